What follows belongs to an exercise in optimizing a design on an open flow for small area, a short achievable clock period and few clock cycles per item; a production flow would make more cautious choices.
The RTL was checked by simulation tests, not by an equivalence proof against the original design.
Order is by start time. A run may have started before the one above it ended, and the first run may already hold edits.
The series may have gaps, and a smaller design here may also do less where the tests do not look.

[config.mk]
export PLATFORM = sky130hd
export DESIGN_NAME = sma_crossover_backtest
export DESIGN_NICKNAME = sma_crossover_backtest
export VERILOG_FILES = /design/flow/design.v
export SDC_FILE = /design/flow/constraint.sdc
export NUM_CORES = 4
export LEC_CHECK = 0
export CAP_MARGIN = 20
export CORE_MARGIN = 2
export CORE_UTILIZATION = 40
export SLEW_MARGIN = 20
[constraint.sdc]
create_clock -name core_clock -period 10.0 [get_ports {clk}]
set_input_delay 2.0000 -clock core_clock [delete_from_list [all_inputs] [get_ports {clk}]]
set_output_delay 2.0000 -clock core_clock [all_outputs]
set_load 0.01 [all_outputs]
[design.v]
package smac_pkg;
    localparam int MAX_WINDOW = 64;
    localparam int PTR_W      = $clog2(MAX_WINDOW);
    localparam int PRICE_BITS = 32;
    localparam int SUM_W      = 38;
    localparam int SEEN_W     = 7;
    localparam int Q_FRAC     = 16;
    localparam int DIV_STEPS  = 64;
    localparam logic [63:0] START_CASH  = 64'd10000 << Q_FRAC;
    localparam logic [31:0] PERCENT_DIV = 32'd100;
    localparam logic [0:0] REG_SHORT = 1'b0;
    localparam logic [0:0] REG_LONG  = 1'b1;
    localparam logic [1:0] ACT_HOLD = 2'd0;
    localparam logic [1:0] ACT_BUY  = 2'd1;
    localparam logic [1:0] ACT_SELL = 2'd2;
    typedef enum logic [3:0] {
        S_IDLE,
        S_RD_S,
        S_RD_L,
        S_SUM,
        S_MUL_A,
        S_MUL_B,
        S_CMP,
        S_SELL_LO,
        S_SELL_HI,
        S_SELL_ADD,
        S_SELL_ACC,
        S_LAST,
        S_ROI,
        S_DIV,
        S_DIV_END,
        S_OUT
    } state_t;
endpackage
module smac_ram #(
    parameter int WIDTH = 32,
    parameter int DEPTH = 64
) (
    input  logic                     clk,
    input  logic                     we,
    input  logic [$clog2(DEPTH)-1:0] waddr,
    input  logic [WIDTH-1:0]         wdata,
    input  logic [$clog2(DEPTH)-1:0] raddr,
    output logic [WIDTH-1:0]         rdata
);
    logic [WIDTH-1:0] mem [DEPTH];
    always_ff @(posedge clk)
    begin
        if (we)
        begin
            mem[waddr] <= wdata;
        end
        rdata <= mem[raddr];
    end
endmodule
module sma_crossover_backtest (
    input  logic        clk,
    input  logic        rst_n,
    input  logic        s_tvalid,
    output logic        s_tready,
    input  logic [31:0] s_tdata,    
    input  logic        s_tlast,    
    output logic        m_tvalid,
    input  logic        m_tready,
    output logic [39:0] m_tdata,    
    output logic        m_tlast,    
    input  logic        cfg_we,
    input  logic [0:0]  cfg_index,
    input  logic [6:0]  cfg_data
);
    localparam int PW = smac_pkg::PTR_W;
    localparam int SW = smac_pkg::SUM_W;
    localparam int NW = smac_pkg::SEEN_W;
    smac_pkg::state_t state_reg, state_next;
    logic [5:0]  short_win_reg, short_win_next;
    logic [6:0]  long_win_reg,  long_win_next;
    logic [PW-1:0] ptr_reg,   ptr_next;
    logic [NW-1:0] seen_reg,  seen_next;
    logic [SW-1:0] ssum_reg,  ssum_next;
    logic [SW-1:0] lsum_reg,  lsum_next;
    logic [63:0]   cash_reg,  cash_next;
    logic [63:0]   pos_reg,   pos_next;
    logic          holding_reg, holding_next;
    logic [31:0]   price_reg, price_next;
    logic          last_reg,  last_next;
    logic [31:0]   sdat_reg,  sdat_next;
    logic [SW+6:0] prod_a_reg, prod_a_next;
    logic [SW+6:0] prod_b_reg, prod_b_next;
    logic [63:0]   pp_lo_reg, pp_lo_next;
    logic [63:0]   pp_hi_reg, pp_hi_next;
    logic [63:0]   gain_reg,  gain_next;
    logic          ret_roi_reg, ret_roi_next;    
    logic [32:0]   rem_reg,   rem_next;
    logic [63:0]   low_reg,   low_next;
    logic [63:0]   quo_reg,   quo_next;
    logic [31:0]   dvs_reg,   dvs_next;
    logic [5:0]    cnt_reg,   cnt_next;
    logic          div_buy_reg, div_buy_next;
    logic          neg_reg,   neg_next;
    logic [1:0]    action_reg, action_next;
    logic          final_reg,  final_next;
    logic [31:0]   roi_reg,    roi_next;
    logic          ram_we;
    logic [PW-1:0] ram_raddr;
    logic [31:0]   ram_rdata;
    logic          win_ok;
    logic [NW-1:0] seen_inc;
    logic          trade_en;
    logic [33:0]   trial;
    logic [32:0]   rem_sh;
    logic [64:0]   cash_sum;
    logic          div_busy;
    smac_ram #(
        .WIDTH (smac_pkg::PRICE_BITS),
        .DEPTH (smac_pkg::MAX_WINDOW)
    ) u_ring (
        .clk   (clk),
        .we    (ram_we),
        .waddr (ptr_reg),
        .wdata (price_reg),
        .raddr (ram_raddr),
        .rdata (ram_rdata)
    );
    assign win_ok = (short_win_reg != 6'd0) && ({1'b0, short_win_reg} < long_win_reg)
                 && (long_win_reg <= 7'(smac_pkg::MAX_WINDOW));
    assign seen_inc = (seen_reg < NW'(smac_pkg::MAX_WINDOW + 1)) ? seen_reg + 1'b1 : seen_reg;
    assign trade_en = win_ok && (seen_inc >= long_win_reg)
                   && !(last_reg && (seen_inc == long_win_reg));
    assign rem_sh   = {rem_reg[31:0], low_reg[63]};
    assign trial    = {1'b0, rem_sh} - {2'b00, dvs_reg};
    assign cash_sum = {1'b0, cash_reg} + {1'b0, gain_reg};
    assign s_tready = (state_reg == smac_pkg::S_IDLE);
    assign m_tvalid = (state_reg == smac_pkg::S_OUT);
    assign m_tdata  = {6'd0, roi_reg, action_reg};
    assign m_tlast  = final_reg;
    assign ram_we   = (state_reg == smac_pkg::S_SUM);
    assign ram_raddr = (state_reg == smac_pkg::S_RD_S) ? ptr_reg - short_win_reg
                                                      : ptr_reg - long_win_reg[PW-1:0];
    assign div_busy = (state_reg == smac_pkg::S_DIV) && (cnt_reg != 6'd0);
    always_comb
    begin
        state_next = state_reg;
        unique case (state_reg)
            smac_pkg::S_IDLE:     if (s_tvalid) state_next = smac_pkg::S_RD_S;
            smac_pkg::S_RD_S:     state_next = smac_pkg::S_RD_L;
            smac_pkg::S_RD_L:     state_next = smac_pkg::S_SUM;
            smac_pkg::S_SUM:      state_next = trade_en ? smac_pkg::S_MUL_A : smac_pkg::S_LAST;
            smac_pkg::S_MUL_A:    state_next = smac_pkg::S_MUL_B;
            smac_pkg::S_MUL_B:    state_next = smac_pkg::S_CMP;
            smac_pkg::S_CMP:
            begin
                priority if (prod_a_reg > prod_b_reg && !holding_reg && price_reg != 32'd0)
                    state_next = (price_reg <= cash_reg[63:32]) ? smac_pkg::S_LAST
                                                                : smac_pkg::S_DIV;
                else if (prod_a_reg < prod_b_reg && holding_reg)
                    state_next = smac_pkg::S_SELL_LO;
                else
                    state_next = smac_pkg::S_LAST;
            end
            smac_pkg::S_SELL_LO:  state_next = smac_pkg::S_SELL_HI;
            smac_pkg::S_SELL_HI:  state_next = smac_pkg::S_SELL_ADD;
            smac_pkg::S_SELL_ADD: state_next = smac_pkg::S_SELL_ACC;
            smac_pkg::S_SELL_ACC: state_next = ret_roi_reg ? smac_pkg::S_ROI : smac_pkg::S_LAST;
            smac_pkg::S_LAST:
            begin
                priority if (last_reg && win_ok && seen_reg > long_win_reg)
                    state_next = holding_reg ? smac_pkg::S_SELL_LO : smac_pkg::S_ROI;
                else
                    state_next = smac_pkg::S_OUT;
            end
            smac_pkg::S_ROI:      state_next = smac_pkg::S_DIV;
            smac_pkg::S_DIV:      if (cnt_reg == 6'd0) state_next = smac_pkg::S_DIV_END;
            smac_pkg::S_DIV_END:  state_next = div_buy_reg ? smac_pkg::S_LAST : smac_pkg::S_OUT;
            smac_pkg::S_OUT:      if (m_tready) state_next = smac_pkg::S_IDLE;
            default:              state_next = smac_pkg::S_IDLE;
        endcase
    end
    always_comb
    begin
        short_win_next = short_win_reg;
        long_win_next  = long_win_reg;
        ptr_next       = ptr_reg;
        seen_next      = seen_reg;
        ssum_next      = ssum_reg;
        lsum_next      = lsum_reg;
        cash_next      = cash_reg;
        pos_next       = pos_reg;
        holding_next   = holding_reg;
        price_next     = price_reg;
        last_next      = last_reg;
        sdat_next      = sdat_reg;
        prod_a_next    = prod_a_reg;
        prod_b_next    = prod_b_reg;
        pp_lo_next     = pp_lo_reg;
        pp_hi_next     = pp_hi_reg;
        gain_next      = gain_reg;
        ret_roi_next   = ret_roi_reg;
        rem_next       = rem_reg;
        low_next       = low_reg;
        quo_next       = quo_reg;
        dvs_next       = dvs_reg;
        cnt_next       = cnt_reg;
        div_buy_next   = div_buy_reg;
        neg_next       = neg_reg;
        action_next    = action_reg;
        final_next     = final_reg;
        roi_next       = roi_reg;
        unique case (state_reg)
            smac_pkg::S_IDLE:
            begin
                price_next  = s_tdata;
                last_next   = s_tlast;
                action_next = smac_pkg::ACT_HOLD;
                final_next  = 1'b0;
                roi_next    = 32'd0;
                ret_roi_next = 1'b0;
            end
            smac_pkg::S_RD_S: ;
            smac_pkg::S_RD_L:
            begin
                sdat_next = ram_rdata;
            end
            smac_pkg::S_SUM:
            begin
                if (win_ok)
                begin
                    ssum_next = ssum_reg + SW'(price_reg)
                              - ((seen_reg >= {1'b0, short_win_reg}) ? SW'(sdat_reg) : '0);
                    lsum_next = lsum_reg + SW'(price_reg)
                              - ((seen_reg >= long_win_reg) ? SW'(ram_rdata) : '0);
                end
                ptr_next  = ptr_reg + 1'b1;
                seen_next = seen_inc;
            end
            smac_pkg::S_MUL_A:
            begin
                prod_a_next = (SW+7)'(ssum_reg) * (SW+7)'(long_win_reg);
            end
            smac_pkg::S_MUL_B:
            begin
                prod_b_next = (SW+7)'(lsum_reg) * (SW+7)'(short_win_reg);
            end
            smac_pkg::S_CMP:
            begin
                priority if (prod_a_reg > prod_b_reg && !holding_reg && price_reg != 32'd0)
                begin
                    action_next = smac_pkg::ACT_BUY;
                    if (price_reg <= cash_reg[63:32])
                    begin
                        pos_next     = '1;
                        cash_next    = 64'd0;
                        holding_next = 1'b1;
                    end
                    else
                    begin
                        rem_next     = {1'b0, cash_reg[63:32]};
                        low_next     = {cash_reg[31:0], 32'd0};
                        quo_next     = 64'd0;
                        dvs_next     = price_reg;
                        cnt_next     = 6'(smac_pkg::DIV_STEPS - 1);
                        div_buy_next = 1'b1;
                    end
                end
                else if (prod_a_reg < prod_b_reg && holding_reg)
                begin
                    action_next = smac_pkg::ACT_SELL;
                end
                else
                begin
                end
            end
            smac_pkg::S_SELL_LO:
            begin
                pp_lo_next = 64'(pos_reg[31:0]) * 64'(price_reg);
            end
            smac_pkg::S_SELL_HI:
            begin
                pp_hi_next = 64'(pos_reg[63:32]) * 64'(price_reg);
            end
            smac_pkg::S_SELL_ADD:
            begin
                gain_next = pp_hi_reg + {32'd0, pp_lo_reg[63:32]};
            end
            smac_pkg::S_SELL_ACC:
            begin
                cash_next    = cash_sum[64] ? '1 : cash_sum[63:0];
                pos_next     = 64'd0;
                holding_next = 1'b0;
            end
            smac_pkg::S_LAST:
            begin
                if (last_reg)
                begin
                    final_next = 1'b1;
                    if (win_ok && seen_reg > long_win_reg && holding_reg)
                    begin
                        ret_roi_next = 1'b1;
                    end
                end
            end
            smac_pkg::S_ROI:
            begin
                if (cash_reg >= smac_pkg::START_CASH)
                begin
                    low_next = cash_reg - smac_pkg::START_CASH;
                    neg_next = 1'b0;
                end
                else
                begin
                    low_next = smac_pkg::START_CASH - cash_reg;
                    neg_next = 1'b1;
                end
                rem_next     = 33'd0;
                quo_next     = 64'd0;
                dvs_next     = smac_pkg::PERCENT_DIV;
                cnt_next     = 6'(smac_pkg::DIV_STEPS - 1);
                div_buy_next = 1'b0;
            end
            smac_pkg::S_DIV:
            begin
                rem_next = trial[33] ? rem_sh : trial[32:0];
                low_next = {low_reg[62:0], 1'b0};
                quo_next = {quo_reg[62:0], ~trial[33]};
                cnt_next = cnt_reg - 1'b1;
            end
            smac_pkg::S_DIV_END:
            begin
                if (div_buy_reg)
                begin
                    pos_next     = quo_reg;
                    cash_next    = 64'd0;
                    holding_next = 1'b1;
                    div_buy_next = 1'b0;
                end
                else if (neg_reg)
                begin
                    roi_next = 32'd0 - quo_reg[31:0];
                end
                else
                begin
                    roi_next = (quo_reg[63:31] != '0) ? 32'h7FFF_FFFF : quo_reg[31:0];
                end
            end
            smac_pkg::S_OUT:
            begin
                if (m_tready && last_reg)
                begin
                    ptr_next     = '0;
                    seen_next    = '0;
                    ssum_next    = '0;
                    lsum_next    = '0;
                    cash_next    = smac_pkg::START_CASH;
                    pos_next     = 64'd0;
                    holding_next = 1'b0;
                end
            end
            default: ;
        endcase
        if (cfg_we)
        begin
            unique case (cfg_index)
                smac_pkg::REG_SHORT: short_win_next = cfg_data[5:0];
                smac_pkg::REG_LONG:  long_win_next  = cfg_data;
                default: ;
            endcase
            ptr_next     = '0;
            seen_next    = '0;
            ssum_next    = '0;
            lsum_next    = '0;
            cash_next    = smac_pkg::START_CASH;
            pos_next     = 64'd0;
            holding_next = 1'b0;
        end
    end
    always_ff @(posedge clk or negedge rst_n)
    begin
        if (!rst_n)
        begin
            state_reg     <= smac_pkg::S_IDLE;
            short_win_reg <= 6'd5;
            long_win_reg  <= 7'd10;
            ptr_reg       <= '0;
            seen_reg      <= '0;
            ssum_reg      <= '0;
            lsum_reg      <= '0;
            cash_reg      <= smac_pkg::START_CASH;
            pos_reg       <= '0;
            holding_reg   <= 1'b0;
            div_buy_reg   <= 1'b0;
            ret_roi_reg   <= 1'b0;
            cnt_reg       <= '0;
        end
        else
        begin
            state_reg     <= state_next;
            short_win_reg <= short_win_next;
            long_win_reg  <= long_win_next;
            ptr_reg       <= ptr_next;
            seen_reg      <= seen_next;
            ssum_reg      <= ssum_next;
            lsum_reg      <= lsum_next;
            cash_reg      <= cash_next;
            pos_reg       <= pos_next;
            holding_reg   <= holding_next;
            div_buy_reg   <= div_buy_next;
            ret_roi_reg   <= ret_roi_next;
            cnt_reg       <= cnt_next;
        end
    end
    always_ff @(posedge clk)
    begin
        price_reg  <= price_next;
        last_reg   <= last_next;
        sdat_reg   <= sdat_next;
        prod_a_reg <= prod_a_next;
        prod_b_reg <= prod_b_next;
        pp_lo_reg  <= pp_lo_next;
        pp_hi_reg  <= pp_hi_next;
        gain_reg   <= gain_next;
        rem_reg    <= rem_next;
        low_reg    <= low_next;
        quo_reg    <= quo_next;
        dvs_reg    <= dvs_next;
        neg_reg    <= neg_next;
        action_reg <= action_next;
        final_reg  <= final_next;
        roi_reg    <= roi_next;
    end
endmodule
[run.sh]
#!/bin/bash
# synth_recipe.tcl (not shown) runs the flow's synth.tcl, then flattens the netlist and writes it again
# the make line also repeats each setting of config.mk as NAME=value (left out here)
make -C /OpenROAD-flow-scripts/flow DESIGN_CONFIG=/design/flow/config.mk WORK_HOME=/design/flow/orfs CLKGATE_MAP_FILE= SYNTH_SCRIPT=/design/flow/synth_recipe.tcl finish
==> results.py, run 1 <==
metrics = {
    "drt": {
        "vias_per_cell": 5.571,
        "antenna_left": 0,
        "wl_per_cell_um": 26.18,
        "drcViolationCount": 0,
        "first_pass_iters": 6,
        "vias": 130096,
        "drt-initial-drc-count": 14394,
        "totalWireLength_um": 611400,
    },
    "die": {
        "core_um2": 508800,
        "initial_core_util": 0.4011,
        "std_cell_rows": 262,
        "dieArea_um2": 515900,
        "ios": 89,
        "die_y_um": 718.2,
        "die_w_um": 718.2,
    },
    "clock_tree": {
        "cts_tree": "done",
        "insertion_delay_ns": 1.00,
        "cts_root_buf": "clkbuf_16",
        "clock_path_buffers": 4,
        "hold_buffers": 0,
        "cts_resized": 0,
        "cts.clk_slew.worst_paths_ns": 0.06,
        "htreeDepth": 5,
        "postCtsSetupBuffers": 0,
        "numClockSinks": 2865,
        "cts_buffers": 298,
    },
    "global_routing": {
        "grt_pass1_vias": 132234,
        "grt.total_usage": 0.2349,
        "overflow": 0,
        "antenna_found_initial": 57,
        "grt_max_degree": 126,
        "grt_pass1_wl_um": 898200,
    },
    "logic_synthesis": {
        "synth_common_cells": "edfxtp_1 (2,590), inv_1 (2,416), fa_1 (2,183)",
        "seq_area_frac_synth": 0.4141,
        "syn_area_um2": 204100,
        "synth_seq_cells": 2865,
        "yosys.cell_count.top_type": "edfxtp_1",
        "ys_types": 99,
        "postSynth.asyncResetShare": 0.08482,
        "netlist.area_leader.share": 0.3811,
        "synthCells": 16466,
        "syn_avg_cell_area_um2": 12.39,
        "yosysTopAreaCell": "edfxtp_1",
        "synth_ff_type": "edfxtp_1",
        "ys_warn_count": 2,
        "synth_area_leaders": "edfxtp_1 (38%), fa_1 (21%), mux4_2 (7.1%), ha_1 (5.9%), inv_1 (4.4%)",
        "synth_edf_count": 2590,
    },
    "timing": {
        "final-hold-violation-count": 0,
        "max_freq_ghz": 0.1047,
        "slew_viol_final": 0,
        "finalCriticalPeriod_ns": 9.552,
        "worst_pin_slew_ns": 1.299,
        "skew_ns": 0.1100,
        "fin_setup_tns_ns": 0,
        "maxSlewHeadroom": 0.1287,
        "rsz0062_at_grt": "false",
        "setup_violations": 0,
        "finalCritPeriodShare": 0.9552,
    },
    "layout": {
        "drive_gt1_frac": 0.1002,
        "largest_reg_flops": 2048,
        "area.growth.synth_to_final_pct": 9.819,
        "top_register": "u_ring.mem",
        "fin_nets": 19546,
    },
    "place": {
        "gp_congestion": 0.8964,
        "portBuffers": 82,
        "place_hpwl_um": 427600,
    },
    "critical_path": {
        "crit_arrival_ns": 10.23,
        "crit_required_ns": 10.68,
        "end_kind": "flip-flop",
        "path_class": "flip-flop to flip-flop",
        "worstSetupStartpointType": "flip-flop",
        "critPathMaxFanout": 18,
    },
    "run": {
        "cap_viol_max_count": 0,
    },
    "run_status": {
        "outcome": "finished clean",
    },
    "hold_path": {
        "hold_class": "flip-flop to flip-flop",
    },
}
==> area by class of cell <==
type,count,area [um2]
diodes,24,60.06
clock buffers,373,7860
clock inverters,162,1789
fillers,46359,284700
inverters,2417,9072
multi-input cells,10297,107800
flip-flops and latches,2865,84520
well taps,6732,8423
repair buffers,481,4532
==> per-layer routing <==
metal / vias up / track usage / routed length, um
met5: - / 0 / 210
met2: 5713 / 0.3668 / 278700
met1: 68229 / 0.3303 / 251200
met3: 957 / 0.04681 / 58830
li1: 55169 / - / -
met4: 28 / 0.07633 / 22500
==> cell families after synthesis <==
| group | Yosys count | share of synthesized area |
|---|---|---|
| XOR/XNOR | 453 | 0.01944 |
| AO/OA/AOI/OAI | 1756 | 0.05552 |
| buffers and inverters | 3309 | 0.06115 |
| multiplexers | 714 | 0.07433 |
| flip-flops | 2865 | 0.4141 |
| AND/OR/NAND/NOR | 4228 | 0.1026 |
| other | 1 | 0.00001838 |
| adder cells (fa/ha/maj) | 3140 | 0.2728 |
==> worst max-delay path, stage by stage (launching register included) <==
cell,delay (ns)
edfxtp_1,0.96
buf_12,0.30
nand2_1,0.12
fa_1,0.55
inv_1,0.05
fa_1,0.51
fa_1,0.56
fa_1,0.45
fa_1,0.52
fa_1,0.44
fa_1,0.50
inv_1,0.05
fa_1,0.49
inv_1,0.05
ha_1,0.34
a21oi_1,0.16
o21ai_0,0.13
nor4_1,0.31
o21ai_0,0.18
o2111ai_1,0.81
a211oi_1,0.36
and3b_1,0.35
o31ai_1,0.11
o41a_1,0.41
a21o_1,0.21
a21oi_1,0.18
xnor2_1,0.08
==> placed cells by master (no fill, tap or decap), types with 36 or more instances in the layout <==
cell type	n
nand4_1	77
a31oi_1	50
fa_1	2182
edfxtp_1	2590
mux2i_1	64
xor2_1	156
xnor2_1	293
clkdlybuf4s50_1	80
nand2_1	1610
buf_12	57
o21ai_0	320
nand3_1	100
o22ai_1	69
a211oi_1	54
mux4_2	640
clkbuf_16	299
a21o_1	289
nor2_1	484
a21oi_1	509
buf_4	343
clkinv_2	49
clkbuf_1	64
a22o_1	68
o21bai_1	59
nand2b_1	68
dfrtp_1	227
nor2_4	70
and3_1	103
a22oi_1	36
clkinv_1	41
nor3_1	144
ha_1	956
inv_1	2416
and2_1	1261
nor2b_1	153
o21a_1	42
==> through the flow <==
step           hold slack [ns]  instances  area [um2]    util  setup slack (ns)
2_1_floorplan           0.4005      16471      204100       -             1.302
4_1_cts                 0.4316      23327      224000  0.4403            0.5975
5_1_grt                 0.4454      23334      224000  0.4404            0.2843
3_5_place_dp            0.4107      22792      214300  0.4213            0.6718
6_report                0.4308      23351      224100  0.4405            0.4479
3_3_place_gp            0.4134      22792      214300  0.4213            0.6980
==> final timing paths <==
kind                                  start         endpoint  slack (ns)  depth (start not counted)
setup / recovery              price_reg[26]    pp_lo_reg[63]        0.45                         26
hold / removal             u_ring.rdata[11]     sdat_reg[11]        0.43                          0
setup reg to reg              price_reg[26]    pp_lo_reg[63]        0.45                         26
hold reg to reg            u_ring.rdata[11]     sdat_reg[11]        0.43                          0
max in group asynchronous             rst_n  long_win_reg[4]        6.77                          3
min in group asynchronous             rst_n       pos_reg[7]        1.13                          1
Testbench counts, summed over its fixed seeds: cycles 240,285, items 19,495.
Power of run 1 is left out: the tool's default activity adds up to more than one toggle a clock period on the data nets, which glitch-free logic cannot reach.
==> run 2: changes to the inputs <==
==> design.v (replaced) <==
package smac_pkg;
    localparam int MAX_WINDOW = 64;
    localparam int PTR_W      = $clog2(MAX_WINDOW);
    localparam int SUM_W      = 38;
    localparam int SEEN_W     = 7;
    localparam int Q_FRAC     = 16;
    localparam logic [63:0] START_CASH = 64'd10000 << Q_FRAC;
    localparam logic [63:0] SAT_CASH   = START_CASH + 64'd100 * 64'h8000_0000;
    localparam logic [0:0] REG_SHORT = 1'b0;
    localparam logic [0:0] REG_LONG  = 1'b1;
    localparam logic [1:0] ACT_HOLD = 2'd0;
    localparam logic [1:0] ACT_BUY  = 2'd1;
    localparam logic [1:0] ACT_SELL = 2'd2;
endpackage
module smac_ram #(
    parameter int WIDTH = 32,
    parameter int DEPTH = 64
) (
    input  logic                     clk,
    input  logic                     we,
    input  logic [$clog2(DEPTH)-1:0] waddr,
    input  logic [WIDTH-1:0]         wdata,
    input  logic [$clog2(DEPTH)-1:0] raddr_a,
    output logic [WIDTH-1:0]         rdata_a,
    input  logic [$clog2(DEPTH)-1:0] raddr_b,
    output logic [WIDTH-1:0]         rdata_b
);
    logic [WIDTH-1:0] mem [DEPTH];
    always_ff @(posedge clk)
    begin
        if (we)
        begin
            mem[waddr] <= wdata;
        end
    end
    assign rdata_a = mem[raddr_a];
    assign rdata_b = mem[raddr_b];
endmodule
module sma_crossover_backtest (
    input  logic        clk,
    input  logic        rst_n,
    input  logic        s_tvalid,
    output logic        s_tready,
    input  logic [31:0] s_tdata,    
    input  logic        s_tlast,    
    output logic        m_tvalid,
    input  logic        m_tready,
    output logic [39:0] m_tdata,    
    output logic        m_tlast,    
    input  logic        cfg_we,
    input  logic [0:0]  cfg_index,
    input  logic [6:0]  cfg_data
);
    localparam int PW = smac_pkg::PTR_W;
    localparam int SW = smac_pkg::SUM_W;
    localparam int NW = smac_pkg::SEEN_W;
    localparam int DW = 46;               
    localparam int EQ_D = 8;              
    localparam int EQ_W = $clog2(EQ_D);
    localparam int RQ_D = 16;             
    localparam int RQ_W = $clog2(RQ_D);
    function automatic logic [DW-1:0] maj3(input logic [DW-1:0] a, input logic [DW-1:0] b,
                                           input logic [DW-1:0] c);
        maj3 = (a & b) | (a & c) | (b & c);
    endfunction
    logic          cfg_we_q;
    logic [0:0]    cfg_idx_q;
    logic [6:0]    cfg_data_q;
    logic [5:0]    short_win;
    logic [6:0]    long_win;
    logic          restart;           
    logic [5:0]    short_new;
    logic [6:0]    long_new;
    logic          win_ok;
    assign restart   = cfg_we_q;
    assign short_new = (cfg_idx_q == smac_pkg::REG_SHORT) ? cfg_data_q[5:0] : short_win;
    assign long_new  = (cfg_idx_q == smac_pkg::REG_LONG)  ? cfg_data_q      : long_win;
    assign win_ok    = (short_win != 6'd0) && ({1'b0, short_win} < long_win)
                    && (long_win <= 7'(smac_pkg::MAX_WINDOW));
    always_ff @(posedge clk or negedge rst_n)
    begin
        if (!rst_n)
        begin
            cfg_we_q  <= 1'b0;
            short_win <= 6'd5;
            long_win  <= 7'd10;
        end
        else
        begin
            cfg_we_q <= cfg_we;
            if (restart)
            begin
                short_win <= short_new;
                long_win  <= long_new;
            end
        end
    end
    always_ff @(posedge clk)
    begin
        cfg_idx_q  <= cfg_index;
        cfg_data_q <= cfg_data;
    end
    logic          rdy_q;
    logic          acc;
    logic          v1;
    logic [31:0]   pr1;
    logic          l1;
    assign s_tready = rdy_q;
    assign acc      = s_tvalid && rdy_q;
    always_ff @(posedge clk)
    begin
        pr1 <= s_tdata;
        l1  <= s_tlast;
    end
    logic [PW-1:0] ptr, ptr_s, ptr_l;
    logic [NW-1:0] seen;
    logic [NW-1:0] seen_inc;
    logic [31:0]   rd_s, rd_l;
    logic          sub_s1, sub_l1, te1, re1;
    smac_ram #(
        .WIDTH (32),
        .DEPTH (smac_pkg::MAX_WINDOW)
    ) u_ring (
        .clk     (clk),
        .we      (v1),
        .waddr   (ptr),
        .wdata   (pr1),
        .raddr_a (ptr_s),
        .rdata_a (rd_s),
        .raddr_b (ptr_l),
        .rdata_b (rd_l)
    );
    assign seen_inc = (seen < NW'(smac_pkg::MAX_WINDOW + 1)) ? seen + 1'b1 : seen;
    assign sub_s1   = (seen >= {1'b0, short_win});
    assign sub_l1   = (seen >= long_win);
    assign te1      = win_ok && (seen_inc >= long_win) && !(l1 && (seen_inc == long_win));
    assign re1      = l1 && win_ok && (seen_inc > long_win);
    always_ff @(posedge clk or negedge rst_n)
    begin
        if (!rst_n)
        begin
            ptr   <= '0;
            ptr_s <= PW'(0) - PW'(5);
            ptr_l <= PW'(0) - PW'(10);
            seen  <= '0;
        end
        else if (restart)
        begin
            ptr   <= '0;
            ptr_s <= PW'(0) - short_new;
            ptr_l <= PW'(0) - long_new[PW-1:0];
            seen  <= '0;
        end
        else if (v1)
        begin
            ptr   <= ptr + 1'b1;
            ptr_s <= ptr_s + 1'b1;
            ptr_l <= ptr_l + 1'b1;
            seen  <= l1 ? '0 : seen_inc;
        end
    end
    logic          v2;
    logic [31:0]   pr2, os2, ol2;
    logic          l2, ms2, ml2, te2, re2, nz2;
    always_ff @(posedge clk)
    begin
        pr2 <= pr1;
        os2 <= rd_s;
        ol2 <= rd_l;
        l2  <= l1;
        ms2 <= sub_s1;
        ml2 <= sub_l1;
        te2 <= te1;
        re2 <= re1;
        nz2 <= (pr1 != 32'd0);
    end
    logic [SW-1:0] ssum;              
    logic [SW:0]   nls;               
    logic          sfresh;            
    always_ff @(posedge clk or negedge rst_n)
    begin
        if (!rst_n)
            sfresh <= 1'b1;
        else if (restart)
            sfresh <= 1'b1;
        else if (v2)
            sfresh <= l2;
    end
    always_ff @(posedge clk)
    begin
        if (v2)
        begin
            ssum <= (sfresh ? SW'(0) : ssum) + SW'(pr2) - (ms2 ? SW'(os2) : SW'(0));
            nls  <= (sfresh ? (SW+1)'(0) : nls) - (SW+1)'(pr2) + (ml2 ? (SW+1)'(ol2) : (SW+1)'(0));
        end
    end
    logic          v3;
    logic [31:0]   pr3;
    logic          l3, te3, re3, nz3;
    always_ff @(posedge clk)
    begin
        pr3 <= pr2;
        l3  <= l2;
        te3 <= te2;
        re3 <= re2;
        nz3 <= nz2;
    end
    logic [DW-1:0] rows [13];
    logic [DW-1:0] c1 [9];
    logic [DW-1:0] c2 [6];
    logic [DW-1:0] c3 [4];
    logic [DW-1:0] c4 [3];
    logic [DW-1:0] c5 [2];
    always_comb
    begin
        for (int i = 0; i < 7; i++)
            rows[i] = long_win[i] ? (DW'(ssum) << i) : '0;
        for (int j = 0; j < 6; j++)
            rows[7 + j] = short_win[j] ? ({{(DW-SW-1){nls[SW]}}, nls} << j) : '0;
        for (int k = 0; k < 4; k++)
        begin
            c1[2*k]     = rows[3*k] ^ rows[3*k+1] ^ rows[3*k+2];
            c1[2*k + 1] = maj3(rows[3*k], rows[3*k+1], rows[3*k+2]) << 1;
        end
        c1[8] = rows[12];
        for (int k = 0; k < 3; k++)
        begin
            c2[2*k]     = c1[3*k] ^ c1[3*k+1] ^ c1[3*k+2];
            c2[2*k + 1] = maj3(c1[3*k], c1[3*k+1], c1[3*k+2]) << 1;
        end
        for (int k = 0; k < 2; k++)
        begin
            c3[2*k]     = c2[3*k] ^ c2[3*k+1] ^ c2[3*k+2];
            c3[2*k + 1] = maj3(c2[3*k], c2[3*k+1], c2[3*k+2]) << 1;
        end
        c4[0] = c3[0] ^ c3[1] ^ c3[2];
        c4[1] = maj3(c3[0], c3[1], c3[2]) << 1;
        c4[2] = c3[3];
        c5[0] = c4[0] ^ c4[1] ^ c4[2];
        c5[1] = maj3(c4[0], c4[1], c4[2]) << 1;
    end
    logic          v4;
    logic [31:0]   pr4;
    logic          l4, te4, re4, nz4;
    logic [DW-1:0] ds4, dc4;
    always_ff @(posedge clk)
    begin
        pr4 <= pr3;
        l4  <= l3;
        te4 <= te3;
        re4 <= re3;
        nz4 <= nz3;
        ds4 <= c5[0];
        dc4 <= c5[1];
    end
    logic [DW-1:0] dsum;
    logic          gt4, lt4;
    logic          holding;
    logic          buy4, sell4;
    logic          ev4;               
    assign dsum  = ds4 + dc4;
    assign lt4   = dsum[DW-1];
    assign gt4   = !dsum[DW-1] && (dsum != '0);
    assign buy4  = te4 && gt4 && !holding && nz4;
    assign sell4 = te4 && lt4 && holding;
    assign ev4   = buy4 || sell4 || l4;
    always_ff @(posedge clk or negedge rst_n)
    begin
        if (!rst_n)
            holding <= 1'b0;
        else if (restart)
            holding <= 1'b0;
        else if (v4)
        begin
            if (l4)
                holding <= 1'b0;
            else if (buy4)
                holding <= 1'b1;
            else if (sell4)
                holding <= 1'b0;
        end
    end
    logic [31:0]   eq_p   [EQ_D];
    logic [3:0]    eq_f   [EQ_D];
    logic [EQ_W-1:0] eq_wp, eq_rp;
    logic [EQ_W:0]   eq_n;
    logic          eq_push, eq_pop;
    assign eq_push = v4 && ev4;
    always_ff @(posedge clk)
    begin
        if (eq_push)
        begin
            eq_p[eq_wp] <= pr4;
            eq_f[eq_wp] <= {buy4, sell4, l4, re4};
        end
    end
    always_ff @(posedge clk or negedge rst_n)
    begin
        if (!rst_n)
        begin
            eq_wp <= '0;
            eq_rp <= '0;
            eq_n  <= '0;
        end
        else if (restart)
        begin
            eq_wp <= '0;
            eq_rp <= '0;
            eq_n  <= '0;
        end
        else
        begin
            if (eq_push)
                eq_wp <= eq_wp + 1'b1;
            if (eq_pop)
                eq_rp <= eq_rp + 1'b1;
            eq_n <= eq_n + (EQ_W+1)'(eq_push) - (EQ_W+1)'(eq_pop);
        end
    end
    logic [3:0]    rq_f   [RQ_D];
    logic [RQ_W-1:0] rq_wp, rq_rp;
    logic [RQ_W:0]   rq_n;
    logic          rq_push, rq_pop;
    logic [3:0]    rq_head;
    assign rq_push = v4;
    assign rq_head = rq_f[rq_rp];
    always_ff @(posedge clk)
    begin
        if (rq_push)
            rq_f[rq_wp] <= {(buy4 ? smac_pkg::ACT_BUY : sell4 ? smac_pkg::ACT_SELL
                                                          : smac_pkg::ACT_HOLD), l4, re4};
    end
    always_ff @(posedge clk or negedge rst_n)
    begin
        if (!rst_n)
        begin
            rq_wp <= '0;
            rq_rp <= '0;
            rq_n  <= '0;
        end
        else
        begin
            if (rq_push)
                rq_wp <= rq_wp + 1'b1;
            if (rq_pop)
                rq_rp <= rq_rp + 1'b1;
            rq_n <= rq_n + (RQ_W+1)'(rq_push) - (RQ_W+1)'(rq_pop);
        end
    end
    logic [EQ_W:0] cr_e, cr_e_next;
    logic [RQ_W:0] cr_r, cr_r_next;
    assign cr_e_next = (restart ? (EQ_W+1)'(0) : cr_e - (EQ_W+1)'(v4 && !ev4) - (EQ_W+1)'(eq_pop))
                     + (EQ_W+1)'(acc);
    assign cr_r_next = cr_r + (RQ_W+1)'(acc) - (RQ_W+1)'(rq_pop);
    always_ff @(posedge clk or negedge rst_n)
    begin
        if (!rst_n)
        begin
            v1    <= 1'b0;
            v2    <= 1'b0;
            v3    <= 1'b0;
            v4    <= 1'b0;
            cr_e  <= '0;
            cr_r  <= '0;
            rdy_q <= 1'b1;
        end
        else
        begin
            v1    <= acc;
            v2    <= v1;
            v3    <= v2;
            v4    <= v3;
            cr_e  <= cr_e_next;
            cr_r  <= cr_r_next;
            rdy_q <= (cr_e_next < (EQ_W+1)'(EQ_D)) && (cr_r_next < (RQ_W+1)'(RQ_D));
        end
    end
    typedef enum logic [2:0] {
        T_IDLE,
        T_DISP,
        T_DIV,
        T_MUL,
        T_MULEND,
        T_FIN
    } tstate_t;
    tstate_t       tst;
    logic [31:0]   tp;                
    logic [33:0]   tp3;               
    logic          t_buy, t_sell, t_last, t_roi;
    logic          t_hold;            
    logic          t_close;           
    logic          cfresh;            
    logic [63:0]   cash;
    logic [63:0]   cash_cur;
    logic [31:0]   rr;                
    logic [32:0]   rc;                
    logic [63:0]   ll;                
    logic [4:0]    tcnt;
    logic          mlong;             
    logic          roi_start, roi_free;
    assign cash_cur = cfresh ? smac_pkg::START_CASH : cash;
    assign eq_pop   = (tst == T_IDLE) && (eq_n != '0);
    logic          q_sat, q_34, q_38;
    logic [127:0]  dvd;
    assign q_sat  = (cash_cur[63:32] >= tp);
    assign q_34   = (cash_cur < {30'd0, tp, 2'b00});
    assign q_38   = (cash_cur < {26'd0, tp, 6'd0});
    assign dvd    = {32'd0, cash_cur, 32'd0};
    logic [33:0]   dx;
    logic [34:0]   dt1, dt2, dt3;
    logic [31:0]   dr_n;
    logic [1:0]    dq;
    assign dx  = {rr, ll[63:62]};
    assign dt1 = {1'b0, dx} - {3'b0, tp};
    assign dt2 = {1'b0, dx} - {2'b0, tp, 1'b0};
    assign dt3 = {1'b0, dx} - {1'b0, tp3};
    always_comb
    begin
        if (!dt3[34])
        begin
            dq   = 2'd3;
            dr_n = dt3[31:0];
        end
        else if (!dt2[34])
        begin
            dq   = 2'd2;
            dr_n = dt2[31:0];
        end
        else if (!dt1[34])
        begin
            dq   = 2'd1;
            dr_n = dt1[31:0];
        end
        else
        begin
            dq   = 2'd0;
            dr_n = dx[31:0];
        end
    end
    logic [32:0]   ms [7];
    logic [32:0]   mc [7];
    logic [63:0]   ml [7];
    logic [32:0]   mpp;
    logic [32:0]   msum, mcar;
    always_comb
    begin
        ms[0] = {1'b0, rr};
        mc[0] = rc;
        ml[0] = ll;
        for (int i = 0; i < 6; i++)
        begin
            mpp  = (ml[i][0] && !(mlong && tcnt == 5'd0 && i >= 4)) ? {1'b0, tp} : 33'd0;
            msum = ms[i] ^ mc[i] ^ mpp;
            mcar = (ms[i] & mc[i]) | (ms[i] & mpp) | (mc[i] & mpp);
            ms[i+1] = {1'b0, msum[32:1]};
            mc[i+1] = mcar;
            ml[i+1] = {msum[0], ml[i][63:1]};
        end
    end
    logic [32:0]   macc;
    assign macc = {1'b0, rr} + rc;
    always_ff @(posedge clk or negedge rst_n)
    begin
        if (!rst_n)
        begin
            tst    <= T_IDLE;
            t_hold <= 1'b0;
            cfresh <= 1'b1;
        end
        else if (restart)
        begin
            tst    <= T_IDLE;
            t_hold <= 1'b0;
            cfresh <= 1'b1;
        end
        else
        begin
            unique case (tst)
                T_IDLE:
                    if (eq_n != '0)
                        tst <= T_DISP;
                T_DISP:
                begin
                    if (t_buy)
                    begin
                        if (q_sat)
                        begin
                            t_hold <= 1'b1;
                            cfresh <= 1'b0;
                            tst    <= T_FIN;
                        end
                        else
                            tst <= T_DIV;
                    end
                    else if (t_sell)
                        tst <= T_MUL;
                    else
                        tst <= T_FIN;
                end
                T_DIV:
                    if (tcnt == 5'd0)
                    begin
                        t_hold <= 1'b1;
                        cfresh <= 1'b0;
                        tst    <= T_FIN;
                    end
                T_MUL:
                    if (tcnt == 5'd0)
                        tst <= T_MULEND;
                T_MULEND:
                begin
                    t_hold <= 1'b0;
                    cfresh <= 1'b0;
                    tst    <= T_FIN;
                end
                T_FIN:
                begin
                    if (!t_last)
                        tst <= T_IDLE;
                    else if (t_roi && t_hold)
                        tst <= T_MUL;
                    else if (!t_roi || roi_free)
                    begin
                        t_hold <= 1'b0;
                        cfresh <= 1'b1;
                        tst    <= T_IDLE;
                    end
                end
                default:
                    tst <= T_IDLE;
            endcase
        end
    end
    assign roi_start = (tst == T_FIN) && t_last && t_roi && !t_hold && roi_free && !restart;
    always_ff @(posedge clk)
    begin
        unique case (tst)
            T_IDLE:
            begin
                tp     <= eq_p[eq_rp];
                tp3    <= {2'b00, eq_p[eq_rp]} + {1'b0, eq_p[eq_rp], 1'b0};
                {t_buy, t_sell, t_last, t_roi} <= eq_f[eq_rp];
            end
            T_DISP:
            begin
                if (t_buy)
                begin
                    if (q_sat)
                    begin
                        ll   <= '1;
                        cash <= '0;
                    end
                    else if (q_34)
                    begin
                        {rr, ll} <= 96'(dvd << 30);
                        tcnt     <= 5'd16;
                    end
                    else if (q_38)
                    begin
                        {rr, ll} <= 96'(dvd << 26);
                        tcnt     <= 5'd18;
                    end
                    else
                    begin
                        {rr, ll} <= 96'(dvd);
                        tcnt     <= 5'd31;
                    end
                end
                else if (t_sell)
                begin
                    rr    <= '0;
                    rc    <= '0;
                    mlong <= (ll[63:36] != 28'd0);
                    tcnt  <= (ll[63:36] != 28'd0) ? 5'd10 : 5'd5;
                end
            end
            T_DIV:
            begin
                rr   <= dr_n;
                ll   <= {ll[61:0], dq};
                tcnt <= tcnt - 1'b1;
                if (tcnt == 5'd0)
                    cash <= '0;
            end
            T_MUL:
            begin
                rr   <= ms[6][31:0];
                rc   <= mc[6];
                ll   <= ml[6];
                tcnt <= tcnt - 1'b1;
            end
            T_MULEND:
            begin
                if (mlong)
                    cash <= {macc[29:0], ll[63:30]};
                else
                    cash <= {28'd0, macc[31:0], ll[63:60]};
            end
            T_FIN:
            begin
                if (t_last && t_roi && t_hold)
                begin
                    rr    <= '0;
                    rc    <= '0;
                    mlong <= (ll[63:36] != 28'd0);
                    tcnt  <= (ll[63:36] != 28'd0) ? 5'd10 : 5'd5;
                end
            end
            default: ;
        endcase
    end
    typedef enum logic [1:0] {
        R_IDLE,
        R_DIV,
        R_END,
        R_DONE
    } rstate_t;
    rstate_t       rst_s;
    logic [35:0]   ry;                
    logic [4:0]    rrem;
    logic          rneg, rsat;
    logic [2:0]    rcnt;
    logic [31:0]   roi_res;
    logic          roi_take;
    logic [37:0]   rx_pos, rx_neg;
    assign roi_free = (rst_s == R_IDLE);
    assign rx_pos   = cash_cur[37:0] - smac_pkg::START_CASH[37:0];
    assign rx_neg   = smac_pkg::START_CASH[37:0] - cash_cur[37:0];
    logic [35:0]   rdy_y [7];
    logic [4:0]    rdy_r [7];
    logic [5:0]    rtwo;
    always_comb
    begin
        rdy_y[0] = ry;
        rdy_r[0] = rrem;
        for (int i = 0; i < 6; i++)
        begin
            rtwo = {rdy_r[i], rdy_y[i][35]};
            if (rtwo >= 6'd25)
            begin
                rdy_r[i+1] = 5'(rtwo - 6'd25);
                rdy_y[i+1] = {rdy_y[i][34:0], 1'b1};
            end
            else
            begin
                rdy_r[i+1] = rtwo[4:0];
                rdy_y[i+1] = {rdy_y[i][34:0], 1'b0};
            end
        end
    end
    always_ff @(posedge clk or negedge rst_n)
    begin
        if (!rst_n)
            rst_s <= R_IDLE;
        else if (restart)
            rst_s <= R_IDLE;
        else
        begin
            unique case (rst_s)
                R_IDLE: if (roi_start) rst_s <= R_DIV;
                R_DIV:  if (rcnt == 3'd0) rst_s <= R_END;
                R_END:  rst_s <= R_DONE;
                R_DONE: if (roi_take) rst_s <= R_IDLE;
                default: rst_s <= R_IDLE;
            endcase
        end
    end
    always_ff @(posedge clk)
    begin
        unique case (rst_s)
            R_IDLE:
            begin
                rneg <= (cash_cur < smac_pkg::START_CASH);
                rsat <= (cash_cur >= smac_pkg::SAT_CASH);
                ry   <= (cash_cur < smac_pkg::START_CASH) ? rx_neg[37:2] : rx_pos[37:2];
                rrem <= '0;
                rcnt <= 3'd5;
            end
            R_DIV:
            begin
                ry   <= rdy_y[6];
                rrem <= rdy_r[6];
                rcnt <= rcnt - 1'b1;
            end
            R_END:
            begin
                if (rsat)
                    roi_res <= 32'h7FFF_FFFF;
                else if (rneg)
                    roi_res <= 32'd0 - ry[31:0];
                else
                    roi_res <= ry[31:0];
            end
            default: ;
        endcase
    end
    logic          out_v;
    logic [1:0]    out_act;
    logic [31:0]   out_roi;
    logic          out_last;
    logic          out_load;
    assign out_load = (!out_v || m_tready) && (rq_n != '0)
                   && (!rq_head[0] || rst_s == R_DONE);
    assign rq_pop   = out_load;
    assign roi_take = out_load && rq_head[0];
    always_ff @(posedge clk or negedge rst_n)
    begin
        if (!rst_n)
            out_v <= 1'b0;
        else if (out_load)
            out_v <= 1'b1;
        else if (m_tready)
            out_v <= 1'b0;
    end
    always_ff @(posedge clk)
    begin
        if (out_load)
        begin
            out_act  <= rq_head[3:2];
            out_last <= rq_head[1];
            out_roi  <= rq_head[0] ? roi_res : 32'd0;
        end
    end
    assign m_tvalid = out_v;
    assign m_tdata  = {6'd0, out_roi, out_act};
    assign m_tlast  = out_last;
endmodule
==> run 2 against run 1 <==
  * Still clean on timing, DRC and antenna
  * Via count is 19% lower
  * Hold slack worse by 0.14 ns
  * Fmax is 17% higher
  * Clock skew is 0.018 ns lower
  * Sequential share of layout area is 10 points higher
  * Die area is 13% lower
  * Highest routed layer unchanged
==> results.py, run 2 <==
metrics = {
    "global_routing": {
        "antenna_found_initial": 27,
        "grt_max_degree": 137,
        "overflow": 0,
        "grt_pass1_wl_um": 765300,
        "grt.total_usage": 0.2342,
        "grt_pass1_vias": 110262,
    },
    "layout": {
        "largest_reg_flops": 2048,
        "drive_gt1_frac": 0.2070,
        "multiInputGateArea_um2": 77600,
        "fin_nets": 12824,
        "largest_registers": "u_ring.mem (2048), eq_p (256)",
        "layout_commonest_cell": "edfxtp_1",
        "fillers": 38389,
        "area.growth.synth_to_final_pct": 11.64,
        "layout_common_cells": "edfxtp_1 (2,857), mux4_2 (1,424), inv_1 (941)",
        "top_register": "u_ring.mem",
        "register_area_um2": 94170,
    },
    "critical_path": {
        "crit_required_ns": 10.75,
        "crit_top_cell": "ha_1",
        "path_class": "flip-flop to flip-flop",
        "critPathTopFamily": "compound AO/OA/AOI/OAI gates",
        "end_kind": "flip-flop",
        "worst_path_max_delay_cell": "or4b_1",
        "critPathMaxFanout": 8,
        "critPathMaxStageDelay_ns": 0.61,
        "crit_arrival_ns": 8.92,
        "worstSetupStartpointType": "flip-flop",
        "worst-path-buf-inv": 5,
    },
    "clock_tree": {
        "hold_buffers": 0,
        "postCtsSetupBuffers": 0,
        "insertion_delay_ns": 0.98,
        "clock_path_buffers": 4,
        "cts_tree": "done",
        "numClockSinks": 3247,
        "htreeDepth": 5,
        "cts_buffers": 354,
        "cts_root_buf": "clkbuf_16",
        "cts_resized": 0,
        "cts.clk_slew.worst_paths_ns": 0.06,
    },
    "hold_path": {
        "hold_class": "flip-flop to flip-flop",
    },
    "logic_synthesis": {
        "ys_types": 100,
        "synth.mux.area_fraction": 0.1919,
        "netlist.area_leader.share": 0.4852,
        "syn_area_um2": 176800,
        "synth_seq_cells": 3247,
        "synth_xor_xnor_area_share": 0.01698,
        "yosysTopAreaCell": "edfxtp_1",
        "yosys.cell_count.top_type": "edfxtp_1",
        "synth_fa_ha_area_frac": 0.1122,
        "synth_area_leaders": "edfxtp_1 (49%), mux4_2 (18%), fa_1 (7.8%), ha_1 (3.5%), dfxtp_1 (3.4%)",
        "synthCells": 11523,
        "synth_compound_area_frac": 0.04896,
        "postSynth.asyncResetShare": 0.02649,
        "synth-simple-area-share": 0.06504,
        "ys_warn_count": 13,
        "synth_comb_area_leader": "multiplexers",
        "synth_ff_type": "edfxtp_1",
        "seq_area_frac_synth": 0.5319,
        "synth_common_cells": "edfxtp_1 (2,857), mux4_2 (1,424), inv_1 (942)",
        "synth_edf_count": 2857,
        "syn_avg_cell_area_um2": 15.35,
    },
    "drt": {
        "vias_per_cell": 5.947,
        "wl_per_cell_um": 29.60,
        "antenna_left": 0,
        "drcViolationCount": 0,
        "vias": 105972,
        "first_pass_iters": 7,
        "totalWireLength_um": 527500,
        "drt-initial-drc-count": 12308,
    },
    "die": {
        "dieArea_um2": 447400,
        "std_cell_rows": 244,
        "ios": 89,
        "initial_core_util": 0.4011,
        "core_um2": 440800,
        "die_w_um": 668.9,
        "die_y_um": 668.9,
    },
    "timing": {
        "fin_setup_tns_ns": 0,
        "final-hold-violation-count": 0,
        "finalCritPeriodShare": 0.8180,
        "finalCriticalPeriod_ns": 8.180,
        "skew_ns": 0.09218,
        "rsz0062_at_grt": "false",
        "setup_violations": 0,
        "max_freq_ghz": 0.1223,
        "worst_pin_slew_ns": 1.183,
        "maxSlewHeadroom": 0.2090,
        "slew_viol_final": 0,
    },
    "place": {
        "place_hpwl_um": 337900,
        "portBuffers": 82,
        "gp_congestion": 0.9114,
    },
    "run_status": {
        "outcome": "finished clean",
    },
    "run": {
        "cap_viol_max_count": 0,
    },
}
run 2: kinds of logic after synthesis:
group                    count (synthesis)
flip-flops                            3247
AND/OR/NAND/NOR                       2280
multiplexers                          1603
buffers and inverters                 1547
AO/OA/AOI/OAI                         1329
adder cells (fa/ha/maj)               1174
XOR/XNOR                               342
other                                    1
run 2: per-stage QoR:
| step | hold slack, ns | cell area, um2 | util | instances | worst slack (ns) |
|---|---|---|---|---|---|
| finish | 0.2889 | 197400 | 0.4478 | 17820 | 1.820 |
| global route | 0.2866 | 197400 | 0.4477 | 17807 | 1.140 |
| CTS | 0.2743 | 197300 | 0.4476 | 17804 | 1.880 |
| detailed placement | 0.3121 | 185500 | 0.4207 | 17150 | 1.957 |
| global placement | 0.3121 | 185500 | 0.4207 | 17150 | 2.136 |
| floorplan | 0.3096 | 176900 | - | 11528 | 1.823 |
run 2: layout make-up:
class / count / share of cell area
multi-input combinational: 6734 / 0.3931
sequential: 3247 / 0.4770
timing repair buffer: 322 / 0.01426
tap: 5904 / 0.03742
clock inverter: 190 / 0.01095
antenna: 14 / 0.0001775
clock buffer: 464 / 0.04909
inverter: 945 / 0.01797
run 2: path summary, 6_finish.rpt:
kind                          from        to  slack [ns]  cells after the start
hold reg to reg            pr3[31]   pr4[31]        0.29                      0
max in group asynchronous    rst_n  ptr_l[0]        7.64                      2
min in group asynchronous    rst_n  eq_rp[2]        1.13                      1
setup / recovery           rrem[0]   rrem[1]        1.82                     32
setup reg to reg           rrem[0]   rrem[1]        1.82                     32
hold / removal             pr3[31]   pr4[31]        0.29                      0
run 2: metal layers:
layer,wire [um],track usage
met5,40,0
met4,26840,0.1046
met3,43380,0.04008
met2,257100,0.3909
met1,200100,0.3004
Testbench counts for the RTL of run 2, summed over its fixed seeds: cycles 35,611, items 19,495.
Power of run 2 is not shown: the default activity estimate is doubtful for this run.
==> run 3: changes to the inputs <==
--- a/design.v
+++ b/design.v
@@ -59,3 +59,3 @@
     localparam int EQ_W = $clog2(EQ_D);
-    localparam int RQ_D = 16;             
+    localparam int RQ_D = 32;             
     localparam int RQ_W = $clog2(RQ_D);
@@ -258,4 +258,4 @@
     logic          holding;
-    logic          buy4, sell4;
-    logic          ev4;               
+    logic          buy5, sell5;
+    logic          ev5;               
     assign dsum  = ds4 + dc4;
@@ -263,5 +263,18 @@
     assign gt4   = !dsum[DW-1] && (dsum != '0);
-    assign buy4  = te4 && gt4 && !holding && nz4;
-    assign sell4 = te4 && lt4 && holding;
-    assign ev4   = buy4 || sell4 || l4;
+    logic          v5;
+    logic [31:0]   pr5;
+    logic          l5, te5, re5, nz5, gt5, lt5;
+    always_ff @(posedge clk)
+    begin
+        pr5 <= pr4;
+        l5  <= l4;
+        te5 <= te4;
+        re5 <= re4;
+        nz5 <= nz4;
+        gt5 <= gt4;
+        lt5 <= lt4;
+    end
+    assign buy5  = te5 && gt5 && !holding && nz5;
+    assign sell5 = te5 && lt5 && holding;
+    assign ev5   = buy5 || sell5 || l5;
     always_ff @(posedge clk or negedge rst_n)
@@ -272,9 +285,9 @@
             holding <= 1'b0;
-        else if (v4)
+        else if (v5)
         begin
-            if (l4)
+            if (l5)
                 holding <= 1'b0;
-            else if (buy4)
+            else if (buy5)
                 holding <= 1'b1;
-            else if (sell4)
+            else if (sell5)
                 holding <= 1'b0;
@@ -287,3 +300,3 @@
     logic          eq_push, eq_pop;
-    assign eq_push = v4 && ev4;
+    assign eq_push = v5 && ev5;
     always_ff @(posedge clk)
@@ -292,4 +305,4 @@
         begin
-            eq_p[eq_wp] <= pr4;
-            eq_f[eq_wp] <= {buy4, sell4, l4, re4};
+            eq_p[eq_wp] <= pr5;
+            eq_f[eq_wp] <= {buy5, sell5, l5, re5};
         end
@@ -324,3 +337,3 @@
     logic [3:0]    rq_head;
-    assign rq_push = v4;
+    assign rq_push = v5;
     assign rq_head = rq_f[rq_rp];
@@ -329,4 +342,4 @@
         if (rq_push)
-            rq_f[rq_wp] <= {(buy4 ? smac_pkg::ACT_BUY : sell4 ? smac_pkg::ACT_SELL
-                                                          : smac_pkg::ACT_HOLD), l4, re4};
+            rq_f[rq_wp] <= {(buy5 ? smac_pkg::ACT_BUY : sell5 ? smac_pkg::ACT_SELL
+                                                          : smac_pkg::ACT_HOLD), l5, re5};
     end
@@ -351,3 +364,3 @@
     logic [RQ_W:0] cr_r, cr_r_next;
-    assign cr_e_next = (restart ? (EQ_W+1)'(0) : cr_e - (EQ_W+1)'(v4 && !ev4) - (EQ_W+1)'(eq_pop))
+    assign cr_e_next = (restart ? (EQ_W+1)'(0) : cr_e - (EQ_W+1)'(v5 && !ev5) - (EQ_W+1)'(eq_pop))
                      + (EQ_W+1)'(acc);
@@ -362,2 +375,3 @@
             v4    <= 1'b0;
+            v5    <= 1'b0;
             cr_e  <= '0;
@@ -372,2 +386,3 @@
             v4    <= v3;
+            v5    <= v4;
             cr_e  <= cr_e_next;
@@ -377,5 +392,28 @@
     end
+    logic          hv;
+    logic [31:0]   hp;
+    logic          h_buy, h_sell, h_last, h_roi;
+    logic          h_take;
+    assign eq_pop = (eq_n != '0) && (!hv || h_take);
+    always_ff @(posedge clk or negedge rst_n)
+    begin
+        if (!rst_n)
+            hv <= 1'b0;
+        else if (restart)
+            hv <= 1'b0;
+        else if (eq_pop)
+            hv <= 1'b1;
+        else if (h_take)
+            hv <= 1'b0;
+    end
+    always_ff @(posedge clk)
+    begin
+        if (eq_pop)
+        begin
+            hp <= eq_p[eq_rp];
+            {h_buy, h_sell, h_last, h_roi} <= eq_f[eq_rp];
+        end
+    end
     typedef enum logic [2:0] {
         T_IDLE,
-        T_DISP,
         T_DIV,
@@ -388,5 +426,4 @@
     logic [33:0]   tp3;               
-    logic          t_buy, t_sell, t_last, t_roi;
+    logic          t_last, t_roi;
     logic          t_hold;            
-    logic          t_close;           
     logic          cfresh;            
@@ -400,9 +437,11 @@
     logic          roi_start, roi_free;
+    logic          pos_long;
     assign cash_cur = cfresh ? smac_pkg::START_CASH : cash;
-    assign eq_pop   = (tst == T_IDLE) && (eq_n != '0);
+    assign h_take   = (tst == T_IDLE) && hv;
+    assign pos_long = (ll[63:36] != 28'd0);
     logic          q_sat, q_34, q_38;
     logic [127:0]  dvd;
-    assign q_sat  = (cash_cur[63:32] >= tp);
-    assign q_34   = (cash_cur < {30'd0, tp, 2'b00});
-    assign q_38   = (cash_cur < {26'd0, tp, 6'd0});
+    assign q_sat  = (cash_cur[63:32] >= hp);
+    assign q_34   = (cash_cur < {30'd0, hp, 2'b00});
+    assign q_38   = (cash_cur < {26'd0, hp, 6'd0});
     assign dvd    = {32'd0, cash_cur, 32'd0};
@@ -461,2 +500,6 @@
     assign macc = {1'b0, rr} + rc;
+    logic          fin_now;           
+    logic          fin_close;         
+    assign fin_close = h_roi && t_hold;
+    assign fin_now   = !fin_close && (!h_roi || roi_free);
     always_ff @(posedge clk or negedge rst_n)
@@ -479,22 +522,27 @@
                 T_IDLE:
-                    if (eq_n != '0)
-                        tst <= T_DISP;
-                T_DISP:
-                begin
-                    if (t_buy)
+                    if (hv)
                     begin
-                        if (q_sat)
+                        if (h_buy)
+                        begin
+                            if (q_sat)
+                            begin
+                                t_hold <= 1'b1;
+                                cfresh <= 1'b0;
+                                tst    <= h_last ? T_FIN : T_IDLE;
+                            end
+                            else
+                                tst <= T_DIV;
+                        end
+                        else if (h_sell)
+                            tst <= T_MUL;
+                        else if (fin_close)
+                            tst <= T_MUL;
+                        else if (fin_now)
                         begin
-                            t_hold <= 1'b1;
-                            cfresh <= 1'b0;
-                            tst    <= T_FIN;
+                            t_hold <= 1'b0;
+                            cfresh <= 1'b1;
                         end
                         else
-                            tst <= T_DIV;
+                            tst <= T_FIN;
                     end
-                    else if (t_sell)
-                        tst <= T_MUL;
-                    else
-                        tst <= T_FIN;
-                end
                 T_DIV:
@@ -504,3 +552,3 @@
                         cfresh <= 1'b0;
-                        tst    <= T_FIN;
+                        tst    <= t_last ? T_FIN : T_IDLE;
                     end
@@ -513,3 +561,3 @@
                     cfresh <= 1'b0;
-                    tst    <= T_FIN;
+                    tst    <= t_last ? T_FIN : T_IDLE;
                 end
@@ -517,5 +565,3 @@
                 begin
-                    if (!t_last)
-                        tst <= T_IDLE;
-                    else if (t_roi && t_hold)
+                    if (t_roi && t_hold)
                         tst <= T_MUL;
@@ -533,3 +579,5 @@
     end
-    assign roi_start = (tst == T_FIN) && t_last && t_roi && !t_hold && roi_free && !restart;
+    assign roi_start = !restart && roi_free
+                    && (((tst == T_IDLE) && hv && !h_buy && !h_sell && h_roi && !t_hold)
+                     || ((tst == T_FIN) && t_roi && !t_hold));
     always_ff @(posedge clk)
@@ -538,10 +586,9 @@
             T_IDLE:
+            if (hv)
             begin
-                tp     <= eq_p[eq_rp];
-                tp3    <= {2'b00, eq_p[eq_rp]} + {1'b0, eq_p[eq_rp], 1'b0};
-                {t_buy, t_sell, t_last, t_roi} <= eq_f[eq_rp];
-            end
-            T_DISP:
-            begin
-                if (t_buy)
+                tp     <= hp;
+                tp3    <= {2'b00, hp} + {1'b0, hp, 1'b0};
+                t_last <= h_last;
+                t_roi  <= h_roi;
+                if (h_buy)
                 begin
@@ -568,3 +615,3 @@
                 end
-                else if (t_sell)
+                else
                 begin
@@ -572,4 +619,4 @@
                     rc    <= '0;
-                    mlong <= (ll[63:36] != 28'd0);
-                    tcnt  <= (ll[63:36] != 28'd0) ? 5'd10 : 5'd5;
+                    mlong <= pos_long;
+                    tcnt  <= pos_long ? 5'd10 : 5'd5;
                 end
@@ -600,9 +647,6 @@
             begin
-                if (t_last && t_roi && t_hold)
-                begin
-                    rr    <= '0;
-                    rc    <= '0;
-                    mlong <= (ll[63:36] != 28'd0);
-                    tcnt  <= (ll[63:36] != 28'd0) ? 5'd10 : 5'd5;
-                end
+                rr    <= '0;
+                rc    <= '0;
+                mlong <= pos_long;
+                tcnt  <= pos_long ? 5'd10 : 5'd5;
             end
@@ -614,3 +658,2 @@
         R_DIV,
-        R_END,
         R_DONE
@@ -621,4 +664,3 @@
     logic          rneg, rsat;
-    logic [2:0]    rcnt;
-    logic [31:0]   roi_res;
+    logic [3:0]    rcnt;
     logic          roi_take;
@@ -628,5 +670,61 @@
     assign rx_neg   = smac_pkg::START_CASH[37:0] - cash_cur[37:0];
-    logic [35:0]   rdy_y [7];
-    logic [4:0]    rdy_r [7];
-    logic [5:0]    rtwo;
+    function automatic logic [5:0] st25(input logic [4:0] r, input logic b);
+        case ({r, b})
+            6'd0: st25 = {1'b0, 5'd0};
+            6'd1: st25 = {1'b0, 5'd1};
+            6'd2: st25 = {1'b0, 5'd2};
+            6'd3: st25 = {1'b0, 5'd3};
+            6'd4: st25 = {1'b0, 5'd4};
+            6'd5: st25 = {1'b0, 5'd5};
+            6'd6: st25 = {1'b0, 5'd6};
+            6'd7: st25 = {1'b0, 5'd7};
+            6'd8: st25 = {1'b0, 5'd8};
+            6'd9: st25 = {1'b0, 5'd9};
+            6'd10: st25 = {1'b0, 5'd10};
+            6'd11: st25 = {1'b0, 5'd11};
+            6'd12: st25 = {1'b0, 5'd12};
+            6'd13: st25 = {1'b0, 5'd13};
+            6'd14: st25 = {1'b0, 5'd14};
+            6'd15: st25 = {1'b0, 5'd15};
+            6'd16: st25 = {1'b0, 5'd16};
+            6'd17: st25 = {1'b0, 5'd17};
+            6'd18: st25 = {1'b0, 5'd18};
+            6'd19: st25 = {1'b0, 5'd19};
+            6'd20: st25 = {1'b0, 5'd20};
+            6'd21: st25 = {1'b0, 5'd21};
+            6'd22: st25 = {1'b0, 5'd22};
+            6'd23: st25 = {1'b0, 5'd23};
+            6'd24: st25 = {1'b0, 5'd24};
+            6'd25: st25 = {1'b1, 5'd0};
+            6'd26: st25 = {1'b1, 5'd1};
+            6'd27: st25 = {1'b1, 5'd2};
+            6'd28: st25 = {1'b1, 5'd3};
+            6'd29: st25 = {1'b1, 5'd4};
+            6'd30: st25 = {1'b1, 5'd5};
+            6'd31: st25 = {1'b1, 5'd6};
+            6'd32: st25 = {1'b1, 5'd7};
+            6'd33: st25 = {1'b1, 5'd8};
+            6'd34: st25 = {1'b1, 5'd9};
+            6'd35: st25 = {1'b1, 5'd10};
+            6'd36: st25 = {1'b1, 5'd11};
+            6'd37: st25 = {1'b1, 5'd12};
+            6'd38: st25 = {1'b1, 5'd13};
+            6'd39: st25 = {1'b1, 5'd14};
+            6'd40: st25 = {1'b1, 5'd15};
+            6'd41: st25 = {1'b1, 5'd16};
+            6'd42: st25 = {1'b1, 5'd17};
+            6'd43: st25 = {1'b1, 5'd18};
+            6'd44: st25 = {1'b1, 5'd19};
+            6'd45: st25 = {1'b1, 5'd20};
+            6'd46: st25 = {1'b1, 5'd21};
+            6'd47: st25 = {1'b1, 5'd22};
+            6'd48: st25 = {1'b1, 5'd23};
+            6'd49: st25 = {1'b1, 5'd24};
+            default: st25 = 6'd0;
+        endcase
+    endfunction
+    localparam int RS = 4;            
+    logic [35:0]   rdy_y [RS+1];
+    logic [4:0]    rdy_r [RS+1];
+    logic [5:0]    rstep [RS];
     always_comb
@@ -635,15 +733,7 @@
         rdy_r[0] = rrem;
-        for (int i = 0; i < 6; i++)
+        for (int i = 0; i < RS; i++)
         begin
-            rtwo = {rdy_r[i], rdy_y[i][35]};
-            if (rtwo >= 6'd25)
-            begin
-                rdy_r[i+1] = 5'(rtwo - 6'd25);
-                rdy_y[i+1] = {rdy_y[i][34:0], 1'b1};
-            end
-            else
-            begin
-                rdy_r[i+1] = rtwo[4:0];
-                rdy_y[i+1] = {rdy_y[i][34:0], 1'b0};
-            end
+            rstep[i]   = st25(rdy_r[i], rdy_y[i][35]);
+            rdy_r[i+1] = rstep[i][4:0];
+            rdy_y[i+1] = {rdy_y[i][34:0], rstep[i][5]};
         end
@@ -660,4 +750,3 @@
                 R_IDLE: if (roi_start) rst_s <= R_DIV;
-                R_DIV:  if (rcnt == 3'd0) rst_s <= R_END;
-                R_END:  rst_s <= R_DONE;
+                R_DIV:  if (rcnt == 4'd0) rst_s <= R_DONE;
                 R_DONE: if (roi_take) rst_s <= R_IDLE;
@@ -676,3 +765,3 @@
                 rrem <= '0;
-                rcnt <= 3'd5;
+                rcnt <= 4'(36 / RS - 1);
             end
@@ -680,15 +769,6 @@
             begin
-                ry   <= rdy_y[6];
-                rrem <= rdy_r[6];
+                ry   <= rdy_y[RS];
+                rrem <= rdy_r[RS];
                 rcnt <= rcnt - 1'b1;
             end
-            R_END:
-            begin
-                if (rsat)
-                    roi_res <= 32'h7FFF_FFFF;
-                else if (rneg)
-                    roi_res <= 32'd0 - ry[31:0];
-                else
-                    roi_res <= ry[31:0];
-            end
             default: ;
@@ -696,2 +776,4 @@
     end
+    logic [31:0]   roi_res;
+    assign roi_res = rsat ? 32'h7FFF_FFFF : rneg ? 32'd0 - ry[31:0] : ry[31:0];
     logic          out_v;
--- a/config.mk
+++ b/config.mk
@@ -10,2 +10,3 @@
 export CORE_UTILIZATION = 40
+export SETUP_SLACK_MARGIN = 5
 export SLEW_MARGIN = 20
==> run 3 against run 2 <==
  * Still clean
  * Critical path depth shrank 19
  * Clock-buffer cell count grew 54
  * Register-to-register slack gained 3.3 ns
  * Clock skew grew 0.016 ns
  * Largest cell class unchanged
==> results.py, run 3 <==
metrics = {
    "critical_path": {
        "r2r_slack_ns": 5.11,
        "crit_required_ns": 10.56,
        "critPathMaxFanout": 65,
        "ff2ff_path_depth": 13,
        "crit_arrival_ns": 5.45,
        "path_class": "flip-flop to flip-flop",
        "r2r-end": "cash[51]",
        "worstSetupStartpointType": "flip-flop",
        "r2r-start": "cfresh",
        "crit_end": "cash[51]",
        "end_kind": "flip-flop",
        "startpoint": "cfresh",
    },
    "layout": {
        "layout_commonest_cell": "edfxtp_1",
        "area.growth.synth_to_final_pct": 11.69,
        "fin_nets": 13120,
        "drive_gt1_frac": 0.2087,
        "largest_reg_flops": 2048,
        "top_register": "u_ring.mem",
        "largest_registers": "u_ring.mem (2048), eq_p (256), rq_f (128)",
        "layout_common_cells": "edfxtp_1 (2,924), mux4_2 (1,456), inv_1 (974)",
    },
    "timing": {
        "skew_ns": 0.1080,
        "finalCritPeriodShare": 0.4887,
        "fin_setup_tns_ns": 0,
        "maxSlewHeadroom": 0.1529,
        "final-hold-violation-count": 0,
        "max_freq_ghz": 0.2046,
        "setup_violations": 0,
        "rsz0062_at_grt": "true",
        "slew_viol_final": 0,
        "worst_pin_slew_ns": 1.259,
        "finalCriticalPeriod_ns": 4.887,
    },
    "logic_synthesis": {
        "syn_avg_cell_area_um2": 15.38,
        "ys_types": 99,
        "synthCells": 11779,
        "synth_common_cells": "edfxtp_1 (2,924), mux4_2 (1,456), inv_1 (977)",
        "yosysTopAreaCell": "edfxtp_1",
        "syn_area_um2": 181100,
        "synth_seq_cells": 3364,
        "yosys.cell_count.top_type": "edfxtp_1",
        "postSynth.asyncResetShare": 0.02735,
        "synth_ff_type": "edfxtp_1",
        "seq_area_frac_synth": 0.5361,
        "synth_area_leaders": "edfxtp_1 (48%), mux4_2 (18%), fa_1 (7.6%), dfxtp_1 (3.8%), ha_1 (3.4%)",
        "ys_warn_count": 14,
        "synth_edf_count": 2924,
        "netlist.area_leader.share": 0.4848,
    },
    "clock_tree": {
        "numClockSinks": 3364,
        "cts.clk_slew.worst_paths_ns": 0.06,
        "cts_root_buf": "clkbuf_16",
        "clock_path_buffers": 4,
        "cts_tree": "done",
        "insertion_delay_ns": 1.00,
        "cts_buffers": 360,
        "htreeDepth": 5,
        "hold_buffers": 0,
    },
    "global_routing": {
        "grt_max_degree": 122,
        "grt_pass1_wl_um": 780300,
        "grt_pass1_vias": 111856,
        "overflow": 0,
        "grt.total_usage": 0.2310,
        "antenna_found_initial": 25,
    },
    "run_status": {
        "outcome": "finished clean",
    },
    "hold_path": {
        "min_from": "pr3[24]",
        "hold_class": "flip-flop to flip-flop",
    },
    "die": {
        "initial_core_util": 0.4008,
        "dieArea_um2": 458200,
        "die_w_um": 676.9,
        "ios": 89,
        "die_y_um": 676.9,
        "std_cell_rows": 247,
        "core_um2": 451800,
    },
    "drt": {
        "vias": 108001,
        "totalWireLength_um": 536300,
        "wl_per_cell_um": 29.48,
        "drcViolationCount": 0,
        "vias_per_cell": 5.937,
        "first_pass_iters": 7,
        "drt-initial-drc-count": 12804,
        "antenna_left": 0,
    },
    "run": {
        "cap_viol_max_count": 0,
    },
    "place": {
        "place_hpwl_um": 349400,
        "portBuffers": 82,
        "gp_congestion": 0.9205,
    },
}
run 3: cell type report:
class / count / area, um2
tap: 5976 / 7477
timing repair buffer: 351 / 3104
inverter: 978 / 3684
fill: 39319 / 249500
clock inverter: 152 / 1645
clock buffer: 518 / 10280
antenna: 17 / 42.54
multi-input combinational: 6836 / 78840
sequential: 3364 / 97210
run 3: repair_timing:
item                                   in CTS  in global routing
gates resized for setup                    23                 36
cloned                                      1                  0
endpoints found under the hold margin       0                  0
pin swaps                                   1                  5
setup buffers                               3                 17
setup endpoints to repair                 181                185
run 3: worst max-delay path, cell delays in order, from the launching register on:
cell and delay, ns:
dfstp_4 0.68, buf_4 0.13, buf_6 0.33, nor2b_1 0.15
ha_1 0.32, nand3_1 0.09, nor2_1 0.11, nand2_1 0.07
or4_1 0.57, nor4_1 0.68, o22a_2 0.39, nand4_1 0.18
a21oi_4 0.21, buf_8 0.48
run 3: layer usage:
layer	part of all wire	vias to the layer above	track usage
li1	-	45140	-
met1	0.39	57038	0.3045
met2	0.48	4789	0.3843
met3	0.080	1026	0.03882
met4	0.044	8	0.08770
met5	0.00011	-	0
run 3: metrics by stage:
stage                     setup WS [ns]  hold WS, ns  cells    util  area [um2]
final                             5.113       0.3244  18192  0.4477      202300
after floorplan                   5.026       0.3096  11784       -      181200
after global routing              4.847       0.3281  18180  0.4476      202200
after CTS                         5.013       0.3246  18157  0.4469      201900
after global placement            4.127       0.3113  17483  0.4202      189900
after detailed placement          4.213       0.3121  17483  0.4202      189900
run 3: how the worst min path moves through the flow:
stage | end | slack [ns] | cells after the start
floorplan | l4 | 0.31 | 0
global placement | pr5[13] | 0.31 | 0
detailed placement | pr5[17] | 0.31 | 0
CTS | pr4[0] | 0.32 | 0
global route | pr4[21] | 0.33 | 0
finish | pr4[24] | 0.32 | 0
run 3: kinds of logic (layout without fill, tap and decap cells):
kind of cell    count (synthesis)  in the layout  share of synthesized area
flops                        3364           3364                     0.5361
buf+inv                      1584           1999                    0.03308
fa+ha+maj                    1184           1184                     0.1102
compound gates               1360           1360                    0.05035
mux                          1570           1570                     0.1878
other cells                     1             23                 0.00002071
xor+xnor                      340            340                    0.01644
simple gates                 2376           2376                    0.06597
Testbench counts for the RTL of run 3, summed over its fixed seeds: cycles 31,516, items 19,495.
Power of run 3 is not shown: the default activity estimate is doubtful for this run.
==> run 4: changes to the inputs <==
--- a/design.v
+++ b/design.v
@@ -425,3 +425,3 @@
     logic [31:0]   tp;                
-    logic [33:0]   tp3;               
+    logic [34:0]   tp3, tp5, tp7;     
     logic          t_last, t_roi;
@@ -439,44 +439,43 @@
     assign cash_cur = cfresh ? smac_pkg::START_CASH : cash;
-    assign h_take   = (tst == T_IDLE) && hv;
-    assign pos_long = (ll[63:36] != 28'd0);
-    logic          q_sat, q_34, q_38;
+    logic          chain;
+    assign chain    = (tst == T_DIV) && (tcnt == 5'd0) && !t_last && hv && h_sell;
+    assign h_take   = ((tst == T_IDLE) && hv) || chain;
+    assign pos_long = (ll[63:40] != 24'd0);
+    logic          q_sat, q_33, q_36, q_39;
     logic [127:0]  dvd;
     assign q_sat  = (cash_cur[63:32] >= hp);
-    assign q_34   = (cash_cur < {30'd0, hp, 2'b00});
-    assign q_38   = (cash_cur < {26'd0, hp, 6'd0});
+    assign q_33   = (cash_cur < {31'd0, hp, 1'b0});
+    assign q_36   = (cash_cur < {28'd0, hp, 4'd0});
+    assign q_39   = (cash_cur < {25'd0, hp, 7'd0});
     assign dvd    = {32'd0, cash_cur, 32'd0};
-    logic [33:0]   dx;
-    logic [34:0]   dt1, dt2, dt3;
+    logic [34:0]   dx;
+    logic [35:0]   dt [8];
+    logic [34:0]   dm [8];
     logic [31:0]   dr_n;
-    logic [1:0]    dq;
-    assign dx  = {rr, ll[63:62]};
-    assign dt1 = {1'b0, dx} - {3'b0, tp};
-    assign dt2 = {1'b0, dx} - {2'b0, tp, 1'b0};
-    assign dt3 = {1'b0, dx} - {1'b0, tp3};
+    logic [2:0]    dq;
+    assign dx = {rr, ll[63:61]};
     always_comb
     begin
-        if (!dt3[34])
-        begin
-            dq   = 2'd3;
-            dr_n = dt3[31:0];
-        end
-        else if (!dt2[34])
-        begin
-            dq   = 2'd2;
-            dr_n = dt2[31:0];
-        end
-        else if (!dt1[34])
-        begin
-            dq   = 2'd1;
-            dr_n = dt1[31:0];
-        end
-        else
-        begin
-            dq   = 2'd0;
-            dr_n = dx[31:0];
-        end
+        dm[0] = '0;
+        dm[1] = {3'b0, tp};
+        dm[2] = {2'b0, tp, 1'b0};
+        dm[3] = tp3;
+        dm[4] = {1'b0, tp, 2'b0};
+        dm[5] = tp5;
+        dm[6] = {tp3[33:0], 1'b0};
+        dm[7] = tp7;
+        for (int k = 0; k < 8; k++)
+            dt[k] = {1'b0, dx} - {1'b0, dm[k]};
+        dq   = 3'd0;
+        dr_n = dx[31:0];
+        for (int k = 1; k < 8; k++)
+            if (!dt[k][35])
+            begin
+                dq   = 3'(k);
+                dr_n = dt[k][31:0];
+            end
     end
-    logic [32:0]   ms [7];
-    logic [32:0]   mc [7];
-    logic [63:0]   ml [7];
+    logic [32:0]   ms [9];
+    logic [32:0]   mc [9];
+    logic [63:0]   ml [9];
     logic [32:0]   mpp;
@@ -488,5 +487,5 @@
         ml[0] = ll;
-        for (int i = 0; i < 6; i++)
+        for (int i = 0; i < 8; i++)
         begin
-            mpp  = (ml[i][0] && !(mlong && tcnt == 5'd0 && i >= 4)) ? {1'b0, tp} : 33'd0;
+            mpp  = ml[i][0] ? {1'b0, tp} : 33'd0;
             msum = ms[i] ^ mc[i] ^ mpp;
@@ -552,3 +551,3 @@
                         cfresh <= 1'b0;
-                        tst    <= t_last ? T_FIN : T_IDLE;
+                        tst    <= t_last ? T_FIN : chain ? T_MUL : T_IDLE;
                     end
@@ -589,3 +588,5 @@
                 tp     <= hp;
-                tp3    <= {2'b00, hp} + {1'b0, hp, 1'b0};
+                tp3    <= {3'b000, hp} + {2'b00, hp, 1'b0};
+                tp5    <= {3'b000, hp} + {1'b0, hp, 2'b00};
+                tp7    <= {hp, 3'b000} - {3'b000, hp};
                 t_last <= h_last;
@@ -599,11 +600,16 @@
                     end
-                    else if (q_34)
+                    else if (q_33)
                     begin
-                        {rr, ll} <= 96'(dvd << 30);
-                        tcnt     <= 5'd16;
+                        {rr, ll} <= 96'(dvd << 31);
+                        tcnt     <= 5'd10;
                     end
-                    else if (q_38)
+                    else if (q_36)
                     begin
-                        {rr, ll} <= 96'(dvd << 26);
-                        tcnt     <= 5'd18;
+                        {rr, ll} <= 96'(dvd << 28);
+                        tcnt     <= 5'd11;
+                    end
+                    else if (q_39)
+                    begin
+                        {rr, ll} <= 96'(dvd << 25);
+                        tcnt     <= 5'd12;
                     end
@@ -611,4 +617,4 @@
                     begin
-                        {rr, ll} <= 96'(dvd);
-                        tcnt     <= 5'd31;
+                        {rr, ll} <= 96'(dvd >> 2);
+                        tcnt     <= 5'd21;
                     end
@@ -620,3 +626,3 @@
                     mlong <= pos_long;
-                    tcnt  <= pos_long ? 5'd10 : 5'd5;
+                    tcnt  <= pos_long ? 5'd7 : 5'd4;
                 end
@@ -626,3 +632,3 @@
                 rr   <= dr_n;
-                ll   <= {ll[61:0], dq};
+                ll   <= {ll[60:0], dq};
                 tcnt <= tcnt - 1'b1;
@@ -630,2 +636,12 @@
                     cash <= '0;
+                if (chain)
+                begin
+                    tp     <= hp;
+                    t_last <= h_last;
+                    t_roi  <= h_roi;
+                    rr     <= '0;
+                    rc     <= '0;
+                    mlong  <= (ll[60:37] != 24'd0);
+                    tcnt   <= (ll[60:37] != 24'd0) ? 5'd7 : 5'd4;
+                end
             end
@@ -633,5 +649,5 @@
             begin
-                rr   <= ms[6][31:0];
-                rc   <= mc[6];
-                ll   <= ml[6];
+                rr   <= ms[8][31:0];
+                rc   <= mc[8];
+                ll   <= ml[8];
                 tcnt <= tcnt - 1'b1;
@@ -641,5 +657,5 @@
                 if (mlong)
-                    cash <= {macc[29:0], ll[63:30]};
+                    cash <= {macc[31:0], ll[63:32]};
                 else
-                    cash <= {28'd0, macc[31:0], ll[63:60]};
+                    cash <= {24'd0, macc[31:0], ll[63:56]};
             end
@@ -650,3 +666,3 @@
                 mlong <= pos_long;
-                tcnt  <= pos_long ? 5'd10 : 5'd5;
+                tcnt  <= pos_long ? 5'd7 : 5'd4;
             end
@@ -670,2 +686,4 @@
     assign rx_neg   = smac_pkg::START_CASH[37:0] - cash_cur[37:0];
+    logic [35:0]   rx_sel;
+    assign rx_sel   = (cash_cur < smac_pkg::START_CASH) ? rx_neg[37:2] : rx_pos[37:2];
     function automatic logic [5:0] st25(input logic [4:0] r, input logic b);
@@ -763,5 +781,18 @@
                 rsat <= (cash_cur >= smac_pkg::SAT_CASH);
-                ry   <= (cash_cur < smac_pkg::START_CASH) ? rx_neg[37:2] : rx_pos[37:2];
                 rrem <= '0;
-                rcnt <= 4'(36 / RS - 1);
+                if (rx_sel[35:16] == 20'd0)
+                begin
+                    ry   <= rx_sel << 20;
+                    rcnt <= 4'(16 / RS - 1);
+                end
+                else if (rx_sel[35:24] == 12'd0)
+                begin
+                    ry   <= rx_sel << 12;
+                    rcnt <= 4'(24 / RS - 1);
+                end
+                else
+                begin
+                    ry   <= rx_sel;
+                    rcnt <= 4'(36 / RS - 1);
+                end
             end
==> run 4 against run 3 <==
  * Die area up 8.2%
  * Cell area is 8.6% higher
  * First-iteration DRC count fell by 1.0%
  * Fmax is 14% lower
  * Sequential share of layout area shrank 2.9 points
  * Global-route usage is 0.50 points lower
  * Critical endpoint is now rr[22]
  * Highest routed layer unchanged
==> results.py, run 4 <==
metrics = {
    "clock_tree": {
        "htreeDepth": 5,
        "insertion_delay_ns": 1.03,
        "numClockSinks": 3432,
        "cts.clk_slew.worst_paths_ns": 0.06,
        "cts_root_buf": "clkbuf_16",
        "cts_buffers": 370,
        "cts_tree": "done",
        "clock_path_buffers": 4,
        "hold_buffers": 0,
    },
    "layout": {
        "largest_reg_flops": 2048,
        "layout_commonest_cell": "edfxtp_1",
        "top_register": "u_ring.mem",
        "area.growth.synth_to_final_pct": 12.01,
        "largest_registers": "u_ring.mem (2048), eq_p (256), rq_f (128)",
        "drive_gt1_frac": 0.1980,
        "layout_common_cells": "edfxtp_1 (2,992), mux4_2 (1,456), inv_1 (1,079)",
        "fillers": 43103,
        "fin_nets": 15403,
    },
    "logic_synthesis": {
        "seq_area_frac_synth": 0.5055,
        "yosys.cell_count.top_type": "edfxtp_1",
        "syn_avg_cell_area_um2": 14.29,
        "synth_edf_count": 2992,
        "synth_common_cells": "edfxtp_1 (2,992), mux4_2 (1,456), inv_1 (1,089)",
        "synth_area_leaders": "edfxtp_1 (46%), mux4_2 (17%), fa_1 (7.7%), ha_1 (4.6%), dfxtp_1 (3.6%)",
        "synthCells": 13727,
        "synth_ff_type": "edfxtp_1",
        "yosysTopAreaCell": "edfxtp_1",
        "ys_types": 97,
        "syn_area_um2": 196100,
        "ys_warn_count": 16,
        "postSynth.asyncResetShare": 0.02681,
        "synth_seq_cells": 3432,
        "netlist.area_leader.share": 0.4582,
    },
    "global_routing": {
        "overflow": 0,
        "grt.total_usage": 0.2259,
        "grt_max_degree": 131,
        "antenna_found_initial": 32,
        "grt_pass1_wl_um": 837400,
        "grt_pass1_vias": 121638,
    },
    "critical_path": {
        "critPathMaxFanout": 18,
        "end_kind": "flip-flop",
        "path_cells": "buf_12 > and2_1 > fa_1 > inv_1 > fa_1 > fa_1 > fa_1 > fa_1 > fa_1 > fa_1 > inv_1 > fa_1 > a222oi_1 > o21ai_1 > or3_1",
        "worst_path_max_delay_cell": "fa_1",
        "crit_arrival_ns": 6.39,
        "worstSetupStartpointType": "flip-flop",
        "crit_required_ns": 10.69,
        "ff2ff_path_depth": 15,
        "critPathMaxStageDelay_ns": 0.52,
        "crit_top_cell": "fa_1",
        "path_class": "flip-flop to flip-flop",
    },
    "hold_path": {
        "holdPathStages": 0,
        "hold_class": "flip-flop to flip-flop",
    },
    "drt": {
        "wl_per_cell_um": 27.58,
        "vias_per_cell": 5.837,
        "antenna_left": 0,
        "drt-initial-drc-count": 12671,
        "drcViolationCount": 0,
        "totalWireLength_um": 570700,
        "first_pass_iters": 12,
        "vias": 120760,
    },
    "place": {
        "place_hpwl_um": 382800,
        "portBuffers": 82,
        "gp_congestion": 0.9397,
    },
    "timing": {
        "setup_violations": 0,
        "max_freq_ghz": 0.1753,
        "finalCriticalPeriod_ns": 5.703,
        "finalCritPeriodShare": 0.5703,
        "skew_ns": 0.1155,
        "slew_viol_final": 0,
        "maxSlewHeadroom": 0.1969,
        "worst_pin_slew_ns": 1.205,
        "rsz0062_at_grt": "true",
        "final-hold-violation-count": 0,
        "fin_setup_tns_ns": 0,
    },
    "die": {
        "dieArea_um2": 495900,
        "core_um2": 489100,
        "die_y_um": 704.2,
        "std_cell_rows": 257,
        "initial_core_util": 0.4009,
        "die_w_um": 704.2,
        "ios": 89,
    },
    "run_status": {
        "outcome": "finished clean",
    },
    "run": {
        "cap_viol_max_count": 0,
    },
}
## run 4: cell types whose count changed in the layout (fill, tap and decap cells not counted), sizes merged, moves of 52 or more
cell,change
ha,+226
xnor2,+112
nor2b,+52
nor2,+196
o21ai,+139
nand3,+56
buf,+96
inv,+113
nand2,+196
fa,+66
a21oi,+191
edfxtp,+68
## run 4: area by class of cell
cell class	instances	area [um2]	area share
flip-flops and latches	3432	99250	0.4519
repair buffers	453	4146	0.01888
diodes	17	42.54	0.0001937
clock buffers	485	10180	0.04634
clock inverters	201	1917	0.008727
well taps	6475	8102	0.03689
multi-input cells	8534	91880	0.4183
inverters	1091	4123	0.01877
## run 4: final timing paths
path	to	startpoint	slack [ns]
max	rr[22]	ll[0]	4.30
min	pr4[9]	pr3[9]	0.30
max reg2reg	rr[22]	ll[0]	4.30
min reg2reg	pr4[9]	pr3[9]	0.30
max in group asynchronous	v2	rst_n	7.41
min in group asynchronous	ptr[2]	rst_n	1.03
## run 4: through the flow
step                instance area, um2  utilization  setup slack [ns]  instances  hold WS [ns]
finish                          219600       0.4491             4.297      20688        0.2959
global route                    219600       0.4490             4.149      20680        0.2940
CTS                             218700       0.4472             4.343      20629        0.2864
detailed placement              205500       0.4201             3.261      19874        0.3121
global placement                205400       0.4200             3.423      19873        0.3107
floorplan                       196200            -             4.610      13732        0.3096
## run 4: repair_timing
item | in CTS | in global routing
resized for setup | 147 | 100
setup endpoints to repair | 327 | 262
pin swaps | 23 | 39
setup buffers | 66 | 36
hold endpoints to repair | 0 | 0
cloned | 3 | 3
## run 4: worst max-delay path: cells and delay by family, from the launching register on
| family | cells | cell delay (ns) |
|---|---|---|
| fa+ha+maj | 8 | 3.76 |
| flops | 1 | 0.42 |
| compound gates | 2 | 0.51 |
| simple gates | 2 | 0.47 |
| buf+inv | 3 | 0.28 |
## run 4: cell families (layout without fill, tap and decap cells)
| kind of cell | count (synthesis) | after routing | synth area share |
|---|---|---|---|
| other cells | 1 | 23 | 0.00001912 |
| flops | 3432 | 3432 | 0.5055 |
| simple gates | 3004 | 3006 | 0.07544 |
| xor+xnor | 502 | 502 | 0.02242 |
| compound gates | 1952 | 1952 | 0.06501 |
| buf+inv | 1768 | 2230 | 0.03407 |
| fa+ha+maj | 1476 | 1476 | 0.1230 |
| mux | 1592 | 1592 | 0.1746 |
## run 4: layer usage
| metal | wire [um] | vias to the layer above | global-route usage |
|---|---|---|---|
| met2 | 274000 | 4631 | 0.3743 |
| li1 | - | 52318 | - |
| met5 | 90 | - | 0 |
| met3 | 38030 | 1042 | 0.03247 |
| met4 | 27810 | 12 | 0.09352 |
| met1 | 230700 | 62757 | 0.2994 |
Testbench counts for the RTL of run 4, summed over its fixed seeds: cycles 26,412, items 19,495.
Power of run 4 is not shown: the default activity estimate is doubtful for this run.
==> run 5: changes to the inputs <==
--- a/design.v
+++ b/design.v
@@ -433,2 +433,4 @@
     logic [32:0]   rc;                
+    logic          mhi;               
+    logic          mci;               
     logic [63:0]   ll;                
@@ -440,2 +442,3 @@
     logic          chain;
+    logic [63:0]   cash_new, cash_src;
     assign chain    = (tst == T_DIV) && (tcnt == 5'd0) && !t_last && hv && h_sell;
@@ -445,7 +448,7 @@
     logic [127:0]  dvd;
-    assign q_sat  = (cash_cur[63:32] >= hp);
-    assign q_33   = (cash_cur < {31'd0, hp, 1'b0});
-    assign q_36   = (cash_cur < {28'd0, hp, 4'd0});
-    assign q_39   = (cash_cur < {25'd0, hp, 7'd0});
-    assign dvd    = {32'd0, cash_cur, 32'd0};
+    assign q_sat  = (cash_src[63:32] >= hp);
+    assign q_33   = (cash_src < {31'd0, hp, 1'b0});
+    assign q_36   = (cash_src < {28'd0, hp, 4'd0});
+    assign q_39   = (cash_src < {25'd0, hp, 7'd0});
+    assign dvd    = {32'd0, cash_src, 32'd0};
     logic [34:0]   dx;
@@ -477,24 +480,41 @@
     end
-    logic [32:0]   ms [9];
-    logic [32:0]   mc [9];
-    logic [63:0]   ml [9];
-    logic [32:0]   mpp;
-    logic [32:0]   msum, mcar;
+    localparam int MW = 41;
+    function automatic logic [2*MW-1:0] csa(input logic [MW-1:0] a, input logic [MW-1:0] b,
+                                            input logic [MW-1:0] c);
+        csa = {((a & b) | (a & c) | (b & c)) << 1, a ^ b ^ c};
+    endfunction
+    logic [MW-1:0] mr0 [11];
+    logic [MW-1:0] mr1 [8];
+    logic [MW-1:0] mr2 [6];
+    logic [MW-1:0] mr3 [4];
+    logic [MW-1:0] mr4 [3];
+    logic [MW-1:0] mr5 [2];
+    logic [8:0]    mlow;
     always_comb
     begin
-        ms[0] = {1'b0, rr};
-        mc[0] = rc;
-        ml[0] = ll;
+        mr0[0]  = MW'({mhi, rr});
+        mr0[1]  = MW'(rc);
+        mr0[2]  = MW'(mci);
         for (int i = 0; i < 8; i++)
-        begin
-            mpp  = ml[i][0] ? {1'b0, tp} : 33'd0;
-            msum = ms[i] ^ mc[i] ^ mpp;
-            mcar = (ms[i] & mc[i]) | (ms[i] & mpp) | (mc[i] & mpp);
-            ms[i+1] = {1'b0, msum[32:1]};
-            mc[i+1] = mcar;
-            ml[i+1] = {msum[0], ml[i][63:1]};
-        end
+            mr0[3 + i] = ll[i] ? (MW'(tp) << i) : '0;
+        {mr1[1], mr1[0]} = csa(mr0[0], mr0[1], mr0[2]);
+        {mr1[3], mr1[2]} = csa(mr0[3], mr0[4], mr0[5]);
+        {mr1[5], mr1[4]} = csa(mr0[6], mr0[7], mr0[8]);
+        mr1[6] = mr0[9];
+        mr1[7] = mr0[10];
+        {mr2[1], mr2[0]} = csa(mr1[0], mr1[1], mr1[2]);
+        {mr2[3], mr2[2]} = csa(mr1[3], mr1[4], mr1[5]);
+        mr2[4] = mr1[6];
+        mr2[5] = mr1[7];
+        {mr3[1], mr3[0]} = csa(mr2[0], mr2[1], mr2[2]);
+        {mr3[3], mr3[2]} = csa(mr2[3], mr2[4], mr2[5]);
+        {mr4[1], mr4[0]} = csa(mr3[0], mr3[1], mr3[2]);
+        mr4[2] = mr3[3];
+        {mr5[1], mr5[0]} = csa(mr4[0], mr4[1], mr4[2]);
+        mlow = {1'b0, mr5[0][7:0]} + {1'b0, mr5[1][7:0]};
     end
-    logic [32:0]   macc;
-    assign macc = {1'b0, rr} + rc;
+    logic [33:0]   macc;
+    assign macc = {1'b0, mhi, rr} + {1'b0, rc} + 34'(mci);
+    assign cash_new = mlong ? {macc[31:0], ll[63:32]} : {24'd0, macc[31:0], ll[63:56]};
+    assign cash_src = cash_cur;
     logic          fin_now;           
@@ -596,6 +616,3 @@
                     if (q_sat)
-                    begin
-                        ll   <= '1;
-                        cash <= '0;
-                    end
+                        ll <= '1;
                     else if (q_33)
@@ -625,2 +642,4 @@
                     rc    <= '0;
+                    mhi   <= 1'b0;
+                    mci   <= 1'b0;
                     mlong <= pos_long;
@@ -634,4 +653,2 @@
                 tcnt <= tcnt - 1'b1;
-                if (tcnt == 5'd0)
-                    cash <= '0;
                 if (chain)
@@ -643,2 +660,4 @@
                     rc     <= '0;
+                    mhi    <= 1'b0;
+                    mci    <= 1'b0;
                     mlong  <= (ll[60:37] != 24'd0);
@@ -649,5 +668,6 @@
             begin
-                rr   <= ms[8][31:0];
-                rc   <= mc[8];
-                ll   <= ml[8];
+                {mhi, rr} <= mr5[0][40:8];
+                rc   <= mr5[1][40:8];
+                mci  <= mlow[8];
+                ll   <= {mlow[7:0], ll[63:8]};
                 tcnt <= tcnt - 1'b1;
@@ -655,8 +675,3 @@
             T_MULEND:
-            begin
-                if (mlong)
-                    cash <= {macc[31:0], ll[63:32]};
-                else
-                    cash <= {24'd0, macc[31:0], ll[63:56]};
-            end
+                cash <= cash_new;
             T_FIN:
@@ -665,2 +680,4 @@
                 rc    <= '0;
+                mhi   <= 1'b0;
+                mci   <= 1'b0;
                 mlong <= pos_long;
==> run 5 against run 4 <==
  * Synthesized cell count increased by 0.95%
  * Final cell count increased by 0.86%
  * Clock-buffer cell count increased by 16
  * Hold slack improved by 0.030 ns
  * Fmax increased by 15%
  * Cell area increased by 0.60%
  * Largest cell class unchanged
  * Global-route usage increased by 1.1 points
  * Synthesized area increased by 0.95%
  * Setup slack improved by 0.72 ns
  * Critical path depth increased by 1
  * Clock skew decreased by 0.021 ns
  * Register-to-register slack improved by 0.72 ns
==> results.py, run 5 <==
metrics = {
    "layout": {
        "fin_util": 0.4480,
        "drive_gt1_frac": 0.1960,
        "fin_nets": 15607,
        "finalInstanceArea_um2": 221000,
        "largest_reg_flops": 2048,
        "layout_common_cells": "edfxtp_1 (2,993), mux4_2 (1,456), inv_1 (1,227)",
        "fillers": 43706,
        "area.growth.synth_to_final_pct": 11.61,
        "largest_registers": "u_ring.mem (2048), eq_p (256), rq_f (128)",
        "multiInputGateArea_um2": 92680,
        "layout_commonest_cell": "edfxtp_1",
        "top_register": "u_ring.mem",
        "register_area_um2": 99280,
    },
    "hold_path": {
        "hold_class": "flip-flop to flip-flop",
        "holdPathStages": 0,
        "min_from": "l3",
        "whs_endpoint": "l4",
    },
    "place": {
        "portBuffers": 82,
        "gp_congestion": 0.9667,
        "pre_cts_slack_ns": 4.075,
        "place_hpwl_um": 406600,
        "place_area_um2": 207500,
    },
    "die": {
        "dieArea_um2": 500600,
        "die_y_um": 707.5,
        "core_um2": 493300,
        "die_w_um": 707.5,
        "std_cell_rows": 258,
        "initial_core_util": 0.4014,
        "ios": 89,
    },
    "timing": {
        "setup_violations": 0,
        "finalCriticalPeriod_ns": 4.980,
        "finalCritPeriodShare": 0.4980,
        "maxSlewHeadroom": 0.2207,
        "max_freq_ghz": 0.2008,
        "rsz0062_at_grt": "true",
        "final-hold-violation-count": 0,
        "skew_ns": 0.09461,
        "setup_ws_ns": 5.020,
        "worst_pin_slew_ns": 1.161,
        "slew_viol_final": 0,
        "fin_setup_tns_ns": 0,
    },
    "critical_path": {
        "critPathMaxStageDelay_ns": 0.57,
        "worstSetupStartpointType": "flip-flop",
        "end_kind": "flip-flop",
        "crit_arrival_ns": 5.65,
        "critPathMaxFanout": 31,
        "worst_path_max_delay_cell": "o21ai_0",
        "r2r_slack_ns": 5.02,
        "path_class": "flip-flop to flip-flop",
        "ff2ff_path_depth": 16,
        "r2r-end": "ll[1]",
        "path_cells": "inv_2 > ha_1 > inv_1 > fa_1 > a211oi_1 > o21ai_0 > nand3_1 > a211oi_1 > o21ai_0 > o21ai_2 > a21oi_2 > a31o_2 > buf_6 > o21ai_0 > o21ai_0 > nand3_1",
        "crit_required_ns": 10.67,
        "crit_top_cell": "o21ai_0",
        "r2r-start": "ll[62]",
    },
    "drt": {
        "vias": 123609,
        "vias_per_cell": 5.924,
        "first_pass_iters": 8,
        "totalWireLength_um": 601100,
        "drcViolationCount": 0,
        "wl_per_cell_um": 28.81,
        "antenna_left": 0,
        "drt-initial-drc-count": 13976,
    },
    "logic_synthesis": {
        "synthCells": 13858,
        "netlist.area_leader.share": 0.4540,
        "synth_seq_cells": 3433,
        "ys_warn_count": 19,
        "synth_edf_count": 2993,
        "ys_types": 126,
        "syn_avg_cell_area_um2": 14.29,
        "yosysTopAreaCell": "edfxtp_1",
        "syn_area_um2": 198000,
        "postSynth.asyncResetShare": 0.02680,
        "seq_area_frac_synth": 0.5009,
        "synth_ff_type": "edfxtp_1",
        "yosys.cell_count.top_type": "edfxtp_1",
        "synth_common_cells": "edfxtp_1 (2,993), mux4_2 (1,456), inv_1 (1,241)",
        "synth_area_leaders": "edfxtp_1 (45%), mux4_2 (17%), fa_1 (7.9%), ha_1 (4.7%), dfxtp_1 (3.5%)",
    },
    "clock_tree": {
        "numClockSinks": 3433,
        "cts_tree": "done",
        "clock_path_buffers": 4,
        "cts_buffers": 368,
        "hold_buffers": 0,
        "insertion_delay_ns": 1.01,
        "htreeDepth": 5,
        "cts.clk_slew.worst_paths_ns": 0.06,
        "cts_root_buf": "clkbuf_16",
    },
    "global_routing": {
        "grt_max_degree": 111,
        "overflow": 0,
        "grt.total_usage": 0.2366,
        "grt_pass1_vias": 123765,
        "grt_pass1_wl_um": 871100,
        "antenna_found_initial": 37,
    },
    "run_status": {
        "outcome": "finished clean",
    },
    "run": {
        "cap_viol_max_count": 0,
    },
}
run 5: changes by cell type in the layout (fill, tap and decap cells not counted), sizes merged, moves of 29 or more:
cell | previous run | this run
a211oi | 56 | 92
a21oi | 562 | 485
a22oi | 20 | 49
a31oi | 50 | 80
and2 | 527 | 580
inv | 1098 | 1244
nand2 | 779 | 747
nor2 | 751 | 623
nor2b | 152 | 115
xor2 | 160 | 126
run 5: stage by stage:
step / hold slack (ns) / std cells
global placement: 0.3105 / 20087
detailed placement: 0.3121 / 20087
finish: 0.3254 / 20865
global route: 0.3271 / 20852
CTS: 0.3250 / 20792
floorplan: 0.3096 / 13863
run 5: timing repair:
item,CTS,global route
resized for setup,53,80
gates cloned,0,1
setup buffers,27,55
endpoints found under the setup margin,201,165
pin swaps,5,13
run 5: worst max-delay path by stage:
stage / end / from / depth (start not counted)
4_1_cts: rstep[0][3] / cfresh / 17
5_1_grt: rstep[0][3] / cfresh / 20
3_3_place_gp: rstep[0][3] / cfresh / 18
6_report: ll[1] / ll[62] / 16
2_1_floorplan: rr[0] / cfresh / 21
3_5_place_dp: rr[6] / cfresh / 16
run 5: final cells by class:
cell class                 count  area share
multi-input combinational   8524      0.4195
clock buffer                 501     0.04632
clock inverter               177    0.008392
timing repair buffer         470     0.01823
tap                         6500     0.03681
inverter                    1244     0.02130
sequential                  3433      0.4493
antenna                       16   0.0001812
run 5: cells by family (layout without fill, tap and decap cells):
| kind of cell | after synthesis | after routing | synth area share |
|---|---|---|---|
| buffers and inverters | 1906 | 2392 | 0.03667 |
| multiplexers | 1582 | 1582 | 0.1724 |
| AND/OR/NAND/NOR | 2924 | 2924 | 0.07436 |
| XOR/XNOR | 480 | 480 | 0.02124 |
| AO/OA/AOI/OAI | 2011 | 2011 | 0.06871 |
| flip-flops | 3433 | 3433 | 0.5009 |
| adder cells (fa/ha/maj) | 1521 | 1521 | 0.1257 |
| other | 1 | 22 | 0.00001894 |
run 5: routing by layer:
| layer | vias to the layer above | global-route usage | routed length, um |
|---|---|---|---|
| li1 | 52787 | - | - |
| met1 | 64322 | 0.3245 | 245200 |
| met2 | 5379 | 0.3791 | 281500 |
| met3 | 1115 | 0.03752 | 47160 |
| met4 | 6 | 0.09208 | 27280 |
| met5 | - | 0 | 45 |
run 5: worst max-delay path: cells and delay by family, from the launching register on:
kind,cells,cell delay (ns)
AO/OA/AOI/OAI,9,2.56
buffers and inverters,3,0.57
flip-flops,1,0.52
adder cells (fa/ha/maj),2,0.67
AND/OR/NAND/NOR,2,0.34
Testbench counts for the RTL of run 5, summed over its fixed seeds: cycles 26,412, items 19,495.
Power of run 5 is not shown: the default activity estimate is doubtful for this run.
==> run 6: changes to the inputs <==
--- a/design.v
+++ b/design.v
@@ -262,3 +262,3 @@
     assign lt4   = dsum[DW-1];
-    assign gt4   = !dsum[DW-1] && (dsum != '0);
+    assign gt4   = !dsum[DW-1] && ((ds4 ^ dc4) != ((ds4 | dc4) << 1));
     logic          v5;
@@ -428,3 +428,2 @@
     logic          t_hold;            
-    logic          cfresh;            
     logic [63:0]   cash;
@@ -440,3 +439,3 @@
     logic          pos_long;
-    assign cash_cur = cfresh ? smac_pkg::START_CASH : cash;
+    assign cash_cur = cash;
     logic          chain;
@@ -529,3 +528,3 @@
             t_hold <= 1'b0;
-            cfresh <= 1'b1;
+            cash   <= smac_pkg::START_CASH;
         end
@@ -535,3 +534,3 @@
             t_hold <= 1'b0;
-            cfresh <= 1'b1;
+            cash   <= smac_pkg::START_CASH;
         end
@@ -548,3 +547,2 @@
                                 t_hold <= 1'b1;
-                                cfresh <= 1'b0;
                                 tst    <= h_last ? T_FIN : T_IDLE;
@@ -561,3 +559,3 @@
                             t_hold <= 1'b0;
-                            cfresh <= 1'b1;
+                            cash   <= smac_pkg::START_CASH;
                         end
@@ -570,3 +568,2 @@
                         t_hold <= 1'b1;
-                        cfresh <= 1'b0;
                         tst    <= t_last ? T_FIN : chain ? T_MUL : T_IDLE;
@@ -579,3 +576,3 @@
                     t_hold <= 1'b0;
-                    cfresh <= 1'b0;
+                    cash   <= cash_new;
                     tst    <= t_last ? T_FIN : T_IDLE;
@@ -589,3 +586,3 @@
                         t_hold <= 1'b0;
-                        cfresh <= 1'b1;
+                        cash   <= smac_pkg::START_CASH;
                         tst    <= T_IDLE;
@@ -674,4 +671,2 @@
             end
-            T_MULEND:
-                cash <= cash_new;
             T_FIN:
==> run 6 against run 5 <==
  * Still clean on timing, DRC and antenna
  * Setup slack better by 0.11 ns
  * Via count is 2.3% lower
  * Synthesized area shrank 0.60%
  * Clock skew rose by 0.0089 ns
  * First-iteration DRC count shrank 9.1%
  * Cell area fell by 0.59%
  * Hold slack got worse by 0.019 ns
  * Critical path type unchanged
  * Highest routed layer unchanged
==> results.py, run 6 <==
metrics = {
    "critical_path": {
        "crit_top_cell": "o211ai_1",
        "worst-path-buf-inv": 0,
        "worst_path_max_delay_cell": "edfxtp_1",
        "critPathMaxFanout": 10,
        "critPathMaxStageDelay_ns": 0.75,
        "worstSetupStartpointType": "flip-flop",
        "critPathTopFamily": "compound AO/OA/AOI/OAI gates",
        "crit_arrival_ns": 5.57,
        "path_class": "flip-flop to flip-flop",
        "path_cells": "ha_1 > o21a_1 > o21ai_0 > a211oi_2 > o211ai_1 > o211ai_1 > a211oi_1 > o31a_2 > and2_1 > nand2b_1 > nor2_1 > a21oi_1 > a221o_1",
        "end_kind": "flip-flop",
        "crit_required_ns": 10.70,
    },
    "logic_synthesis": {
        "synth_area_leaders": "edfxtp_1 (45%), mux4_2 (17%), fa_1 (7.9%), ha_1 (5.0%), dfxtp_1 (3.5%)",
        "yosysTopAreaCell": "edfxtp_1",
        "syn_avg_cell_area_um2": 14.32,
        "postSynth.asyncResetShare": 0.04516,
        "netlist.area_leader.share": 0.4470,
        "synthCells": 13740,
        "synth_common_cells": "edfxtp_1 (2,929), mux4_2 (1,456), inv_1 (1,265)",
        "yosys.cell_count.top_type": "edfxtp_1",
        "ys_types": 97,
        "synth_ff_type": "edfxtp_1",
        "seq_area_frac_synth": 0.5022,
        "synth_edf_count": 2929,
        "syn_area_um2": 196800,
        "ys_warn_count": 19,
        "synth_seq_cells": 3432,
    },
    "global_routing": {
        "grt_pass1_wl_um": 846700,
        "grt.total_usage": 0.2294,
        "grt_max_degree": 107,
        "overflow": 0,
        "antenna_found_initial": 37,
        "grt_pass1_vias": 122188,
    },
    "timing": {
        "skew_ns": 0.1035,
        "whs_ns": 0.3059,
        "setup_violations": 0,
        "final-hold-violation-count": 0,
        "worst_pin_slew_ns": 1.255,
        "max_freq_ghz": 0.2055,
        "finalCritPeriodShare": 0.4867,
        "rsz0062_at_grt": "false",
        "maxSlewHeadroom": 0.1573,
        "finalCriticalPeriod_ns": 4.867,
        "fin_setup_tns_ns": 0,
        "slew_viol_final": 0,
    },
    "die": {
        "ios": 89,
        "core_um2": 490100,
        "dieArea_um2": 497600,
        "die_y_um": 705.4,
        "initial_core_util": 0.4015,
        "std_cell_rows": 257,
        "die_w_um": 705.4,
    },
    "layout": {
        "largest_registers": "u_ring.mem (2048), eq_p (256), rq_f (128)",
        "layout_commonest_cell": "edfxtp_1",
        "register_area_um2": 98940,
        "top_register": "u_ring.mem",
        "largest_reg_flops": 2048,
        "fillers": 43318,
        "drive_gt1_frac": 0.1910,
        "area.growth.synth_to_final_pct": 11.63,
        "finalInstanceArea_um2": 219700,
        "multiInputGateArea_um2": 91640,
        "layout_common_cells": "edfxtp_1 (2,929), mux4_2 (1,456), inv_1 (1,259)",
        "fin_nets": 15457,
    },
    "drt": {
        "drt-initial-drc-count": 12706,
        "wl_per_cell_um": 28.06,
        "first_pass_iters": 6,
        "antenna_left": 0,
        "drcViolationCount": 0,
        "vias": 120719,
        "totalWireLength_um": 579900,
        "vias_per_cell": 5.841,
    },
    "place": {
        "portBuffers": 82,
        "place_hpwl_um": 392500,
        "gp_congestion": 0.9490,
        "place_area_um2": 206200,
    },
    "clock_tree": {
        "cts_tree": "done",
        "clock_path_buffers": 4,
        "htreeDepth": 5,
        "cts.clk_slew.worst_paths_ns": 0.06,
        "numClockSinks": 3432,
        "cts_buffers": 369,
        "cts_root_buf": "clkbuf_16",
        "hold_buffers": 0,
        "insertion_delay_ns": 1.03,
    },
    "run_status": {
        "outcome": "finished clean",
    },
    "run": {
        "cap_viol_max_count": 0,
    },
    "hold_path": {
        "hold_class": "flip-flop to flip-flop",
    },
}
-- run 6: cell count changes after synthesis, moves of 32 or more --
cell and delta:
ha_1 +44, nor3_1 -32, xor2_1 +54, a221oi_1 +46, nor2_1 -67, edfxtp_1 -64
nand2b_1 -33, clkbuf_1 +53, dfrtp_1 +59
-- run 6: what timing repair did --
item | CTS | global route
gates resized for setup | 29 | 60
setup endpoints to repair | 87 | 87
pin swaps | 3 | 7
cloned | 0 | 1
setup buffers | 15 | 47
-- run 6: path summary, 6_finish.rpt --
path / startpoint / to / slack, ns / cells after the start
max in group asynchronous: rst_n / v2 / 7.64 / 2
setup / recovery: rr[2] / rr[12] / 5.13 / 13
hold / removal: pr3[4] / pr4[4] / 0.31 / 0
min in group asynchronous: rst_n / out_v / 0.99 / 1
setup reg to reg: rr[2] / rr[12] / 5.13 / 13
hold reg to reg: pr3[4] / pr4[4] / 0.31 / 0
-- run 6: final cells by class --
cell class	count	share of cell area
tap	6475	0.03688
antenna	24	0.0002734
clock buffer	484	0.04639
multi-input combinational	8359	0.4172
timing repair buffer	420	0.01659
clock inverter	206	0.01055
inverter	1266	0.02173
sequential	3432	0.4504
-- run 6: logic make-up (layout without fill, tap and decap cells) --
| kind of cell | after synthesis | count (layout) | synth area share |
|---|---|---|---|
| buffers and inverters | 1954 | 2376 | 0.03751 |
| other | 1 | 30 | 0.00001906 |
| muxes | 1583 | 1583 | 0.1734 |
| adders and majority gates | 1565 | 1565 | 0.1292 |
| DFF | 3432 | 3432 | 0.5022 |
| xor gates and xnor gates | 518 | 518 | 0.02306 |
| and+or+nand+nor | 2766 | 2766 | 0.07043 |
| AOI/OAI and AO/OA | 1921 | 1921 | 0.06418 |
-- run 6: per-layer routing --
layer | GRT usage | part of all wire | wire length (um)
met5 | 0 | 0.00014 | 80
met4 | 0.08282 | 0.041 | 23890
met3 | 0.03803 | 0.078 | 45220
met2 | 0.3770 | 0.48 | 278000
met1 | 0.3083 | 0.40 | 232600
-- run 6: per-stage QoR --
| step | worst slack [ns] | cells | utilization |
|---|---|---|---|
| floorplan | 5.156 | 13745 | - |
| global placement | 4.084 | 19888 | 0.4207 |
| detailed placement | 4.093 | 19889 | 0.4207 |
| CTS | 5.012 | 20594 | 0.4467 |
| global route | 4.978 | 20654 | 0.4482 |
| finish | 5.133 | 20666 | 0.4482 |
Testbench counts for the RTL of run 6, summed over its fixed seeds: cycles 26,412, items 19,495.
Power of run 6 is not shown: the default activity estimate is doubtful for this run.

[port drivers added, routing unchanged]
In the flow no input, the clock included, has a driving cell. The finished layouts below were timed again as built, in two steps.
Step 1 sets driving cells, clkbuf_16 on the clock port and buf_2 on the other inputs (assumed; they add their load-dependent delay and slew).
Step 2 also shifts input and output timing later by t, the mid clock arrival at the registers, as if the neighbouring blocks saw the same clock.
Slacks: no drivers / after step 1 / after step 2; pairs: no drivers / after step 1.
run | t (ns) | setup slack, ns | clock arrival spread, ns
run 1 | 1.067 | 0.448 / 0.448 / 0.448 | 0.111 / 0.111
run 2 | 1.043 | 1.820 / 1.820 / 1.820 | 0.098 / 0.098
run 3 | 1.083 | 5.113 / 5.113 / 5.113 | 0.112 / 0.112
run 4 | 1.086 | 4.297 / 4.297 / 4.297 | 0.136 / 0.136
run 5 | 1.071 | 5.020 / 5.020 / 5.020 | 0.096 / 0.096
run 6 | 1.095 | 5.133 / 5.133 / 5.055 | 0.121 / 0.121
After both steps setup and hold are still met in every run listed. For run 6, which loses most, drivers alone change the setup slack by 0.000 ns; drivers and shift together by -0.078 ns.
